Source: an optimization exercise on an open RTL-to-GDS flow (aim: a short achievable clock period and few clock cycles). Production flows keep margins and buffers that such runs may drop. Function was checked by simulation only, so behaviour that the tests miss may differ from the original. Order is by start time. A run may have started before the one above it ended, and the first run may already hold edits. Not every run is shown, and edits may drop behaviour that the tests do not exercise. Power is estimated from default activity; no workload was simulated.

<file path="flow/run.sh">
#!/bin/bash
# synth_recipe.tcl (not shown) runs the flow's synth.tcl, then flattens the netlist and writes it again
# the make line also repeats each setting of config.mk as NAME=value (left out here)
make -C /OpenROAD-flow-scripts/flow DESIGN_CONFIG=/design/flow/config.mk WORK_HOME=/design/flow/orfs CLKGATE_MAP_FILE= SYNTH_SCRIPT=/design/flow/synth_recipe.tcl finish
</file>
<file path="flow/config.mk">
export PLATFORM = sky130hd
export DESIGN_NAME = cpu
export DESIGN_NICKNAME = cpu
export VERILOG_FILES = /design/flow/design.v
export SDC_FILE = /design/flow/constraint.sdc
export NUM_CORES = 4
export LEC_CHECK = 0
export CAP_MARGIN = 20
export CORE_MARGIN = 2
export CORE_UTILIZATION = 40
export SLEW_MARGIN = 20
</file>
<file path="flow/design.v">
package cpuPkg;
  typedef logic [16-1:0] wordT;
  typedef logic [4-1:0] regAddrT;
  typedef enum logic [4-1:0] {
    NOP = 4'b0000,
    ADD = 4'b0001,
    SUB = 4'b0010,
    XOR = 4'b0011,
    AND = 4'b0100,
    SLL = 4'b0101,
    SRL = 4'b0110,
    LDI = 4'b0111,
    LW  = 4'b1000,
    SW  = 4'b1001,
    B   = 4'b1100,
    HLT = 4'b1111
  } opcodeE;
  typedef enum logic [3-1:0] {
    NE = 3'b000,
    EQ = 3'b001,
    GT = 3'b010,
    LT = 3'b011,
    GE = 3'b100,
    LE = 3'b101,
    OV = 3'b110,
    AL = 3'b111
  } branchCondE;
  typedef struct packed {
    logic z;
    logic v;
    logic n;
  } flagsT;
  typedef struct packed {
    opcodeE aluOp;
    logic   regWrite;
    logic   memRead;
    logic   memWrite;
    logic   memToReg;
    logic   isBranch;
    logic   halt;
  } ctrlT;
  typedef struct packed {
    wordT pc;
    wordT instr;
  } ifIdT;
  typedef struct packed {
    ctrlT       ctrl;
    wordT       pc;
    wordT       rsData;
    wordT       rtData;
    wordT       imm;
    regAddrT    rs;
    regAddrT    rt;
    regAddrT    rd;
    branchCondE cond;
  } idExT;
  typedef struct packed {
    ctrlT    ctrl;
    wordT    result;
    wordT    storeData;
    regAddrT rd;
  } exMemT;
  typedef struct packed {
    ctrlT    ctrl;
    wordT    result;
    wordT    loadData;
    regAddrT rd;
  } memWbT;
  typedef enum logic [1:0] {
    NONE  = 2'd0,
    EXMEM = 2'd1,
    MEMWB = 2'd2
  } fwdSelE;
endpackage
`timescale 1ns/1ps
import cpuPkg::*;
module memBank #(
  parameter int depth = 256
) (
  input  logic clk,
  input  logic wrEn,
  input  cpuPkg::wordT addr,
  input  cpuPkg::wordT wrData,
  output cpuPkg::wordT rdData
);
  localparam int idxWidth = $clog2(depth);
  cpuPkg::wordT mem [depth];
  logic [idxWidth-1:0] idx;
  assign idx = addr[idxWidth-1:0];
  always_ff @(posedge clk) begin
    if (wrEn) begin
      mem[idx] <= wrData;
    end
  end
  assign rdData = mem[idx];
endmodule
`timescale 1ns/1ps
import cpuPkg::*;
module regFile (
  input  logic    clk,
  input  logic    rstN,
  input  cpuPkg::regAddrT rdAddrA,
  input  cpuPkg::regAddrT rdAddrB,
  output cpuPkg::wordT    rdDataA,
  output cpuPkg::wordT    rdDataB,
  input  logic    wrEn,
  input  cpuPkg::regAddrT wrAddr,
  input  cpuPkg::wordT    wrData,
  input  cpuPkg::regAddrT dbgAddr,
  output cpuPkg::wordT    dbgData
);
  cpuPkg::wordT regs [16];
  always_ff @(posedge clk or negedge rstN) begin
    if (!rstN) begin
      for (int i = 0; i < 16; i++) begin
        regs[i] <= '0;
      end
    end else if (wrEn) begin
      regs[wrAddr] <= wrData;
    end
  end
  assign rdDataA = (wrEn && (wrAddr == rdAddrA)) ? wrData : regs[rdAddrA];
  assign rdDataB = (wrEn && (wrAddr == rdAddrB)) ? wrData : regs[rdAddrB];
  assign dbgData = regs[dbgAddr];
endmodule
`timescale 1ns/1ps
import cpuPkg::*;
module instrDecoder (
  input  cpuPkg::wordT       instr,
  output cpuPkg::ctrlT       ctrl,
  output cpuPkg::regAddrT    rs,
  output cpuPkg::regAddrT    rt,
  output cpuPkg::regAddrT    rd,
  output cpuPkg::wordT       imm,
  output cpuPkg::branchCondE cond
);
  cpuPkg::opcodeE op;
  /*verilator lint_off ENUMVALUE*/
  assign op = instr[15:12];
  always_comb begin
    ctrl = '0;
    case (op)
      ADD, SUB, XOR, AND, SLL, SRL: begin
        ctrl.aluOp    = op;
        ctrl.regWrite = 1'b1;
      end
      LDI: begin
        ctrl.aluOp    = LDI;
        ctrl.regWrite = 1'b1;
      end
      LW: begin
        ctrl.aluOp    = LW;
        ctrl.regWrite = 1'b1;
        ctrl.memRead  = 1'b1;
        ctrl.memToReg = 1'b1;
      end
      SW: begin
        ctrl.aluOp    = SW;
        ctrl.memWrite = 1'b1;
      end
      B: begin
        ctrl.aluOp    = B;
        ctrl.isBranch = 1'b1;
      end
      HLT: begin
        ctrl.aluOp = HLT;
        ctrl.halt  = 1'b1;
      end
      default: ;
    endcase
  end
  assign rd = instr[11:8];
  assign rs = instr[7:4];
  assign rt = (op == SW) ? instr[11:8] : instr[3:0];
  assign cond = instr[11:9];
  /*verilator lint_on ENUMVALUE*/
  always_comb begin
    case (op)
      LDI:     imm = {{8{instr[7]}}, instr[7:0]};
      LW, SW:  imm = {{12{instr[3]}}, instr[3:0]};
      B:       imm = {{6{instr[8]}}, instr[8:0], 1'b0};
      default: imm = '0;
    endcase
  end
endmodule
`timescale 1ns/1ps
import cpuPkg::*;
module hazardUnit (
  input  cpuPkg::idExT    idEx,
  input  cpuPkg::exMemT   exMem,
  input  cpuPkg::memWbT   memWb,
  input  cpuPkg::regAddrT decRs,
  input  cpuPkg::regAddrT decRt,
  input  logic    branchTaken,
  output cpuPkg::fwdSelE  fwdA,
  output cpuPkg::fwdSelE  fwdB,
  output logic    stall,
  output logic    flush
);
  logic loadUse;
  always_comb begin
    if (exMem.ctrl.regWrite && (exMem.rd == idEx.rs)) begin
      fwdA = EXMEM;
    end else if (memWb.ctrl.regWrite && (memWb.rd == idEx.rs)) begin
      fwdA = MEMWB;
    end else begin
      fwdA = NONE;
    end
  end
  always_comb begin
    if (exMem.ctrl.regWrite && (exMem.rd == idEx.rt)) begin
      fwdB = EXMEM;
    end else if (memWb.ctrl.regWrite && (memWb.rd == idEx.rt)) begin
      fwdB = MEMWB;
    end else begin
      fwdB = NONE;
    end
  end
  assign loadUse = idEx.ctrl.memRead &&
                   ((idEx.rd == decRs) || (idEx.rd == decRt));
  always_comb begin
    stall = loadUse;
    flush = branchTaken;
  end
endmodule
`timescale 1ns/1ps
import cpuPkg::*;
module executeStage (
  input  logic   clk,
  input  logic   rstN,
  input  cpuPkg::idExT   idEx,
  input  cpuPkg::wordT   exResult,
  input  cpuPkg::wordT   wbResult,
  input  cpuPkg::fwdSelE fwdA,
  input  cpuPkg::fwdSelE fwdB,
  output cpuPkg::exMemT  exOut,
  output logic   branchTaken,
  output cpuPkg::wordT   branchTarget,
  output cpuPkg::flagsT  flags
);
  localparam int msb = 16 - 1;
  localparam int shWidth = $clog2(16);
  cpuPkg::wordT opA;
  cpuPkg::wordT opB;
  cpuPkg::wordT aluRes;
  logic aluOvf;
  logic writeZ;
  logic writeVn;
  logic condMet;
  always_comb begin
    case (fwdA)
      EXMEM:   opA = exResult;
      MEMWB:   opA = wbResult;
      default: opA = idEx.rsData;
    endcase
  end
  always_comb begin
    case (fwdB)
      EXMEM:   opB = exResult;
      MEMWB:   opB = wbResult;
      default: opB = idEx.rtData;
    endcase
  end
  always_comb begin
    aluRes = '0;
    aluOvf = 1'b0;
    case (idEx.ctrl.aluOp)
      ADD: begin
        aluRes = opA + opB;
        aluOvf = (opA[msb] == opB[msb]) && (aluRes[msb] != opA[msb]);
      end
      SUB: begin
        aluRes = opA - opB;
        aluOvf = (opA[msb] != opB[msb]) && (aluRes[msb] != opA[msb]);
      end
      XOR:     aluRes = opA ^ opB;
      AND:     aluRes = opA & opB;
      SLL:     aluRes = opA << opB[shWidth-1:0];
      SRL:     aluRes = opA >> opB[shWidth-1:0];
      LDI:     aluRes = idEx.imm;
      LW, SW:  aluRes = opA + idEx.imm;
      default: aluRes = '0;
    endcase
  end
  assign writeZ  = (idEx.ctrl.aluOp == ADD) || (idEx.ctrl.aluOp == SUB) ||
                   (idEx.ctrl.aluOp == XOR) || (idEx.ctrl.aluOp == AND) ||
                   (idEx.ctrl.aluOp == SLL) || (idEx.ctrl.aluOp == SRL);
  assign writeVn = (idEx.ctrl.aluOp == ADD) || (idEx.ctrl.aluOp == SUB);
  always_ff @(posedge clk or negedge rstN) begin
    if (!rstN) begin
      flags <= '0;
    end else begin
      if (writeZ) begin
        flags.z <= (aluRes == '0);
      end
      if (writeVn) begin
        flags.v <= aluOvf;
        flags.n <= aluRes[msb];
      end
    end
  end
  always_comb begin
    case (idEx.cond)
      NE:      condMet = !flags.z;
      EQ:      condMet = flags.z;
      GT:      condMet = !flags.z && !flags.n;
      LT:      condMet = flags.n;
      GE:      condMet = flags.z || !flags.n;
      LE:      condMet = flags.n || flags.z;
      OV:      condMet = flags.v;
      default: condMet = 1'b1;  
    endcase
  end
  assign branchTaken  = idEx.ctrl.isBranch && condMet;
  assign branchTarget = idEx.pc + 16'd2 + idEx.imm;
  always_comb begin
    exOut.ctrl      = idEx.ctrl;
    exOut.result    = aluRes;
    exOut.storeData = opB;
    exOut.rd        = idEx.rd;
  end
endmodule
`timescale 1ns/1ps
import cpuPkg::*;
module cpu (
  input  logic    clk,
  input  logic    rstN,
  input  logic    run,
  input  logic    progWrEn,
  input  cpuPkg::wordT    progAddr,
  input  cpuPkg::wordT    progData,
  input  cpuPkg::regAddrT dbgAddr,
  output logic    hlt,
  output cpuPkg::wordT    pc,
  output cpuPkg::wordT    dbgData
);
  cpuPkg::wordT pcQ;
  cpuPkg::wordT pcNext;
  cpuPkg::wordT imemAddr;
  cpuPkg::wordT instrIf;
  cpuPkg::wordT rsData;
  cpuPkg::wordT rtData;
  cpuPkg::wordT dmemRdData;
  cpuPkg::wordT wbData;
  cpuPkg::wordT branchTarget;
  cpuPkg::ifIdT  ifId;
  cpuPkg::idExT  idEx;
  cpuPkg::idExT  idExNext;
  cpuPkg::exMemT exMem;
  cpuPkg::exMemT exMemNext;
  cpuPkg::memWbT memWb;
  cpuPkg::ctrlT       decCtrl;
  cpuPkg::regAddrT    decRs;
  cpuPkg::regAddrT    decRt;
  cpuPkg::regAddrT    decRd;
  cpuPkg::wordT       decImm;
  cpuPkg::branchCondE decCond;
  cpuPkg::fwdSelE fwdA;
  cpuPkg::fwdSelE fwdB;
  logic   stall;
  logic   flush;
  logic   branchTaken;
  logic   holdIf;
  logic   hltQ;
  assign imemAddr = run ? (pcQ >> 1) : progAddr;
  memBank #(.depth(64)) imem (
    .clk    (clk),
    .wrEn   (progWrEn && !run),
    .addr   (imemAddr),
    .wrData (progData),
    .rdData (instrIf)
  );
  assign holdIf = stall || decCtrl.halt;
  always_comb begin
    if (branchTaken) begin
      pcNext = branchTarget;
    end else if (holdIf) begin
      pcNext = pcQ;
    end else begin
      pcNext = pcQ + 16'd2;
    end
  end
  instrDecoder dec (
    .instr (ifId.instr),
    .ctrl  (decCtrl),
    .rs    (decRs),
    .rt    (decRt),
    .rd    (decRd),
    .imm   (decImm),
    .cond  (decCond)
  );
  regFile rf (
    .clk     (clk),
    .rstN    (rstN),
    .rdAddrA (decRs),
    .rdAddrB (decRt),
    .rdDataA (rsData),
    .rdDataB (rtData),
    .wrEn    (memWb.ctrl.regWrite && run),
    .wrAddr  (memWb.rd),
    .wrData  (wbData),
    .dbgAddr (dbgAddr),
    .dbgData (dbgData)
  );
  always_comb begin
    idExNext.ctrl   = decCtrl;
    idExNext.pc     = ifId.pc;
    idExNext.rsData = rsData;
    idExNext.rtData = rtData;
    idExNext.imm    = decImm;
    idExNext.rs     = decRs;
    idExNext.rt     = decRt;
    idExNext.rd     = decRd;
    idExNext.cond   = decCond;
    if (stall || flush) begin
      idExNext.ctrl = '0;
    end
  end
  hazardUnit hz (
    .idEx        (idEx),
    .exMem       (exMem),
    .memWb       (memWb),
    .decRs       (decRs),
    .decRt       (decRt),
    .branchTaken (branchTaken),
    .fwdA        (fwdA),
    .fwdB        (fwdB),
    .stall       (stall),
    .flush       (flush)
  );
  executeStage ex (
    .clk          (clk),
    .rstN         (rstN),
    .idEx         (idEx),
    .exResult     (exMem.result),
    .wbResult     (wbData),
    .fwdA         (fwdA),
    .fwdB         (fwdB),
    .exOut        (exMemNext),
    .branchTaken  (branchTaken),
    .branchTarget (branchTarget),
    .flags        ()
  );
  memBank #(.depth(64)) dmem (
    .clk    (clk),
    .wrEn   (exMem.ctrl.memWrite && run),
    .addr   (exMem.result),
    .wrData (exMem.storeData),
    .rdData (dmemRdData)
  );
  assign wbData = memWb.ctrl.memToReg ? memWb.loadData : memWb.result;
  assign hlt = hltQ || memWb.ctrl.halt;
  assign pc  = pcQ;
  always_ff @(posedge clk or negedge rstN) begin
    if (!rstN) begin
      pcQ   <= '0;
      ifId  <= '0;
      idEx  <= '0;
      exMem <= '0;
      memWb <= '0;
      hltQ  <= 1'b0;
    end else if (run) begin
      pcQ <= pcNext;
      if (flush) begin
        ifId <= '0;
      end else if (!holdIf) begin
        ifId.pc    <= pcQ;
        ifId.instr <= instrIf;
      end
      idEx  <= idExNext;
      exMem <= exMemNext;
      memWb.ctrl     <= exMem.ctrl;
      memWb.result   <= exMem.result;
      memWb.loadData <= dmemRdData;
      memWb.rd       <= exMem.rd;
      hltQ  <= hltQ || memWb.ctrl.halt;
    end
  end
endmodule
</file>
<file path="flow/constraint.sdc">
create_clock -name core_clock -period 7.0 [get_ports {clk}]
set_input_delay 1.4000 -clock core_clock [delete_from_list [all_inputs] [get_ports {clk}]]
set_output_delay 1.4000 -clock core_clock [all_outputs]
set_load 0.01 [all_outputs]
</file>
==> results of run 1 <==
[power by group through the flow]
stage / registers (mW) / logic [mW] / clock network (mW)
after global placement: 20.5 / 18.3 / 0
after detailed placement: 20.6 / 18.4 / 0
final: 20.3 / 18.9 / 14.2
after global routing: 20.5 / 20.0 / 14.9
after CTS: 20.3 / 18.5 / 14.3
after floorplan: 19.9 / 10.8 / 0
[final cells by class]
cell class / count / area (µm²)
Sequential cell: 2514 / 73200
Timing Repair Buffer: 467 / 3948
Antenna cell: 5 / 12.51
Tap cell: 3384 / 4234
Clock inverter: 145 / 1395
Fill cell: 22500 / 138300
Inverter: 73 / 279.0
Multi-Input combinational cell: 4304 / 28220
Clock buffer: 329 / 7291
[stage by stage]
step	hold slack, ns	area (µm²)	util, %	power, mW
finish	0.4514	118600	46.15	53.45
global route	0.4755	118600	46.15	55.42
CTS	0.4561	118500	46.13	53.13
detailed placement	0.4440	109800	42.75	39.00
global placement	0.4315	109800	42.75	38.77
floorplan	0.4198	103400	-	30.77
[state kept, by name (all words and copies together), names as in the netlist]
register,flops
dmem.mem,1024
imem.mem,1024
rf.regs,256
idEx,79
exMem,40
memWb,39
ifId,32
pcQ,16
ex.flags,3
hltQ,1
[worst max path at each step]
| stage | from | endpoint | slack (ns) | cells past startpoint |
|---|---|---|---|---|
| after floorplan | run | imem.mem[27][0]$_DFFE_PP_ | 2.26 | 10 |
| after global placement | memWb[1]$_DFFE_PN0P_ | ex.flags[2]$_DFFE_PN0P_ | 0.97 | 20 |
| after detailed placement | memWb[1]$_DFFE_PN0P_ | ex.flags[2]$_DFFE_PN0P_ | 0.95 | 19 |
| after CTS | memWb[1]$_DFFE_PN0P_ | ex.flags[2]$_DFFE_PN0P_ | 0.93 | 20 |
| after global routing | memWb[1]$_DFFE_PN0P_ | ex.flags[2]$_DFFE_PN0P_ | 0.42 | 20 |
| final | memWb[1]$_DFFE_PN0P_ | ex.flags[2]$_DFFE_PN0P_ | 0.88 | 20 |
[cell families (layout without fill, tap and decap cells)]
kind of cell / count (synthesis) / count (layout) / share of synthesized area (%)
compound gates: 2432 / 2432 / 16.36
flops: 2514 / 2514 / 70.77
buf+inv: 614 / 1014 / 2.394
other cells: 0 / 5 / 0
mux: 195 / 195 / 2.067
fa+ha+maj: 82 / 82 / 1.022
xor+xnor: 71 / 71 / 0.6015
simple gates: 1524 / 1524 / 6.784
[synth_stat cells (all sizes together), types with 15 or more instances]
cell / count
a2111oi: 15
a211oi: 40
a21o: 17
a21oi: 479
a221oi: 148
a22o: 159
a22oi: 549
a311oi: 25
a31oi: 61
and3: 28
buf: 132
clkbuf: 409
dfrtp: 466
edfxtp: 2048
ha: 78
inv: 69
mux2: 79
mux2i: 110
nand2: 270
nand2b: 34
nand3: 124
nand4: 120
nor2: 644
nor2b: 17
nor3: 141
nor4: 77
o211ai: 34
o21ai: 205
o221ai: 85
o22a: 81
o22ai: 408
o31ai: 26
or3: 21
xnor2: 41
xor2: 30
[metal layers]
layer  vias to the layer above  track usage, %  part of all wire (%)
met5                         -          0.2192                 0.034
met4                        11           9.764                   4.1
met3                       839           6.031                    10
met2                      4149           38.79                    45
met1                     36690           34.86                    40
li1                      30160               -                     -
[layout by cell type (no fill, tap or decap), types with 120 or more instances in the layout]
cell,synthesis,layout
a21oi_1,477,476
a221oi_1,148,148
a22o_1,159,159
a22oi_1,549,548
buf_4,4,377
clkbuf_16,0,280
dfrtp_1,466,446
edfxtp_1,2048,2048
nand2_1,269,263
nand3_1,124,123
nand4_1,120,120
nor2_1,643,622
o21ai_0,200,200
o22ai_1,408,408
==> results.py, run 1 <==
metrics = {
    "critical_path": {
        "rrSetupSlack_ns": 0.88,
        "crit_family": "compound AO/OA/AOI/OAI gates",
        "worst_r2r_path_depth": 20,
        "r2r-start": "memWb[1]$_DFFE_PN0P_",
        "crit_path_end_kind": "flop",
        "slowest_stage": "a2111oi_0",
        "crit_buf_inv": 2,
        "cp_max_fo": 16,
        "cp_cell_sequence": "xor2_1, nor3_4, and2_0, buf_4, nor2_1, a211oi_1, a21oi_1, ha_1, a21oi_1, o211ai_1, a2111oi_0, o21ai_0, xnor2_1, a2111oi_0, o211ai_1, nor2_1, nand4_1, nor4_1, buf_4, a32o_2",
        "r2r-end": "ex.flags[2]$_DFFE_PN0P_",
        "worstSetupStartpointType": "flop",
        "critPathKind": "flop to flop",
        "crit_required_ns": 7.77,
        "timing.critical_path.slowest_cell_delay_ns": 0.65,
        "arrival_ns": 6.89,
    },
    "run_status": {
        "status": "timing/DRC/antenna clean",
    },
    "detailed_routing": {
        "drt_wl_total_um": 342200,
        "vias_per_cell": 6.403,
        "wire_per_inst_um": 30.50,
        "route.vias.total": 71850,
        "first_iter_violations": 10180,
        "drc": 0,
        "ant_nets": 0,
        "firstDrtPassIters": 12,
    },
    "placement": {
        "portBuffers": 62,
        "dp_cells": 10740,
        "gp_congestion": 0.9814,
        "hpwl_um": 199800,
        "dpl_worst_slack_ns": 0.9503,
    },
    "yosys": {
        "yosys.area.top_type_share_pct": 59.49,
        "ys.flop_type": "edfxtp_1",
        "synth_edf_count": 2048,
        "yosysTopAreaCell": "edfxtp_1",
        "synthTopCellsByArea": "edfxtp_1 59%, dfrtp_1 11%, a22oi_1 4.0%, o22ai_1 2.5%, nor2_1 2.3%",
        "netlist_instances": 7432,
        "avgSynthCellArea_um2": 13.91,
        "syn-num-nets": 7554,
        "ys_ff_latch": 2514,
        "ys_types": 98,
        "ys_seq_area_share_pct": 70.77,
        "yosys_warnings": 7,
        "synth-async-reset-ratio_pct": 18.54,
        "synth_area_mm2": 0.1034,
    },
    "clock_network": {
        "cts_tree": "built",
        "htreeDepth": 5,
        "clock_path_buffers": 4,
        "cts_sinks": 2514,
        "cts_buffers": 273,
        "hold_buffers": 0,
        "postCtsSetupBuffers": 0,
        "root_buffer": "clkbuf_16",
        "path_clk_slew_ns": 0.06,
        "clkLatencyLatePin_ns": 0.85,
        "ctsResizeCount": 0,
    },
    "die": {
        "ioPinCount": 73,
        "placementRows": 186,
        "initial_core_util_pct": 40.24,
        "fp.dieH_um": 512.4,
        "die_w_um": 512.4,
        "core-area_mm2": 0.2569,
        "die_area_mm2": 0.2625,
    },
    "sta": {
        "slew_viol_final": 0,
        "max_freq_ghz": 0.1635,
        "setup_violations": 0,
        "skew_ns": 0.07803,
        "min_period_over_period_pct": 87.38,
        "worst_pin_slew_ns": 1.090,
        "hold_viol": 0,
        "rsz0062_at_grt": "false",
        "slew_headroom_pct": 25.91,
        "post-route-min-period_ns": 6.117,
        "fin_ws_ns": 0.8835,
        "tns_ns": 0,
    },
    "layout": {
        "drive_above_1_share_pct": 13.48,
        "area_growth_pct": 14.71,
        "nNetsFinal": 7755,
        "fin_cells": 11220,
    },
    "grt": {
        "grt.overflow.total": 0,
        "first_global_vias": 69350,
        "grt_pass1_wl_um": 493800,
        "antenna_found_initial": 10,
        "gr-usage-all-layers_pct": 25.33,
        "grt_max_degree": 173,
    },
    "pwr": {
        "combPwrFrac_pct": 35.4,
        "p_seq_share_pct": 38.0,
        "leakage_nw": 39.89,
        "internal-power_mw": 32.72,
        "power_density_mw_per_mm2": 450.7,
        "p_switching_mw": 20.72,
        "p_sw_share_pct": 38.78,
        "ir_worst_vdd_v": 0.0003185,
        "p_clk_share_pct": 26.5,
    },
    "worst_hold_path": {
        "whs_endpoint": "hltQ$_DFFE_PN0P_",
        "hold_path_depth": 1,
        "hold_path.class": "flop to flop",
        "min_from": "hltQ$_DFFE_PN0P_",
    },
    "run": {
        "cap_violations": 0,
    },
}
Testbench counts, summed over its fixed seeds: cycles 40,146.
==> run 2, diff against run 1 <==
==> flow/design.v (replaced) <==
package cpuPkg;
  typedef logic [16-1:0] wordT;
  typedef logic [4-1:0] regAddrT;
  typedef enum logic [4-1:0] {
    NOP = 4'b0000,
    ADD = 4'b0001,
    SUB = 4'b0010,
    XOR = 4'b0011,
    AND = 4'b0100,
    SLL = 4'b0101,
    SRL = 4'b0110,
    LDI = 4'b0111,
    LW  = 4'b1000,
    SW  = 4'b1001,
    B   = 4'b1100,
    HLT = 4'b1111
  } opcodeE;
  typedef enum logic [3-1:0] {
    NE = 3'b000,
    EQ = 3'b001,
    GT = 3'b010,
    LT = 3'b011,
    GE = 3'b100,
    LE = 3'b101,
    OV = 3'b110,
    AL = 3'b111
  } branchCondE;
  typedef struct packed {
    logic z;
    logic v;
    logic n;
  } flagsT;
  typedef struct packed {
    opcodeE aluOp;
    logic   regWrite;
    logic   memRead;
    logic   memWrite;
    logic   memToReg;
    logic   isBranch;
    logic   halt;
  } ctrlT;
  typedef struct packed {
    wordT pc;
    wordT instr;
  } ifIdT;
  typedef struct packed {
    ctrlT       ctrl;
    wordT       pc;
    wordT       rsData;
    wordT       rtData;
    wordT       imm;
    regAddrT    rs;
    regAddrT    rt;
    regAddrT    rd;
    branchCondE cond;
  } idExT;
  typedef struct packed {
    ctrlT    ctrl;
    wordT    result;
    wordT    storeData;
    regAddrT rd;
  } exMemT;
  typedef struct packed {
    ctrlT    ctrl;
    wordT    result;
    wordT    loadData;
    regAddrT rd;
  } memWbT;
  typedef enum logic [1:0] {
    NONE  = 2'd0,
    EXMEM = 2'd1,
    MEMWB = 2'd2
  } fwdSelE;
endpackage
`timescale 1ns/1ps
module cpu (
  input  logic        clk,
  input  logic        rstN,
  input  logic        run,
  input  logic        progWrEn,
  input  logic [15:0] progAddr,
  input  logic [15:0] progData,
  input  logic [3:0]  dbgAddr,
  output logic        hlt,
  output logic [15:0] pc,
  output logic [15:0] dbgData
);
  logic [15:0] imem [64];
  logic [15:0] dmem [64];
  logic [15:0] regs [16];
  always_ff @(posedge clk) begin
    if (progWrEn && !run) begin
      imem[progAddr[5:0]] <= progData;
    end
  end
  assign dbgData = regs[dbgAddr];
  logic [15:0] fPc;       
  logic [15:0] dI;        
  logic        stopped;   
  logic        hltQ;
  logic        hltPend;
  logic [15:0] eA, eB, eSd;
  logic [3:0]  eRd;
  logic        eWr, eLd, eSt, eArith, eCin, eXor, eAnd, eSll, eSrl, ePass;
  logic        eSetZ, eSetVN;
  logic        fz, fv, fn;
  logic [5:0]  mAddr;
  logic [15:0] mSd;
  logic [3:0]  mRd;
  logic        mLd, mSt;
  logic [3:0] dOp;
  logic dIsAlu, dIsLdi, dIsLw, dIsSw, dIsB, dIsHlt, dIsSub;
  logic [3:0] aAddr, bAddr;
  assign dOp    = dI[15:12];
  assign dIsAlu = (dOp >= 4'd1) && (dOp <= 4'd6);
  assign dIsSub = (dOp == 4'd2);
  assign dIsLdi = (dOp == 4'd7);
  assign dIsLw  = (dOp == 4'd8);
  assign dIsSw  = (dOp == 4'd9);
  assign dIsB   = (dOp == 4'hc);
  assign dIsHlt = (dOp == 4'hf);
  assign aAddr = dI[7:4];
  assign bAddr = dIsSw ? dI[11:8] : dI[3:0];
  logic [15:0] eRes;
  logic [15:0] ldData;
  assign ldData = dmem[mAddr];
  logic [15:0] opA, opB;
  always_comb begin
    if (eWr && (eRd == aAddr)) opA = eRes;
    else if (mLd && (mRd == aAddr)) opA = ldData;
    else opA = regs[aAddr];
  end
  always_comb begin
    if (eWr && (eRd == bAddr)) opB = eRes;
    else if (mLd && (mRd == bAddr)) opB = ldData;
    else opB = regs[bAddr];
  end
  logic stall;
  assign stall = eLd && (
      ((dIsAlu || dIsLw || dIsSw) && (eRd == dI[7:4])) ||
      (dIsAlu && (eRd == dI[3:0])) ||
      (dIsSw && (eRd == dI[11:8])));
  logic [15:0] sum;
  logic [15:0] shl, shr;
  logic        vNew, zNew, zFast;
  assign sum = eA + eB + {15'd0, eCin};
  assign shl = eA << eB[3:0];
  assign shr = eA >> eB[3:0];
  always_comb begin
    eRes = '0;
    if (eArith) eRes = sum;
    if (eXor)   eRes = eA ^ eB;
    if (eAnd)   eRes = eA & eB;
    if (eSll)   eRes = shl;
    if (eSrl)   eRes = shr;
    if (ePass)  eRes = eB;
  end
  always_comb begin
    zFast = ((eA[0] ^ eB[0]) == eCin);
    for (int i = 1; i < 16; i++) begin
      zFast = zFast && ((eA[i] ^ eB[i]) == (eA[i-1] | eB[i-1]));
    end
  end
  assign zNew = eArith ? zFast :
                eXor   ? (eA == eB) :
                eAnd   ? ((eA & eB) == 16'd0) :
                eSll   ? (shl == 16'd0) :
                         (shr == 16'd0);
  assign vNew = (eA[15] == eB[15]) && (sum[15] != eA[15]);
  logic zNow, vNow, nNow, condMet, taken;
  assign zNow = eSetZ  ? zNew    : fz;
  assign vNow = eSetVN ? vNew    : fv;
  assign nNow = eSetVN ? sum[15] : fn;
  always_comb begin
    case (dI[11:9])
      3'd0: condMet = !zNow;
      3'd1: condMet = zNow;
      3'd2: condMet = !zNow && !nNow;
      3'd3: condMet = nNow;
      3'd4: condMet = zNow || !nNow;
      3'd5: condMet = nNow || zNow;
      3'd6: condMet = vNow;
      default: condMet = 1'b1;
    endcase
  end
  assign taken = dIsB && condMet;
  logic [15:0] tgt, tgtNext, seqNext;
  logic [15:0] instrSeq, instrTgt;
  assign tgt      = fPc + {{6{dI[8]}}, dI[8:0], 1'b0};
  assign tgtNext  = fPc + {{6{dI[8]}}, dI[8:0], 1'b0} + 16'd2;
  assign seqNext  = fPc + 16'd2;
  assign instrSeq = imem[fPc[6:1]];
  assign instrTgt = imem[tgt[6:1]];
  logic issue;
  assign issue = !stopped && !stall;
  always_ff @(posedge clk or negedge rstN) begin
    if (!rstN) begin
      fPc     <= '0;
      dI      <= '0;
      stopped <= 1'b0;
      hltQ    <= 1'b0;
      hltPend <= 1'b0;
      eA      <= '0;
      eB      <= '0;
      eSd     <= '0;
      eRd     <= '0;
      eWr     <= 1'b0;
      eLd     <= 1'b0;
      eSt     <= 1'b0;
      eArith  <= 1'b0;
      eCin    <= 1'b0;
      eXor    <= 1'b0;
      eAnd    <= 1'b0;
      eSll    <= 1'b0;
      eSrl    <= 1'b0;
      ePass   <= 1'b0;
      eSetZ   <= 1'b0;
      eSetVN  <= 1'b0;
      fz      <= 1'b0;
      fv      <= 1'b0;
      fn      <= 1'b0;
      mAddr   <= '0;
      mSd     <= '0;
      mRd     <= '0;
      mLd     <= 1'b0;
      mSt     <= 1'b0;
      for (int i = 0; i < 16; i++) regs[i] <= '0;
    end else if (run) begin
      if (issue) begin
        if (dIsHlt) begin
          dI      <= '0;
          stopped <= 1'b1;
        end else if (taken) begin
          dI  <= instrTgt;
          fPc <= tgtNext;
        end else begin
          dI  <= instrSeq;
          fPc <= seqNext;
        end
      end
      hltPend <= issue && dIsHlt && eLd;
      hltQ    <= hltQ || hltPend || (issue && dIsHlt && !eLd);
      eRd    <= dI[11:8];
      eA     <= opA;
      eSd    <= opB;
      eWr    <= issue && (dIsAlu || dIsLdi);
      eLd    <= issue && dIsLw;
      eSt    <= issue && dIsSw;
      eArith <= (dOp == 4'd1) || dIsSub || dIsLw || dIsSw;
      eCin   <= dIsSub;
      eXor   <= (dOp == 4'd3);
      eAnd   <= (dOp == 4'd4);
      eSll   <= (dOp == 4'd5);
      eSrl   <= (dOp == 4'd6);
      ePass  <= dIsLdi;
      eSetZ  <= issue && dIsAlu;
      eSetVN <= issue && ((dOp == 4'd1) || dIsSub);
      if (dIsLw || dIsSw) eB <= {{12{dI[3]}}, dI[3:0]};
      else if (dIsLdi)    eB <= {{8{dI[7]}}, dI[7:0]};
      else if (dIsSub)    eB <= ~opB;
      else                eB <= opB;
      if (eSetZ) fz <= zNew;
      if (eSetVN) begin
        fv <= vNew;
        fn <= sum[15];
      end
      mAddr <= sum[5:0];
      mSd   <= eSd;
      mRd   <= eRd;
      mLd   <= eLd;
      mSt   <= eSt;
      for (int i = 0; i < 16; i++) begin
        if (eWr && (eRd == 4'(i))) regs[i] <= eRes;
        else if (mLd && (mRd == 4'(i))) regs[i] <= ldData;
      end
    end
  end
  always_ff @(posedge clk) begin
    if (run && mSt) begin
      dmem[mAddr] <= mSd;
    end
  end
  assign hlt = hltQ;
  assign pc  = fPc;
endmodule
--- a/flow/config.mk
+++ b/flow/config.mk
@@ -6,6 +6,8 @@
 export NUM_CORES = 4
 export LEC_CHECK = 0
+export ABC_CLOCK_PERIOD_IN_PS = 3500
 export CAP_MARGIN = 20
 export CORE_MARGIN = 2
 export CORE_UTILIZATION = 40
+export SETUP_SLACK_MARGIN = 3.2
 export SLEW_MARGIN = 20
==> run 2 against run 1 <==
  * Still clean on timing, DRC and antenna
  * Combinational power is 76% higher
  * Critical path depth up 1
  * Cell area grew 12%
  * Clock-buffer cell count rose by 8
  * Global-route usage increased by 1.9 points
  * Sequential share of layout area is 8.0 points lower
  * First-iteration DRC count grew 4.0%
  * Wire length is 16% higher
  * Register-to-register slack improved by 1.8 ns
  * Worst setup slack improved by 1.8 ns
  * Flip-flop and latch count decreased by 81
==> results.py, run 2 <==
metrics = {
    "run_status": {
        "status": "timing/DRC/antenna clean",
    },
    "yosys": {
        "yosys_warnings": 2,
        "synthSimpleGateAreaFrac_pct": 5.635,
        "ys_types": 96,
        "ys.flop_type": "edfxtp_1",
        "synth_comb_area_leader": "multiplexers",
        "synth_common_cells": "2048 x edfxtp_1, 683 x mux4_2, 511 x a22oi_1",
        "synth_edf_count": 2048,
        "synth_xor_area_share_pct": 0.6426,
        "synth_area_mm2": 0.1118,
        "yosysTopAreaCell": "edfxtp_1",
        "netlist_instances": 7442,
        "yosys.area.top_type_share_pct": 55.02,
        "synthTopCellsByArea": "edfxtp_1 55%, mux4_2 14%, dfrtp_1 8.6%, a22oi_1 3.4%, o21ai_0 1.8%",
        "yosys.cell_count.top_type": "edfxtp_1",
        "synth_compound_area_share_pct": 12.18,
        "ys_seq_area_share_pct": 63.64,
        "synthMuxAreaShare_pct": 14.85,
        "synth-async-reset-ratio_pct": 15.82,
        "syn-num-nets": 7532,
        "synthAdderAreaFrac_pct": 0.5799,
        "ys_ff_latch": 2433,
        "avgSynthCellArea_um2": 15.02,
    },
    "grt": {
        "grt.overflow.total": 0,
        "antenna_found_initial": 20,
        "first_global_vias": 73980,
        "grt_max_degree": 124,
        "gr-usage-all-layers_pct": 27.27,
        "grt_pass1_wl_um": 558400,
    },
    "sta": {
        "max_freq_ghz": 0.2302,
        "worst_pin_slew_ns": 1.080,
        "min_period_over_period_pct": 62.05,
        "post-route-min-period_ns": 4.343,
        "slew_viol_final": 0,
        "hold_viol": 0,
        "tns_ns": 0,
        "skew_ns": 0.07849,
        "setup_violations": 0,
        "hold_slack_ns": 0.4928,
        "slew_headroom_pct": 28.00,
        "fin_ws_ns": 2.657,
        "rsz0062_at_grt": "true",
    },
    "worst_hold_path": {
        "hold_path.class": "flop to flop",
        "hold_path_depth": 0,
        "whs_endpoint": "dmem[52][2]$_DFFE_PP_",
        "min_from": "mSd[2]$_DFFE_PN0P_",
    },
    "clock_network": {
        "root_buffer": "clkbuf_16",
        "hold_buffers": 0,
        "path_clk_slew_ns": 0.06,
        "clock_path_buffers": 4,
        "cts_sinks": 2433,
        "clkLatencyLatePin_ns": 0.87,
        "cts_tree": "built",
        "htreeDepth": 5,
        "cts_buffers": 270,
    },
    "layout": {
        "nNetsFinal": 7893,
        "area_growth_pct": 18.59,
        "fin_area_mm2": 0.1325,
        "final_cell_mix": "2048 x edfxtp_1, 683 x mux4_2, 482 x a22oi_1, 464 x nand2_1, 458 x buf_4",
        "layout_commonest_cell": "edfxtp_1",
        "fin_cells": 11730,
        "drive_above_1_share_pct": 28.71,
        "final_util_pct": 47.57,
    },
    "die": {
        "die_w_um": 532.6,
        "placementRows": 194,
        "fp.dieH_um": 532.6,
        "core-area_mm2": 0.2787,
        "ioPinCount": 73,
        "initial_core_util_pct": 40.11,
        "die_area_mm2": 0.2837,
    },
    "detailed_routing": {
        "vias_per_cell": 6.496,
        "drt_wl_total_um": 397500,
        "drc": 0,
        "first_iter_violations": 10590,
        "ant_nets": 0,
        "route.vias.total": 76210,
        "firstDrtPassIters": 9,
        "wire_per_inst_um": 33.88,
    },
    "placement": {
        "dpl_worst_slack_ns": 1.011,
        "hpwl_um": 226300,
        "post_dp_cell_area_mm2": 0.1184,
        "portBuffers": 61,
        "gp_congestion": 0.9640,
        "dp_cells": 10990,
    },
    "critical_path": {
        "crit_required_ns": 7.76,
        "r2r-start": "eB[0]$_DFFE_PN0P_",
        "critPathKind": "flop to flop",
        "cp_max_fo": 10,
        "rrSetupSlack_ns": 2.66,
        "crit_path_end_kind": "flop",
        "worstSetupStartpointType": "flop",
        "arrival_ns": 5.11,
        "r2r-end": "fPc[7]$_DFFE_PN0P_",
        "worst_r2r_path_depth": 21,
    },
    "pwr": {
        "ir_worst_vdd_v": 0.0006791,
        "p_total_mw": 66.34,
        "power_density_mw_per_mm2": 500.5,
        "leakage_nw": 43.87,
    },
    "run": {
        "cap_violations": 0,
    },
}
## run 2: cell count changes after synthesis, moves of 44 or more
| cell | change |
|---|---|
| o22ai_1 | -375 |
| buf_2 | +51 |
| nor3_1 | -87 |
| nor4_1 | -44 |
| a31oi_1 | +44 |
| o21ai_0 | +193 |
| mux2i_1 | -52 |
| o221ai_1 | -82 |
| dfrtp_1 | -81 |
| mux4_2 | +677 |
| nand2_1 | +211 |
| nor2_1 | -187 |
| a21oi_1 | -127 |
| o22a_1 | -62 |
## run 2: timing repair
| item | in CTS | in global routing |
|---|---|---|
| setup endpoints to repair | 350 | 186 |
| pin swaps | 112 | 109 |
| gates resized for setup | 506 | 233 |
| cloned | 22 | 4 |
| endpoints found under the hold margin | 0 | 0 |
| setup buffers | 163 | 69 |
## run 2: critical path, cell delays in order, from the launching register on
cell       delay, ns
dfrtp_4         0.49
buf_6           0.14
buf_12          0.15
mux4_2          0.54
nand2b_4        0.18
o311ai_2        0.31
and3_4          0.23
nand4_1         0.22
o211ai_4        0.18
buf_12          0.15
a21oi_2         0.07
o2111ai_4       0.26
nand3_4         0.13
buf_4           0.16
buf_6           0.11
buf_12          0.14
buf_12          0.13
buf_16          0.15
buf_4           0.15
a311oi_2        0.19
a31oi_1         0.07
o21ai_1         0.12
## run 2: per-layer routing
| metal | global-route usage, % | part of all wire, % |
|---|---|---|
| met2 | 42.08 | 46 |
| met4 | 12.04 | 5.1 |
| met1 | 37.31 | 39 |
| met3 | 5.669 | 9.9 |
| met5 | 0 | 0.074 |
## run 2: worst max path at each step
stage / endpoint / startpoint / slack (ns)
6_report: fPc[7]$_DFFE_PN0P_ / eB[0]$_DFFE_PN0P_ / 2.66
5_1_grt: fPc[15]$_DFFE_PN0P_ / eA[14]$_DFFE_PN0P_ / 2.52
4_1_cts: fPc[15]$_DFFE_PN0P_ / eB[0]$_DFFE_PN0P_ / 2.68
3_5_place_dp: dbgData[1] / dbgAddr[2] / 1.01
3_3_place_gp: dbgData[1] / dbgAddr[2] / 1.10
2_1_floorplan: fPc[15]$_DFFE_PN0P_ / eB[3]$_DFFE_PN0P_ / 2.69
## run 2: kinds of logic (layout without fill, tap and decap cells)
kind of cell    Yosys count  count (layout)
mux                     796             796
other cells               1               8
buf+inv                 690            1241
simple gates           1379            1387
flops                  2433            2433
fa+ha+maj                50              50
xor+xnor                 82              82
compound gates         2011            2011
## run 2: power by group
| part | internal [mW] | switching, mW | leakage, nW |
|---|---|---|---|
| Clock | 8.22 | 5.86 | 4.18 |
| Sequential | 17.2 | 1.75 | 23.6 |
| Combinational | 14.1 | 19.2 | 16.1 |
| Total | 39.5 | 26.9 | 43.9 |
## run 2: final cells by class
type | count | area (µm²)
antenna | 7 | 17.52
clock buffer | 337 | 7153
clock inverter | 133 | 1396
fill | 23710 | 146100
inverter | 78 | 314.1
multi-input combinational | 4327 | 40650
sequential | 2433 | 71220
tap | 3724 | 4659
timing repair buffer | 693 | 7136
Testbench counts for the RTL of run 2, summed over its fixed seeds: cycles 33,681.
==> run 3, diff against run 2 <==
==> flow/design.v (replaced) <==
package cpuPkg;
  typedef logic [16-1:0] wordT;
  typedef logic [4-1:0] regAddrT;
  typedef enum logic [4-1:0] {
    NOP = 4'b0000,
    ADD = 4'b0001,
    SUB = 4'b0010,
    XOR = 4'b0011,
    AND = 4'b0100,
    SLL = 4'b0101,
    SRL = 4'b0110,
    LDI = 4'b0111,
    LW  = 4'b1000,
    SW  = 4'b1001,
    B   = 4'b1100,
    HLT = 4'b1111
  } opcodeE;
  typedef enum logic [3-1:0] {
    NE = 3'b000,
    EQ = 3'b001,
    GT = 3'b010,
    LT = 3'b011,
    GE = 3'b100,
    LE = 3'b101,
    OV = 3'b110,
    AL = 3'b111
  } branchCondE;
  typedef struct packed {
    logic z;
    logic v;
    logic n;
  } flagsT;
  typedef struct packed {
    opcodeE aluOp;
    logic   regWrite;
    logic   memRead;
    logic   memWrite;
    logic   memToReg;
    logic   isBranch;
    logic   halt;
  } ctrlT;
  typedef struct packed {
    wordT pc;
    wordT instr;
  } ifIdT;
  typedef struct packed {
    ctrlT       ctrl;
    wordT       pc;
    wordT       rsData;
    wordT       rtData;
    wordT       imm;
    regAddrT    rs;
    regAddrT    rt;
    regAddrT    rd;
    branchCondE cond;
  } idExT;
  typedef struct packed {
    ctrlT    ctrl;
    wordT    result;
    wordT    storeData;
    regAddrT rd;
  } exMemT;
  typedef struct packed {
    ctrlT    ctrl;
    wordT    result;
    wordT    loadData;
    regAddrT rd;
  } memWbT;
  typedef enum logic [1:0] {
    NONE  = 2'd0,
    EXMEM = 2'd1,
    MEMWB = 2'd2
  } fwdSelE;
endpackage
`timescale 1ns/1ps
module cpuAlu (
  input  logic [15:0] a,
  input  logic [15:0] b,
  input  logic        cin,
  input  logic        opArith,
  input  logic        opXor,
  input  logic        opAnd,
  input  logic        opSll,
  input  logic        opSrl,
  input  logic        opPass,
  output logic [15:0] res,
  output logic        z,
  output logic        n,
  output logic        v
);
  logic [15:0] kg [5];
  logic [15:0] kp [5];
  logic [16:0] cy;
  always_comb begin
    kg[0] = a & b;
    kp[0] = a ^ b;
    kg[0][0] = (a[0] & b[0]) | ((a[0] ^ b[0]) & cin);
    for (int l = 0; l < 4; l++) begin
      for (int i = 0; i < 16; i++) begin
        if (i >= (1 << l)) begin
          kg[l+1][i] = kg[l][i] | (kp[l][i] & kg[l][i - (1 << l)]);
          kp[l+1][i] = kp[l][i] & kp[l][i - (1 << l)];
        end else begin
          kg[l+1][i] = kg[l][i];
          kp[l+1][i] = kp[l][i];
        end
      end
    end
    cy[0] = cin;
    for (int i = 0; i < 16; i++) cy[i+1] = kg[4][i];
  end
  logic [15:0] sum, shl, shr;
  assign sum = kp[0] ^ cy[15:0];
  assign shl = a << b[3:0];
  assign shr = a >> b[3:0];
  always_comb begin
    res = '0;
    if (opArith) res = sum;
    if (opXor)   res = a ^ b;
    if (opAnd)   res = a & b;
    if (opSll)   res = shl;
    if (opSrl)   res = shr;
    if (opPass)  res = b;
  end
  logic zFast;
  always_comb begin
    zFast = ((a[0] ^ b[0]) == cin);
    for (int i = 1; i < 16; i++) begin
      zFast = zFast && ((a[i] ^ b[i]) == (a[i-1] | b[i-1]));
    end
  end
  assign z = opArith ? zFast :
             opXor   ? (a == b) :
             opAnd   ? ((a & b) == 16'd0) :
             opSll   ? (shl == 16'd0) :
                       (shr == 16'd0);
  assign n = sum[15];
  assign v = cy[16] ^ cy[15];
endmodule
module cpu (
  input  logic        clk,
  input  logic        rstN,
  input  logic        run,
  input  logic        progWrEn,
  input  logic [15:0] progAddr,
  input  logic [15:0] progData,
  input  logic [3:0]  dbgAddr,
  output logic        hlt,
  output logic [15:0] pc,
  output logic [15:0] dbgData
);
  logic [27:0] imem [64];
  logic [15:0] dmem [64];
  logic [15:0] regs [16];
  logic [5:0]  wrTgt, wrTgtN;
  assign wrTgt  = progAddr[5:0] + progData[5:0] + 6'd1;
  assign wrTgtN = progAddr[5:0] + progData[5:0] + 6'd2;
  always_ff @(posedge clk) begin
    if (progWrEn && !run) begin
      imem[progAddr[5:0]] <= {wrTgtN, wrTgt, progData};
    end
  end
  assign dbgData = regs[dbgAddr];
  logic [15:0] p;         
  logic [15:0] dI0, dI1;  
  logic [11:0] dT0, dT1;  
  logic [5:0]  w4, w6;    
  logic        stopped;   
  logic [15:0] pcQ;       
  logic        hltQ, hltP1, hltP2;
  logic [15:0] e0A, e0B, e1A, e1B;
  logic [3:0]  e0Rd, e1Rd;
  logic        e0Wr, e0Cin, e0Arith, e0Xor, e0And, e0Sll, e0Srl, e0Pass, e0SetZ, e0SetVN;
  logic        e1Wr, e1Cin, e1Arith, e1Xor, e1And, e1Sll, e1Srl, e1Pass, e1SetZ, e1SetVN;
  logic [15:0] eBase, eSd;
  logic [5:0]  eOff;
  logic [3:0]  eMRd;
  logic        eLd, eSt;
  logic        fz, fv, fn;
  logic [5:0]  mAddr;
  logic [15:0] mSd;
  logic [3:0]  mRd;
  logic        mLd, mSt;
  logic [3:0] op0, op1;
  logic alu0, ldi0, lw0, sw0, br0, hlt0, sub0, wr0, rdA0, rdB0;
  logic alu1, ldi1, lw1, sw1, br1, hlt1, sub1, wr1, rdA1, rdB1;
  logic [3:0] a0, b0, a1, b1;
  assign op0  = dI0[15:12];
  assign alu0 = (op0 >= 4'd1) && (op0 <= 4'd6);
  assign sub0 = (op0 == 4'd2);
  assign ldi0 = (op0 == 4'd7);
  assign lw0  = (op0 == 4'd8);
  assign sw0  = (op0 == 4'd9);
  assign br0  = (op0 == 4'hc);
  assign hlt0 = (op0 == 4'hf);
  assign wr0  = alu0 || ldi0 || lw0;
  assign rdA0 = alu0 || lw0 || sw0;
  assign rdB0 = alu0 || sw0;
  assign a0   = dI0[7:4];
  assign b0   = sw0 ? dI0[11:8] : dI0[3:0];
  assign op1  = dI1[15:12];
  assign alu1 = (op1 >= 4'd1) && (op1 <= 4'd6);
  assign sub1 = (op1 == 4'd2);
  assign ldi1 = (op1 == 4'd7);
  assign lw1  = (op1 == 4'd8);
  assign sw1  = (op1 == 4'd9);
  assign br1  = (op1 == 4'hc);
  assign hlt1 = (op1 == 4'hf);
  assign wr1  = alu1 || ldi1 || lw1;
  assign rdA1 = alu1 || lw1 || sw1;
  assign rdB1 = alu1 || sw1;
  assign a1   = dI1[7:4];
  assign b1   = sw1 ? dI1[11:8] : dI1[3:0];
  logic [15:0] e0Res, e1Res, ldData;
  logic        z0, n0, v0, z1, n1, v1;
  assign ldData = dmem[mAddr];
  function automatic logic [15:0] fwd(input logic [3:0] r,
                                      input logic e1W, input logic [3:0] e1R, input logic [15:0] e1V,
                                      input logic e0W, input logic [3:0] e0R, input logic [15:0] e0V,
                                      input logic mW,  input logic [3:0] mR,  input logic [15:0] mV,
                                      input logic [15:0] rv);
    if (e1W && (e1R == r)) fwd = e1V;
    else if (e0W && (e0R == r)) fwd = e0V;
    else if (mW && (mR == r)) fwd = mV;
    else fwd = rv;
  endfunction
  logic [15:0] opA0, opB0, opA1, opB1;
  assign opA0 = fwd(a0, e1Wr, e1Rd, e1Res, e0Wr, e0Rd, e0Res, mLd, mRd, ldData, regs[a0]);
  assign opB0 = fwd(b0, e1Wr, e1Rd, e1Res, e0Wr, e0Rd, e0Res, mLd, mRd, ldData, regs[b0]);
  assign opA1 = fwd(a1, e1Wr, e1Rd, e1Res, e0Wr, e0Rd, e0Res, mLd, mRd, ldData, regs[a1]);
  assign opB1 = fwd(b1, e1Wr, e1Rd, e1Res, e0Wr, e0Rd, e0Res, mLd, mRd, ldData, regs[b1]);
  logic stall0, luse1, dep1;
  assign stall0 = eLd && ((rdA0 && (eMRd == a0)) || (rdB0 && (eMRd == b0)));
  assign luse1  = eLd && ((rdA1 && (eMRd == a1)) || (rdB1 && (eMRd == b1)));
  assign dep1   = (wr0 && ((rdA1 && (dI0[11:8] == a1)) || (rdB1 && (dI0[11:8] == b1)))) ||
                  (lw0 && wr1 && (dI0[11:8] == dI1[11:8])) ||
                  (alu0 && br1) ||
                  (br0 && hlt1) ||
                  ((lw0 || sw0) && (lw1 || sw1)) ||
                  hlt0 || luse1;
  cpuAlu alu0u (
    .a(e0A), .b(e0B), .cin(e0Cin), .opArith(e0Arith), .opXor(e0Xor), .opAnd(e0And),
    .opSll(e0Sll), .opSrl(e0Srl), .opPass(e0Pass), .res(e0Res), .z(z0), .n(n0), .v(v0)
  );
  cpuAlu alu1u (
    .a(e1A), .b(e1B), .cin(e1Cin), .opArith(e1Arith), .opXor(e1Xor), .opAnd(e1And),
    .opSll(e1Sll), .opSrl(e1Srl), .opPass(e1Pass), .res(e1Res), .z(z1), .n(n1), .v(v1)
  );
  logic zNow, vNow, nNow;
  assign zNow = e1SetZ  ? z1 : e0SetZ  ? z0 : fz;
  assign vNow = e1SetVN ? v1 : e0SetVN ? v0 : fv;
  assign nNow = e1SetVN ? n1 : e0SetVN ? n0 : fn;
  function automatic logic condHolds(input logic [2:0] c, input logic z, input logic n, input logic v);
    case (c)
      3'd0: condHolds = !z;
      3'd1: condHolds = z;
      3'd2: condHolds = !z && !n;
      3'd3: condHolds = n;
      3'd4: condHolds = z || !n;
      3'd5: condHolds = n || z;
      3'd6: condHolds = v;
      default: condHolds = 1'b1;
    endcase
  endfunction
  logic tk0, tk1;
  assign tk0 = br0 && condHolds(dI0[11:9], zNow, nNow, vNow);
  assign tk1 = br1 && condHolds(dI1[11:9], zNow, nNow, vNow);
  logic [15:0] off0, off1, p2, p4, t0, t1;
  assign off0 = {{6{dI0[8]}}, dI0[8:0], 1'b0};
  assign off1 = {{6{dI1[8]}}, dI1[8:0], 1'b0};
  assign p2  = p + 16'd2;
  assign p4  = p + 16'd4;
  assign t0  = p + 16'd2 + off0;
  assign t1  = p + 16'd4 + off1;
  logic [27:0] iP4, iP6, iT0, iT0n, iT1, iT1n;
  assign iP4  = imem[w4];
  assign iP6  = imem[w6];
  assign iT0  = imem[dT0[5:0]];
  assign iT0n = imem[dT0[11:6]];
  assign iT1  = imem[dT1[5:0]];
  assign iT1n = imem[dT1[11:6]];
  logic iss0, iss1;
  assign iss0 = !stopped && !stall0;
  assign iss1 = iss0 && !dep1 && !tk0;
  logic hltIss, hltD1, hltD2;
  assign hltIss = iss0 && (hlt0 || (!dep1 && hlt1));
  assign hltD2  = !hlt0 && lw0;
  assign hltD1  = !hltD2 && (eLd || (!hlt0 && wr0));
  logic sH, sT0, sS1, sT1, sS2, sK;
  assign sK  = !iss0;
  assign sH  = hltIss;
  assign sT0 = iss0 && tk0;
  assign sS1 = iss0 && !tk0 && !iss1 && !hlt0;
  assign sT1 = iss1 && tk1;
  assign sS2 = iss1 && !tk1 && !hlt1;
  logic [15:0] pN, dI0N, dI1N;
  logic [11:0] dT0N, dT1N;
  logic [5:0]  w4N, w6N;
  logic [5:0]  t0w4, t0w6, t1w4, t1w6, w6p1, w4p2, w6p2;
  assign t0w4 = dT0[5:0] + 6'd2;
  assign t0w6 = dT0[5:0] + 6'd3;
  assign t1w4 = dT1[5:0] + 6'd2;
  assign t1w6 = dT1[5:0] + 6'd3;
  assign w6p1 = w6 + 6'd1;
  assign w4p2 = w4 + 6'd2;
  assign w6p2 = w6 + 6'd2;
  always_comb begin
    pN   = ({16{sK}} & p) | ({16{sT0}} & t0) | ({16{sS1}} & p2) |
           ({16{sT1}} & t1) | ({16{sS2}} & p4);
    w4N  = ({6{sK | sH}} & w4) | ({6{sT0}} & t0w4) | ({6{sS1}} & w6) |
           ({6{sT1}} & t1w4) | ({6{sS2}} & w4p2);
    w6N  = ({6{sK | sH}} & w6) | ({6{sT0}} & t0w6) | ({6{sS1}} & w6p1) |
           ({6{sT1}} & t1w6) | ({6{sS2}} & w6p2);
    {dT0N, dI0N} = ({28{sK}} & {dT0, dI0}) | ({28{sT0}} & iT0) | ({28{sS1}} & {dT1, dI1}) |
                   ({28{sT1}} & iT1) | ({28{sS2}} & iP4);
    {dT1N, dI1N} = ({28{sK}} & {dT1, dI1}) | ({28{sT0}} & iT0n) | ({28{sS1}} & iP4) |
                   ({28{sT1}} & iT1n) | ({28{sS2}} & iP6);
  end
  always_ff @(posedge clk or negedge rstN) begin
    if (!rstN) begin
      p       <= 16'hfffc;  
      pcQ     <= '0;
      dI0     <= '0;
      dI1     <= '0;
      dT0     <= '0;
      dT1     <= '0;
      w4      <= 6'd0;
      w6      <= 6'd1;
      stopped <= 1'b0;
      hltQ    <= 1'b0;
      hltP1   <= 1'b0;
      hltP2   <= 1'b0;
      e0A <= '0; e0B <= '0; e0Rd <= '0;
      e0Wr <= 1'b0; e0Cin <= 1'b0; e0Arith <= 1'b0; e0Xor <= 1'b0; e0And <= 1'b0;
      e0Sll <= 1'b0; e0Srl <= 1'b0; e0Pass <= 1'b0; e0SetZ <= 1'b0; e0SetVN <= 1'b0;
      e1A <= '0; e1B <= '0; e1Rd <= '0;
      e1Wr <= 1'b0; e1Cin <= 1'b0; e1Arith <= 1'b0; e1Xor <= 1'b0; e1And <= 1'b0;
      e1Sll <= 1'b0; e1Srl <= 1'b0; e1Pass <= 1'b0; e1SetZ <= 1'b0; e1SetVN <= 1'b0;
      eBase <= '0; eSd <= '0; eOff <= '0; eMRd <= '0; eLd <= 1'b0; eSt <= 1'b0;
      fz <= 1'b0; fv <= 1'b0; fn <= 1'b0;
      mAddr <= '0; mSd <= '0; mRd <= '0; mLd <= 1'b0; mSt <= 1'b0;
      for (int i = 0; i < 16; i++) regs[i] <= '0;
    end else if (run) begin
      p       <= pN;
      w4      <= w4N;
      w6      <= w6N;
      dI0     <= dI0N;
      dI1     <= dI1N;
      dT0     <= dT0N;
      dT1     <= dT1N;
      if (sH) begin
        stopped <= 1'b1;
        pcQ     <= hlt0 ? p2 : p4;
      end
      hltQ  <= hltQ || hltP1 || (hltIss && !hltD1 && !hltD2);
      hltP1 <= hltP2 || (hltIss && hltD1);
      hltP2 <= hltIss && hltD2;
      e0Rd    <= dI0[11:8];
      e0A     <= opA0;
      e0Wr    <= iss0 && (alu0 || ldi0);
      e0Arith <= (op0 == 4'd1) || sub0;
      e0Cin   <= sub0;
      e0Xor   <= (op0 == 4'd3);
      e0And   <= (op0 == 4'd4);
      e0Sll   <= (op0 == 4'd5);
      e0Srl   <= (op0 == 4'd6);
      e0Pass  <= ldi0;
      e0SetZ  <= iss0 && alu0;
      e0SetVN <= iss0 && ((op0 == 4'd1) || sub0);
      if (ldi0)      e0B <= {{8{dI0[7]}}, dI0[7:0]};
      else if (sub0) e0B <= ~opB0;
      else           e0B <= opB0;
      e1Rd    <= dI1[11:8];
      e1A     <= opA1;
      e1Wr    <= iss1 && (alu1 || ldi1);
      e1Arith <= (op1 == 4'd1) || sub1;
      e1Cin   <= sub1;
      e1Xor   <= (op1 == 4'd3);
      e1And   <= (op1 == 4'd4);
      e1Sll   <= (op1 == 4'd5);
      e1Srl   <= (op1 == 4'd6);
      e1Pass  <= ldi1;
      e1SetZ  <= iss1 && alu1;
      e1SetVN <= iss1 && ((op1 == 4'd1) || sub1);
      if (ldi1)      e1B <= {{8{dI1[7]}}, dI1[7:0]};
      else if (sub1) e1B <= ~opB1;
      else           e1B <= opB1;
      if (lw0 || sw0) begin
        eBase <= opA0;
        eSd   <= opB0;
        eOff  <= {{2{dI0[3]}}, dI0[3:0]};
        eMRd  <= dI0[11:8];
        eLd   <= iss0 && lw0;
        eSt   <= iss0 && sw0;
      end else begin
        eBase <= opA1;
        eSd   <= opB1;
        eOff  <= {{2{dI1[3]}}, dI1[3:0]};
        eMRd  <= dI1[11:8];
        eLd   <= iss1 && lw1;
        eSt   <= iss1 && sw1;
      end
      if (e1SetZ) fz <= z1;
      else if (e0SetZ) fz <= z0;
      if (e1SetVN) begin
        fv <= v1;
        fn <= n1;
      end else if (e0SetVN) begin
        fv <= v0;
        fn <= n0;
      end
      mAddr <= eBase[5:0] + eOff;
      mSd   <= eSd;
      mRd   <= eMRd;
      mLd   <= eLd;
      mSt   <= eSt;
      for (int i = 0; i < 16; i++) begin
        if (e1Wr && (e1Rd == 4'(i))) regs[i] <= e1Res;
        else if (e0Wr && (e0Rd == 4'(i))) regs[i] <= e0Res;
        else if (mLd && (mRd == 4'(i))) regs[i] <= ldData;
      end
    end
  end
  always_ff @(posedge clk) begin
    if (run && mSt) begin
      dmem[mAddr] <= mSd;
    end
  end
  assign hlt = hltQ;
  assign pc  = pcQ;
endmodule
==> run 3 against run 2 <==
  * Register-to-register slack got worse by 0.38 ns
  * Worst setup slack got worse by 0.38 ns
  * Total power rose by 110%
  * Synthesized area rose by 100%
  * Flip-flop and latch count rose by 898
  * Critical path depth did not move
  * Global-route usage rose by 10 points
  * Die area rose by 99%
  * Largest cell class is now multi-input gates
==> results.py, run 3 <==
metrics = {
    "sta": {
        "hold_slack_ns": 0.2907,
        "min_period_over_period_pct": 67.47,
        "slew_headroom_pct": 13.02,
        "tns_ns": 0,
        "worst_pin_slew_ns": 1.302,
        "slew_viol_final": 0,
        "post-route-min-period_ns": 4.723,
        "setup_violations": 0,
        "hold_viol": 0,
        "skew_ns": 0.09417,
        "max_freq_ghz": 0.2117,
        "rsz0062_at_grt": "true",
    },
    "pwr": {
        "p_clk_share_pct": 15.2,
        "p_seq_share_pct": 21.4,
        "internal-power_mw": 71.99,
        "power_density_mw_per_mm2": 512.3,
        "combPwrFrac_pct": 63.4,
        "ir_worst_vdd_v": 0.0004482,
        "p_switching_mw": 65.23,
        "p_sw_share_pct": 47.54,
        "leakage_nw": 86.13,
        "p_total_mw": 137.2,
    },
    "critical_path": {
        "critPathKind": "flop to flop",
        "rrSetupSlack_ns": 2.28,
        "endpoint": "dI0[3]$_DFFE_PN0P_",
        "cpMostUsedCell": "buf_4",
        "r2r-start": "e0B[9]$_DFFE_PN0P_",
        "r2r-end": "dI0[3]$_DFFE_PN0P_",
        "worst_r2r_path_depth": 21,
        "crit_path_end_kind": "flop",
        "timing.critical_path.slowest_cell_delay_ns": 0.61,
        "cp_max_fo": 9,
        "cp_cell_sequence": "inv_1, ha_4, xnor2_1, nor4_2, nand4_1, a311oi_1, a41o_1, a41o_4, buf_4, buf_4, nor3_4, mux2_4, o211ai_4, a21oi_4, buf_6, nand3_4, buf_12, buf_16, buf_4, nor2_4, a211o_1",
        "arrival_ns": 5.66,
        "crit_start": "e0B[9]$_DFFE_PN0P_",
        "worstSetupStartpointType": "flop",
        "slowest_stage": "dfrtp_1",
        "crit_required_ns": 7.93,
    },
    "yosys": {
        "synth_area_mm2": 0.2233,
        "yosys.cell_count.top_type": "edfxtp_1",
        "avgSynthCellArea_um2": 13.60,
        "ys.flop_type": "edfxtp_1",
        "netlist_instances": 16430,
        "synth-async-reset-ratio_pct": 15.46,
        "yosys_warnings": 5,
        "synth_edf_count": 2816,
        "yosys.area.top_type_share_pct": 37.87,
        "ys_ff_latch": 3331,
        "synth_common_cells": "2816 x edfxtp_1, 2669 x mux4_2, 1240 x clkbuf_1",
        "yosysTopAreaCell": "edfxtp_1",
        "synthTopCellsByArea": "edfxtp_1 38%, mux4_2 27%, dfrtp_1 5.6%, mux2i_1 4.1%, a22oi_1 3.1%",
        "syn-num-nets": 16590,
        "ys_types": 111,
        "ys_seq_area_share_pct": 43.65,
    },
    "grt": {
        "grt_pass1_wl_um": 1476000,
        "antenna_found_initial": 75,
        "grt.overflow.total": 0,
        "first_global_vias": 176300,
        "grt_max_degree": 127,
        "gr-usage-all-layers_pct": 37.38,
    },
    "detailed_routing": {
        "route.vias.total": 191200,
        "drc": 0,
        "wire_per_inst_um": 44.62,
        "vias_per_cell": 7.741,
        "drt_wl_total_um": 1102000,
        "ant_nets": 0,
        "firstDrtPassIters": 14,
        "first_iter_violations": 35800,
    },
    "placement": {
        "dp_cells": 22970,
        "portBuffers": 62,
        "hpwl_um": 616100,
        "gp_congestion": 1.011,
    },
    "clock_network": {
        "hold_buffers": 0,
        "root_buffer": "clkbuf_16",
        "cts_tree": "built",
        "clkLatencyLatePin_ns": 1.11,
        "cts_buffers": 376,
        "htreeDepth": 5,
        "path_clk_slew_ns": 0.07,
        "clock_path_buffers": 4,
        "cts_sinks": 3331,
    },
    "layout": {
        "layout_commonest_cell": "edfxtp_1",
        "area_growth_pct": 19.94,
        "drive_above_1_share_pct": 38.89,
        "largest_reg_flops": 1792,
        "nNetsFinal": 17030,
        "fin_cells": 24700,
        "final_cell_mix": "2816 x edfxtp_1, 2669 x mux4_2, 1039 x buf_4, 897 x nand2_1, 863 x mux2i_1",
    },
    "die": {
        "fp.dieH_um": 751.2,
        "die_area_mm2": 0.5643,
        "die_w_um": 751.2,
        "initial_core_util_pct": 40.13,
        "core-area_mm2": 0.5564,
        "ioPinCount": 73,
        "placementRows": 274,
    },
    "worst_hold_path": {
        "hold_path.class": "input pin to async pin",
    },
    "run": {
        "cap_violations": 0,
    },
    "run_status": {
        "status": "timing/DRC/antenna clean",
    },
}
==> run 3: logic make-up (layout without fill, tap and decap cells) <==
kind of cell | Yosys count | in the layout | share of synthesized area (%)
other cells | 0 | 70 | 0
fa+ha+maj | 124 | 124 | 0.7205
flops | 3331 | 3331 | 43.65
mux | 3960 | 3963 | 32.92
buf+inv | 1892 | 2629 | 3.328
xor+xnor | 217 | 218 | 0.8511
compound gates | 4362 | 4364 | 13.39
simple gates | 2539 | 2547 | 5.145
==> run 3: worst max-delay path, delay by kind of cell (launching register included) <==
kind | cells | cell delay (ns)
buf+inv | 7 | 1.13
simple gates | 5 | 0.67
compound gates | 6 | 1.37
xor+xnor | 1 | 0.11
mux | 1 | 0.28
flops | 1 | 0.61
fa+ha+maj | 1 | 0.38
==> run 3: timing repair <==
action,CTS,global route
setup buffers,568,307
pin swaps,357,447
cloned,65,25
endpoints found under the setup margin,958,831
resized for setup,1246,866
==> run 3: layer usage <==
metal	global-route usage [%]	wire length [µm]	vias to the layer above	part of all wire, %
met5	1.372	2683	-	0.24
met4	29.21	110900	98	10
met1	45.80	361000	95890	33
met2	50.46	441000	19350	40
met3	17.43	186400	5546	17
li1	-	-	70300	-
==> run 3: stage by stage <==
stage                     setup WS (ns)  utilization [%]  instance area, µm²
after floorplan                   2.871                -              224100
final                             2.277            48.14              267800
after CTS                         2.648            46.83              260600
after global placement            1.043            42.39              235900
after global routing              2.245            48.11              267700
after detailed placement          1.027            42.40              235900
==> run 3: final cells by class <==
class,instances,area (µm²)
Timing Repair Buffer,1795,20780
Inverter,143,586.8
Tap cell,7452,9324
Clock buffer,453,9985
Clock inverter,238,2592
Multi-Input combinational cell,11220,126700
Sequential cell,3331,97720
Fill cell,47220,288600
Antenna cell,70,175.2
==> run 3: power groups by stage <==
stage               Combinational [mW]  Sequential [mW]  Clock, mW
finish                            87.0             29.4       20.8
global route                      87.8             29.1       21.6
CTS                               77.6             28.8       20.8
detailed placement                69.3             29.3          0
global placement                  69.0             29.3          0
floorplan                         46.3             25.9          0
==> run 3: how the worst min path moves through the flow <==
stage / startpoint / endpoint / cells past startpoint
2_1_floorplan: stopped$_DFFE_PN0P_ / stopped$_DFFE_PN0P_ / 1
3_3_place_gp: stopped$_DFFE_PN0P_ / stopped$_DFFE_PN0P_ / 1
3_5_place_dp: stopped$_DFFE_PN0P_ / stopped$_DFFE_PN0P_ / 1
4_1_cts: rstN / regs[14][6]$_DFFE_PN0P_ / 1
5_1_grt: rstN / regs[14][6]$_DFFE_PN0P_ / 1
6_report: rstN / regs[3][13]$_DFFE_PN0P_ / 1
Testbench counts for the RTL of run 3, summed over its fixed seeds: cycles 20,207.
==> run 4, diff against run 3 <==
==> flow/design.v (replaced) <==
package cpuPkg;
  typedef logic [16-1:0] wordT;
  typedef logic [4-1:0] regAddrT;
  typedef enum logic [4-1:0] {
    NOP = 4'b0000,
    ADD = 4'b0001,
    SUB = 4'b0010,
    XOR = 4'b0011,
    AND = 4'b0100,
    SLL = 4'b0101,
    SRL = 4'b0110,
    LDI = 4'b0111,
    LW  = 4'b1000,
    SW  = 4'b1001,
    B   = 4'b1100,
    HLT = 4'b1111
  } opcodeE;
  typedef enum logic [3-1:0] {
    NE = 3'b000,
    EQ = 3'b001,
    GT = 3'b010,
    LT = 3'b011,
    GE = 3'b100,
    LE = 3'b101,
    OV = 3'b110,
    AL = 3'b111
  } branchCondE;
  typedef struct packed {
    logic z;
    logic v;
    logic n;
  } flagsT;
  typedef struct packed {
    opcodeE aluOp;
    logic   regWrite;
    logic   memRead;
    logic   memWrite;
    logic   memToReg;
    logic   isBranch;
    logic   halt;
  } ctrlT;
  typedef struct packed {
    wordT pc;
    wordT instr;
  } ifIdT;
  typedef struct packed {
    ctrlT       ctrl;
    wordT       pc;
    wordT       rsData;
    wordT       rtData;
    wordT       imm;
    regAddrT    rs;
    regAddrT    rt;
    regAddrT    rd;
    branchCondE cond;
  } idExT;
  typedef struct packed {
    ctrlT    ctrl;
    wordT    result;
    wordT    storeData;
    regAddrT rd;
  } exMemT;
  typedef struct packed {
    ctrlT    ctrl;
    wordT    result;
    wordT    loadData;
    regAddrT rd;
  } memWbT;
  typedef enum logic [1:0] {
    NONE  = 2'd0,
    EXMEM = 2'd1,
    MEMWB = 2'd2
  } fwdSelE;
endpackage
`timescale 1ns/1ps
module cpuAlu (
  input  logic [15:0] a,
  input  logic [15:0] b,
  input  logic        cin,
  input  logic        opArith,
  input  logic        opXor,
  input  logic        opAnd,
  input  logic        opSll,
  input  logic        opSrl,
  input  logic        opPass,
  output logic [15:0] res,
  output logic        z,
  output logic        n,
  output logic        v
);
  logic [15:0] kg [5];
  logic [15:0] kp [5];
  logic [16:0] cy;
  always_comb begin
    kg[0] = a & b;
    kp[0] = a ^ b;
    kg[0][0] = (a[0] & b[0]) | ((a[0] ^ b[0]) & cin);
    for (int l = 0; l < 4; l++) begin
      for (int i = 0; i < 16; i++) begin
        if (i >= (1 << l)) begin
          kg[l+1][i] = kg[l][i] | (kp[l][i] & kg[l][i - (1 << l)]);
          kp[l+1][i] = kp[l][i] & kp[l][i - (1 << l)];
        end else begin
          kg[l+1][i] = kg[l][i];
          kp[l+1][i] = kp[l][i];
        end
      end
    end
    cy[0] = cin;
    for (int i = 0; i < 16; i++) cy[i+1] = kg[4][i];
  end
  logic [15:0] sum, shl, shr;
  assign sum = kp[0] ^ cy[15:0];
  assign shl = a << b[3:0];
  assign shr = a >> b[3:0];
  always_comb begin
    res = '0;
    if (opArith) res = sum;
    if (opXor)   res = a ^ b;
    if (opAnd)   res = a & b;
    if (opSll)   res = shl;
    if (opSrl)   res = shr;
    if (opPass)  res = b;
  end
  logic zFast;
  always_comb begin
    zFast = ((a[0] ^ b[0]) == cin);
    for (int i = 1; i < 16; i++) begin
      zFast = zFast && ((a[i] ^ b[i]) == (a[i-1] | b[i-1]));
    end
  end
  logic [15:0] keepL, keepR;
  assign keepL = 16'hffff >> b[3:0];
  assign keepR = 16'hffff << b[3:0];
  assign z = opArith ? zFast :
             opXor   ? (a == b) :
             opAnd   ? ((a & b) == 16'd0) :
             opSll   ? ((a & keepL) == 16'd0) :
                       ((a & keepR) == 16'd0);
  assign n = sum[15];
  assign v = cy[16] ^ cy[15];
endmodule
module cpuSlot (
  input  logic [15:0] instr,
  input  logic [3:0]  bBin,
  input  logic [15:0] opA,
  input  logic [15:0] opB,
  output logic        isAlu,
  output logic        isLdi,
  output logic        isLw,
  output logic        isSw,
  output logic        isBr,
  output logic        isHlt,
  output logic        wr,
  output logic        rdA,
  output logic        rdB,
  output logic [3:0]  aAddr,
  output logic [3:0]  bAddr,
  output logic        setVN,
  output logic [15:0] exB,
  output logic [6:0]  exOp     
);
  logic [3:0] op;
  logic isSub, isAdd;
  assign op    = instr[15:12];
  assign isAdd = (op == 4'd1);
  assign isSub = (op == 4'd2);
  assign isAlu = (op >= 4'd1) && (op <= 4'd6);
  assign isLdi = (op == 4'd7);
  assign isLw  = (op == 4'd8);
  assign isSw  = (op == 4'd9);
  assign isBr  = (op == 4'hc);
  assign isHlt = (op == 4'hf);
  assign wr    = isAlu || isLdi || isLw;
  assign rdA   = isAlu || isLw || isSw;
  assign rdB   = isAlu || isSw;
  assign aAddr = instr[7:4];
  assign bAddr = bBin;
  assign setVN = isAdd || isSub;
  assign exOp  = {isLdi, (op == 4'd6), (op == 4'd5), (op == 4'd4), (op == 4'd3),
                  isAdd || isSub, isSub};
  assign exB   = isLdi ? {{8{instr[7]}}, instr[7:0]} :
                 isSub ? ~opB : opB;
endmodule
module cpu (
  input  logic        clk,
  input  logic        rstN,
  input  logic        run,
  input  logic        progWrEn,
  input  logic [15:0] progAddr,
  input  logic [15:0] progData,
  input  logic [3:0]  dbgAddr,
  output logic        hlt,
  output logic [15:0] pc,
  output logic [15:0] dbgData
);
  localparam int FW = 28;
  logic [FW-1:0] immE [32];
  logic [FW-1:0] immO [32];
  logic [5:0]    wrW, wrT, wrTN;
  logic          wrEn;
  assign wrEn  = progWrEn && !run;
  assign wrW   = progAddr[5:0];
  assign wrT   = progAddr[5:0] + progData[5:0] + 6'd1;
  assign wrTN  = progAddr[5:0] + progData[5:0] + 6'd2;
  always_ff @(posedge clk) begin
    if (wrEn) begin
      if (wrW[0]) immO[wrW[5:1]] <= {wrTN, wrT, progData};
      else        immE[wrW[5:1]] <= {wrTN, wrT, progData};
    end
  end
  logic [15:0] dmem [64];
  logic [15:0] regs [16];
  assign dbgData = regs[dbgAddr];
  function automatic logic [35:0] rdDec(input logic [15:0] i);
    logic [3:0]  b;
    logic [15:0] aOH, bOH;
    b   = (i[15:12] == 4'd9) ? i[11:8] : i[3:0];
    aOH = 16'd1 << i[7:4];
    bOH = 16'd1 << b;
    rdDec = {aOH, bOH, b};
  endfunction
  function automatic logic [FW+35:0] xd(input logic [FW-1:0] w);
    xd = {rdDec(w[15:0]), w};
  endfunction
  logic [15:0]   p;           
  localparam int XW = FW + 36;
  logic [XW-1:0] fw0, fw1;    
  logic [5:0]    w4, w6;      
  logic          stopped;     
  logic          started;     
  logic [15:0]   pcQ;         
  logic          hltQ, hltP1, hltP2;
  logic [15:0] e0A, e0B, e1A, e1B;
  logic [3:0]  e0Rd, e1Rd;
  logic [6:0]  e0Op, e1Op;
  logic        e0Wr, e0SetZ, e0SetVN;
  logic        e1Wr, e1SetZ, e1SetVN;
  logic [15:0] eBaseA, eSdA, eBaseB, eSdB;
  logic [5:0]  eOffA, eOffB;
  logic [3:0]  eRdA, eRdB;
  logic        eLdA, eStA, eLdB, eStB;
  logic        fz, fv, fn;
  logic        eBr, eBrT;
  logic [2:0]  eBrCond;
  logic [15:0] eAltP;
  logic [5:0]  eAltW4, eAltW6;
  logic [5:0]  mAddrA, mAddrB;
  logic [15:0] mSdA, mSdB;
  logic [3:0]  mRdA, mRdB;
  logic        mLdA, mStA, mLdB, mStB;
  logic [15:0] dI0, dI1;
  logic [15:0] aOH0, bOH0, aOH1, bOH1;
  logic [3:0]  bB0, bB1;
  assign dI0 = fw0[15:0];
  assign dI1 = fw1[15:0];
  assign {aOH0, bOH0, bB0} = fw0[FW+35:FW];
  assign {aOH1, bOH1, bB1} = fw1[FW+35:FW];
  logic [15:0] e0Res, e1Res, ldA, ldB;
  logic        z0, n0, v0, z1, n1, v1;
  assign ldA = dmem[mAddrA];
  assign ldB = (mStA && (mAddrA == mAddrB)) ? mSdA : dmem[mAddrB];
  logic [255:0] regsFlat;
  always_comb for (int r = 0; r < 16; r++) regsFlat[16*r +: 16] = regs[r];
  function automatic logic [15:0] rfRd(input logic [15:0] oh, input logic [255:0] rv);
    rfRd = '0;
    for (int r = 0; r < 16; r++) rfRd = rfRd | ({16{oh[r]}} & rv[16*r +: 16]);
  endfunction
  function automatic logic [15:0] fwd(input logic [3:0] r, input logic [15:0] rf,
                                      input logic e1W, input logic [3:0] e1R, input logic [15:0] e1V,
                                      input logic e0W, input logic [3:0] e0R, input logic [15:0] e0V,
                                      input logic mBW, input logic [3:0] mBR, input logic [15:0] mBV,
                                      input logic mAW, input logic [3:0] mAR, input logic [15:0] mAV);
    logic h1, h0, hB, hA;
    h1 = e1W && (e1R == r);
    h0 = !h1 && e0W && (e0R == r);
    hB = !h1 && !h0 && mBW && (mBR == r);
    hA = !h1 && !h0 && !hB && mAW && (mAR == r);
    fwd = ({16{h1}} & e1V) | ({16{h0}} & e0V) | ({16{hB}} & mBV) | ({16{hA}} & mAV) |
          ({16{!h1 && !h0 && !hB && !hA}} & rf);
  endfunction
  logic alu0, ldi0, lw0, sw0, br0, hlt0, wr0, rdA0, rdB0, setVN0;
  logic alu1, ldi1, lw1, sw1, br1, hlt1, wr1, rdA1, rdB1, setVN1;
  logic [3:0]  a0, b0, a1, b1;
  logic [15:0] opA0, opB0, opA1, opB1;
  logic [15:0] exB0, exB1;
  logic [6:0]  exOp0, exOp1;
  assign opA0 = fwd(a0, rfRd(aOH0, regsFlat), e1Wr, e1Rd, e1Res, e0Wr, e0Rd, e0Res, mLdB, mRdB, ldB, mLdA, mRdA, ldA);
  assign opB0 = fwd(b0, rfRd(bOH0, regsFlat), e1Wr, e1Rd, e1Res, e0Wr, e0Rd, e0Res, mLdB, mRdB, ldB, mLdA, mRdA, ldA);
  assign opA1 = fwd(a1, rfRd(aOH1, regsFlat), e1Wr, e1Rd, e1Res, e0Wr, e0Rd, e0Res, mLdB, mRdB, ldB, mLdA, mRdA, ldA);
  assign opB1 = fwd(b1, rfRd(bOH1, regsFlat), e1Wr, e1Rd, e1Res, e0Wr, e0Rd, e0Res, mLdB, mRdB, ldB, mLdA, mRdA, ldA);
  cpuSlot s0 (
    .instr(dI0), .bBin(bB0), .opA(opA0), .opB(opB0), .isAlu(alu0), .isLdi(ldi0), .isLw(lw0), .isSw(sw0),
    .isBr(br0), .isHlt(hlt0), .wr(wr0), .rdA(rdA0), .rdB(rdB0), .aAddr(a0), .bAddr(b0),
    .setVN(setVN0), .exB(exB0), .exOp(exOp0)
  );
  cpuSlot s1 (
    .instr(dI1), .bBin(bB1), .opA(opA1), .opB(opB1), .isAlu(alu1), .isLdi(ldi1), .isLw(lw1), .isSw(sw1),
    .isBr(br1), .isHlt(hlt1), .wr(wr1), .rdA(rdA1), .rdB(rdB1), .aAddr(a1), .bAddr(b1),
    .setVN(setVN1), .exB(exB1), .exOp(exOp1)
  );
  logic stall0, luse1, dep1;
  function automatic logic luse(input logic rA, input logic [3:0] a, input logic rB, input logic [3:0] b,
                                 input logic lA, input logic [3:0] dA, input logic lB, input logic [3:0] dB);
    luse = (lA && ((rA && (dA == a)) || (rB && (dA == b)))) ||
           (lB && ((rA && (dB == a)) || (rB && (dB == b))));
  endfunction
  assign stall0 = luse(rdA0, a0, rdB0, b0, eLdA, eRdA, eLdB, eRdB);
  assign luse1  = luse(rdA1, a1, rdB1, b1, eLdA, eRdA, eLdB, eRdB);
  assign dep1   = (wr0 && ((rdA1 && (dI0[11:8] == a1)) || (rdB1 && (dI0[11:8] == b1)))) ||
                  (lw0 && wr1 && (dI0[11:8] == dI1[11:8])) ||
                  (br0 && hlt1) ||
                  hlt0 || luse1;
  cpuAlu alu0u (
    .a(e0A), .b(e0B), .cin(e0Op[0]), .opArith(e0Op[1]), .opXor(e0Op[2]), .opAnd(e0Op[3]),
    .opSll(e0Op[4]), .opSrl(e0Op[5]), .opPass(e0Op[6]), .res(e0Res), .z(z0), .n(n0), .v(v0)
  );
  cpuAlu alu1u (
    .a(e1A), .b(e1B), .cin(e1Op[0]), .opArith(e1Op[1]), .opXor(e1Op[2]), .opAnd(e1Op[3]),
    .opSll(e1Op[4]), .opSrl(e1Op[5]), .opPass(e1Op[6]), .res(e1Res), .z(z1), .n(n1), .v(v1)
  );
  logic zNow, vNow, nNow;
  assign zNow = e1SetZ  ? z1 : e0SetZ  ? z0 : fz;
  assign vNow = e1SetVN ? v1 : e0SetVN ? v0 : fv;
  assign nNow = e1SetVN ? n1 : e0SetVN ? n0 : fn;
  function automatic logic condHolds(input logic [2:0] c, input logic z, input logic n, input logic v);
    case (c)
      3'd0: condHolds = !z;
      3'd1: condHolds = z;
      3'd2: condHolds = !z && !n;
      3'd3: condHolds = n;
      3'd4: condHolds = z || !n;
      3'd5: condHolds = n || z;
      3'd6: condHolds = v;
      default: condHolds = 1'b1;
    endcase
  endfunction
  logic pred1, predT1;
  assign pred1  = alu0 && br1;
  assign predT1 = dI1[8] || (dI1[11:9] == 3'd7) || (dI1[11:9] == 3'd0) || (dI1[11:9] == 3'd4);
  logic [15:0] off0, off1, p2, p4, t0, t1;
  assign off0 = {{6{dI0[8]}}, dI0[8:0], 1'b0};
  assign off1 = {{6{dI1[8]}}, dI1[8:0], 1'b0};
  assign p2   = p + 16'd2;
  assign p4   = p + 16'd4;
  assign t0   = p + 16'd2 + off0;
  assign t1   = p + 16'd4 + off1;
  logic [FW-1:0] rP4, rP6, rT0, rT0n, rT1, rT1n;
  logic [FW-1:0] oP, eP, oT0, eT0, oT1, eT1;
  assign oP  = immO[w4[5:1]];
  assign eP  = immE[w6[5:1]];
  assign oT0 = immO[fw0[21:17]];
  assign eT0 = immE[fw0[27:23]];
  assign oT1 = immO[fw1[21:17]];
  assign eT1 = immE[fw1[27:23]];
  assign {rP6, rP4}   = w4[0]      ? {eP, oP}   : {oP, eP};
  assign {rT0n, rT0}  = fw0[16]    ? {eT0, oT0} : {oT0, eT0};
  assign {rT1n, rT1}  = fw1[16]    ? {eT1, oT1} : {oT1, eT1};
  logic hltD1, hltD2;
  assign hltD2  = !hlt0 && lw0;
  assign hltD1  = !hltD2 && (eLdA || eLdB || (!hlt0 && wr0));
  logic [9:0] ctlK [8];
  always_comb begin
    for (int k = 0; k < 8; k++) begin
      logic zk, nk, vk, misK, tk0K, tk1K, iss0K, iss1K, hltIssK;
      {zk, nk, vk} = 3'(k);
      misK  = eBr && (condHolds(eBrCond, zk, nk, vk) != eBrT);
      tk0K  = br0 && condHolds(dI0[11:9], zk, nk, vk);
      tk1K  = br1 && (pred1 ? predT1 : condHolds(dI1[11:9], zk, nk, vk));
      iss0K = !stopped && !stall0 && !misK;
      iss1K = iss0K && !dep1 && !tk0K;
      hltIssK = iss0K && (hlt0 || (!dep1 && hlt1));
      ctlK[k] = {iss0K, iss1K,
                 hltIssK,                                   
                 !iss0K && !misK,                           
                 iss0K && tk0K,                             
                 iss0K && !tk0K && !iss1K && !hlt0,         
                 iss1K && tk1K,                             
                 iss1K && !tk1K && !hlt1,                   
                 misK,                                      
                 tk0K};
    end
  end
  logic iss0, iss1, hltIss, tk0;
  logic sH, sT0, sS1, sT1, sS2, sK, sM;
  assign {iss0, iss1, sH, sK, sT0, sS1, sT1, sS2, sM, tk0} = ctlK[{zNow, nNow, vNow}];
  assign hltIss = sH;
  logic [15:0]   pN;
  logic [XW-1:0] fw0N, fw1N;
  logic [XW-1:0] xP4, xP6, xT0, xT0n, xT1, xT1n;
  logic [XW-1:0] xA0, xA1;
  assign xP4   = xd(rP4);
  assign xP6   = xd(rP6);
  assign xT0   = xd(rT0);
  assign xT0n  = xd(rT0n);
  assign xT1   = xd(rT1);
  assign xT1n  = xd(rT1n);
  logic [5:0]    w4N, w6N;
  logic [5:0]    t0w4, t0w6, t1w4, t1w6, w6p1, w4p2, w6p2;
  assign t0w4 = fw0[21:16] + 6'd2;
  assign t0w6 = fw0[21:16] + 6'd3;
  assign t1w4 = fw1[21:16] + 6'd2;
  assign t1w6 = fw1[21:16] + 6'd3;
  assign w6p1 = w6 + 6'd1;
  assign w4p2 = w4 + 6'd2;
  assign w6p2 = w6 + 6'd2;
  always_comb begin
    pN   = ({16{sK}} & p) | ({16{sT0}} & t0) | ({16{sS1}} & p2) |
           ({16{sT1}} & t1) | ({16{sS2}} & p4) | ({16{sM}} & eAltP);
    w4N  = ({6{sK | sH}} & w4) | ({6{sT0}} & t0w4) | ({6{sS1}} & w6) |
           ({6{sT1}} & t1w4) | ({6{sS2}} & w4p2) | ({6{sM}} & eAltW4);
    w6N  = ({6{sK | sH}} & w6) | ({6{sT0}} & t0w6) | ({6{sS1}} & w6p1) |
           ({6{sT1}} & t1w6) | ({6{sS2}} & w6p2) | ({6{sM}} & eAltW6);
    fw0N = ({XW{sK}} & fw0) | ({XW{sT0}} & xT0) | ({XW{sS1}} & fw1) |
           ({XW{sT1}} & xT1) | ({XW{sS2}} & xP4) | ({XW{sM}} & xA0);
    fw1N = ({XW{sK}} & fw1) | ({XW{sT0}} & xT0n) | ({XW{sS1}} & xP4) |
           ({XW{sT1}} & xT1n) | ({XW{sS2}} & xP6) | ({XW{sM}} & xA1);
  end
  always_ff @(posedge clk or negedge rstN) begin
    if (!rstN) begin
      p       <= '0;
      fw0     <= '0;
      fw1     <= '0;
      w4      <= 6'd2;
      w6      <= 6'd3;
      stopped <= 1'b0;
      started <= 1'b0;
      pcQ     <= '0;
      hltQ    <= 1'b0;
      hltP1   <= 1'b0;
      hltP2   <= 1'b0;
      e0A <= '0; e0B <= '0; e0Rd <= '0; e0Op <= '0; e0Wr <= 1'b0; e0SetZ <= 1'b0; e0SetVN <= 1'b0;
      e1A <= '0; e1B <= '0; e1Rd <= '0; e1Op <= '0; e1Wr <= 1'b0; e1SetZ <= 1'b0; e1SetVN <= 1'b0;
      eBaseA <= '0; eSdA <= '0; eOffA <= '0; eRdA <= '0; eLdA <= 1'b0; eStA <= 1'b0;
      eBaseB <= '0; eSdB <= '0; eOffB <= '0; eRdB <= '0; eLdB <= 1'b0; eStB <= 1'b0;
      fz <= 1'b0; fv <= 1'b0; fn <= 1'b0;
      eBr <= 1'b0; eBrT <= 1'b0; eBrCond <= '0; eAltP <= '0;
      xA0 <= '0; xA1 <= '0; eAltW4 <= '0; eAltW6 <= '0;
      mAddrA <= '0; mSdA <= '0; mRdA <= '0; mLdA <= 1'b0; mStA <= 1'b0;
      mAddrB <= '0; mSdB <= '0; mRdB <= '0; mLdB <= 1'b0; mStB <= 1'b0;
      for (int i = 0; i < 16; i++) regs[i] <= '0;
    end else if (run) begin
      started <= 1'b1;
      p    <= pN;
      w4   <= w4N;
      w6   <= w6N;
      fw0  <= fw0N;
      fw1  <= fw1N;
      if (sH) begin
        stopped <= 1'b1;
        pcQ     <= hlt0 ? p2 : p4;
      end
      hltQ  <= hltQ || hltP1 || (hltIss && !hltD1 && !hltD2);
      hltP1 <= hltP2 || (hltIss && hltD1);
      hltP2 <= hltIss && hltD2;
      eBr     <= iss1 && pred1;
      eBrT    <= predT1;
      eBrCond <= dI1[11:9];
      if (predT1) begin
        eAltP  <= p4;
        xA0    <= xP4;
        xA1    <= xP6;
        eAltW4 <= w4p2;
        eAltW6 <= w6p2;
      end else begin
        eAltP  <= t1;
        xA0    <= xT1;
        xA1    <= xT1n;
        eAltW4 <= t1w4;
        eAltW6 <= t1w6;
      end
      e0Rd    <= dI0[11:8];
      e0A     <= opA0;
      e0B     <= exB0;
      e0Op    <= exOp0;
      e0Wr    <= iss0 && (alu0 || ldi0);
      e0SetZ  <= iss0 && alu0;
      e0SetVN <= iss0 && setVN0;
      e1Rd    <= dI1[11:8];
      e1A     <= opA1;
      e1B     <= exB1;
      e1Op    <= exOp1;
      e1Wr    <= iss1 && (alu1 || ldi1);
      e1SetZ  <= iss1 && alu1;
      e1SetVN <= iss1 && setVN1;
      eBaseA <= opA0;
      eSdA   <= opB0;
      eOffA  <= {{2{dI0[3]}}, dI0[3:0]};
      eRdA   <= dI0[11:8];
      eLdA   <= iss0 && lw0;
      eStA   <= iss0 && sw0;
      eBaseB <= opA1;
      eSdB   <= opB1;
      eOffB  <= {{2{dI1[3]}}, dI1[3:0]};
      eRdB   <= dI1[11:8];
      eLdB   <= iss1 && lw1;
      eStB   <= iss1 && sw1;
      if (e1SetZ) fz <= z1;
      else if (e0SetZ) fz <= z0;
      if (e1SetVN) begin
        fv <= v1;
        fn <= n1;
      end else if (e0SetVN) begin
        fv <= v0;
        fn <= n0;
      end
      mAddrA <= eBaseA[5:0] + eOffA;
      mSdA   <= eSdA;
      mRdA   <= eRdA;
      mLdA   <= eLdA;
      mStA   <= eStA;
      mAddrB <= eBaseB[5:0] + eOffB;
      mSdB   <= eSdB;
      mRdB   <= eRdB;
      mLdB   <= eLdB;
      mStB   <= eStB;
      for (int i = 0; i < 16; i++) begin
        if (e1Wr && (e1Rd == 4'(i))) regs[i] <= e1Res;
        else if (e0Wr && (e0Rd == 4'(i))) regs[i] <= e0Res;
        else if (mLdB && (mRdB == 4'(i))) regs[i] <= ldB;
        else if (mLdA && (mRdA == 4'(i))) regs[i] <= ldA;
      end
    end else if (!started) begin
      p    <= 16'd0;
      w4   <= 6'd2;
      w6   <= 6'd3;
      fw0  <= xd((wrEn && (wrW == 6'd0)) ? {wrTN, wrT, progData} : immE[0]);
      fw1  <= xd((wrEn && (wrW == 6'd1)) ? {wrTN, wrT, progData} : immO[0]);
    end
  end
  always_ff @(posedge clk) begin
    for (int i = 0; i < 64; i++) begin
      if (run && mStB && (mAddrB == 6'(i))) dmem[i] <= mSdB;
      else if (run && mStA && (mAddrA == 6'(i))) dmem[i] <= mSdA;
    end
  end
  assign hlt = hltQ;
  assign pc  = pcQ;
endmodule
--- a/flow/config.mk
+++ b/flow/config.mk
@@ -9,5 +9,6 @@
 export CAP_MARGIN = 20
 export CORE_MARGIN = 2
-export CORE_UTILIZATION = 40
+export CORE_UTILIZATION = 60
+export PLACE_DENSITY = 0.72
 export SETUP_SLACK_MARGIN = 3.2
 export SLEW_MARGIN = 20
==> run 4 against run 3 <==
  * The run now fails in global routing
  * Synthesized cell count grew 7.7%
  * Synthesized area shrank 2.3%
==> results.py, run 4 <==
metrics = {
    "die": {
        "initial_core_util_pct": 60.22,
        "ioPinCount": 73,
        "die_w_um": 607.0,
        "fp.dieH_um": 607.0,
        "placementRows": 221,
    },
    "clock_network": {
        "hold_buffers": 0,
        "htreeDepth": 5,
        "cts_buffers": 383,
        "clock_path_buffers": 4,
        "root_buffer": "clkbuf_16",
        "cts_sinks": 3534,
    },
    "yosys": {
        "ys_seq_area_share_pct": 46.86,
        "synthSimpleGateAreaFrac_pct": 7.971,
        "synthAdderAreaFrac_pct": 0.7892,
        "yosys_warnings": 7,
        "synthTopCellsByArea": "edfxtp_1 38%, mux4_2 17%, dfrtp_1 8.9%, mux2_2 6.4%, a22oi_1 4.3%",
        "ys_types": 119,
        "yosys.cell_count.top_type": "edfxtp_1",
        "synth-async-reset-ratio_pct": 22.13,
        "ys_ff_latch": 3534,
        "synth_compound_area_share_pct": 14.45,
        "synth_area_mm2": 0.2181,
        "synth_xor_area_share_pct": 0.9797,
        "avgSynthCellArea_um2": 12.34,
        "synthMuxAreaShare_pct": 25.13,
        "yosys.area.top_type_share_pct": 37.88,
        "synth_comb_area_leader": "multiplexers",
        "synth_common_cells": "2752 x edfxtp_1, 1617 x mux4_2, 1381 x clkbuf_1",
        "yosysTopAreaCell": "edfxtp_1",
        "netlist_instances": 17680,
        "syn-num-nets": 17850,
        "ys.flop_type": "edfxtp_1",
        "synth_edf_count": 2752,
    },
    "run_status": {
        "stop_stage": "global routing",
        "status": "aborted with a tool error",
        "error": "[ERROR GRT-0116] Global routing finished with congestion. Check the congestion regions in the DRC Viewer.",
    },
    "grt": {
        "grt_pass1_wl_um": 2102000,
        "grt.overflow.total": 3209,
        "first_global_vias": 236800,
        "gr-usage-all-layers_pct": 83.39,
        "grt_max_degree": 140,
    },
    "placement": {
        "dpl_worst_slack_ns": 0.9718,
        "dp_cells": 21710,
        "hpwl_um": 798600,
        "portBuffers": 62,
        "post_dp_cell_area_mm2": 0.2290,
        "gp_congestion": 1.152,
    },
}
## run 4: layer usage
metal	GRT overflow	track usage [%]
met2	1352	94.06
met1	389	83.83
met5	73	54.21
met4	948	81.71
met3	447	73.70
## run 4: what timing repair did
action / 4_1_cts
pin swaps: 836
gates resized for setup: 2482
setup buffers: 972
setup endpoints to repair: 1943
gates cloned: 127
## run 4: logic make-up after synthesis
family                   Yosys count
XOR/XNOR                         244
AND/OR/NAND/NOR                 3837
AO/OA/AOI/OAI                   4589
buffers and inverters           2045
multiplexers                    3302
adder cells (fa/ha/maj)          133
flip-flops                      3534
## run 4: how the worst min path moves through the flow
stage                               start  cells after the start                      end
detailed placement  eAltW6[4]$_DFFE_PN0P_                      1    eAltW6[4]$_DFFE_PN0P_
CTS                                  rstN                      1  regs[3][10]$_DFFE_PN0P_
floorplan                eStA$_DFFE_PN0P_                      1         eStA$_DFFE_PN0P_
global placement    eAltW6[4]$_DFFE_PN0P_                      1    eAltW6[4]$_DFFE_PN0P_
## run 4: power groups by stage
stage / registers (mW) / clock network [mW] / logic, mW
2_1_floorplan: 27.2 / 0 / 41.0
3_3_place_gp: 30.8 / 0 / 58.9
3_5_place_dp: 30.8 / 0 / 60.7
4_1_cts: 30.1 / 21.6 / 78.8
Testbench counts for the RTL of run 4, summed over its fixed seeds: cycles 18,351.

[what the ideal ports hide]
No port has a modelled driver above. Below, the same layouts with a new extraction and two added sets of constraints.
Step 1, drivers: a clkbuf_16 drives clk and a buf_2 each remaining input, both assumed.
Step 2 times the ports against the registers' clock, not the clock port: input delays grow and output delays shrink by t, the midpoint of the rising clock arrivals with the driver on.
a / b / c = ideal / step 1 / step 2; a / b = the first two.
run | shift t [ns] | setup slack, ns | worst setup path at the end
run 1 | 0.910 | 0.883 / 0.883 / 0.883 | register to register
run 2 | 0.933 | 2.657 / 2.596 / 2.355 | input to register
run 3 | 1.199 | 2.277 / 2.277 / 1.929 | input to register
After both steps every run listed still meets setup and hold. For run 3, which loses most, drivers alone change the setup slack by 0.000 ns; drivers and shift together by -0.348 ns.
